Background: an optimization exercise with open tools, aiming at small area. Do not read the settings as production practice. At most, simulation tests tie the RTL to the original design; equivalence was not proved. Runs are listed by start time; runs that overlapped did not see each other's results, and the first one shown may already differ from the original design. Not every run is shown, and edits may drop behaviour that the tests do not exercise. No functional check of the RTL was part of run 1. Power and IR drop assume default switching activity.

===== design/flow/config.mk =====
export PLATFORM = sky130hd
export DESIGN_NAME = regfile_top
export DESIGN_NICKNAME = regfile_top
export VERILOG_FILES = /design/flow/design.v
export SDC_FILE = /design/flow/constraint.sdc
export NUM_CORES = 4
export LEC_CHECK = 0
export CAP_MARGIN = 20
export CORE_MARGIN = 2
export CORE_UTILIZATION = 40
export SLEW_MARGIN = 20

===== design/flow/constraint.sdc =====
create_clock -name core_clock -period 8.0 [get_ports {clk}]
set_input_delay 1.6000 -clock core_clock [delete_from_list [all_inputs] [get_ports {clk}]]
set_output_delay 1.6000 -clock core_clock [all_outputs]
set_load 0.01 [all_outputs]

===== design/flow/design.v =====
package sys_defs;
  localparam int DEF_IDX_W = 5;
  localparam int ZERO_REG = 0;
  typedef logic [DEF_IDX_W-1:0] regidx_t;
endpackage
module regfile_mp_wsel #(
  parameter int NUM_WR = 1,
  parameter int IDX_W = 5,
  localparam int PW = NUM_WR > 1 ? $clog2(NUM_WR) : 1
) (
  input  logic [IDX_W-1:0]             idx,
  input  logic [NUM_WR-1:0]            wr_en,
  input  logic [NUM_WR-1:0][IDX_W-1:0] wr_idx,
  output logic                         hit,
  output logic [PW-1:0]                sel
);
  always_comb begin
    hit = 1'b0;
    sel = '0;
    for (int p = 0; p < NUM_WR; p++)
      if (wr_en[p] && wr_idx[p] == idx) begin
        hit = 1'b1;
        sel = PW'(p);
      end
  end
endmodule
module regfile_mp #(
  parameter int DATA_W = 32,
  parameter int NUM_REGS = 32,
  parameter int NUM_RD = 2,
  parameter int NUM_WR = 1,
  parameter bit ZERO_REG_EN = 1'b1,
  parameter bit BYPASS = 1'b1,
  localparam int IDX_W = $clog2(NUM_REGS),
  localparam int PW = NUM_WR > 1 ? $clog2(NUM_WR) : 1
) (
  input  logic                              clk,
  input  logic                              rst_n,
  input  logic [NUM_RD-1:0][IDX_W-1:0]      rd_idx,
  output logic [NUM_RD-1:0][DATA_W-1:0]     rd_data,
  output logic [NUM_RD-1:0]                 rd_busy,
  input  logic [NUM_WR-1:0]                 wr_en,
  input  logic [NUM_WR-1:0][IDX_W-1:0]      wr_idx,
  input  logic [NUM_WR-1:0][DATA_W-1:0]     wr_data,
  input  logic                              alloc_en,
  input  logic [IDX_W-1:0]                  alloc_idx,
  input  logic                              flush,
  output logic [IDX_W:0]                    busy_cnt
);
  logic [NUM_REGS-1:0][DATA_W-1:0] regs;
  logic [NUM_REGS-1:0] wr_hit, busy, busy_nxt;
  logic [IDX_W:0] cnt_nxt;
  for (genvar i = 0; i < NUM_REGS; i++) begin : g_reg
    logic [DATA_W-1:0] q;
    logic [PW-1:0] sel;
    regfile_mp_wsel #(.NUM_WR(NUM_WR), .IDX_W(IDX_W)) u_wsel (
      .idx(IDX_W'(i)), .wr_en(wr_en), .wr_idx(wr_idx), .hit(wr_hit[i]), .sel(sel)
    );
    always_ff @(posedge clk or negedge rst_n)
      if (!rst_n) q <= '0;
      else if (wr_hit[i] && !(ZERO_REG_EN && i == sys_defs::ZERO_REG)) q <= wr_data[sel];
    assign regs[i] = q;
  end
  always_comb begin
    busy_nxt = busy;
    cnt_nxt = '0;
    for (int i = 0; i < NUM_REGS; i++) begin
      if (wr_hit[i]) busy_nxt[i] = 1'b0;
      if (alloc_en && alloc_idx == IDX_W'(i)) busy_nxt[i] = 1'b1;
      if (flush || (ZERO_REG_EN && i == sys_defs::ZERO_REG)) busy_nxt[i] = 1'b0;
      cnt_nxt = cnt_nxt + (IDX_W+1)'(busy_nxt[i]);
    end
  end
  always_ff @(posedge clk or negedge rst_n)
    if (!rst_n) begin
      busy <= '0;
      busy_cnt <= '0;
    end else begin
      busy <= busy_nxt;
      busy_cnt <= cnt_nxt;
    end
  for (genvar r = 0; r < NUM_RD; r++) begin : g_rd
    logic hit, zero, byp, same_alloc;
    logic [PW-1:0] sel;
    regfile_mp_wsel #(.NUM_WR(NUM_WR), .IDX_W(IDX_W)) u_wsel (
      .idx(rd_idx[r]), .wr_en(wr_en), .wr_idx(wr_idx), .hit(hit), .sel(sel)
    );
    assign zero = ZERO_REG_EN && rd_idx[r] == IDX_W'(sys_defs::ZERO_REG);
    assign byp = BYPASS && rst_n && hit;
    assign same_alloc = alloc_en && alloc_idx == rd_idx[r];
    assign rd_data[r] = zero ? '0 : byp ? wr_data[sel] : regs[rd_idx[r]];
    assign rd_busy[r] = zero ? 1'b0 : (byp && !same_alloc) ? 1'b0 : busy[rd_idx[r]];
  end
endmodule
module regfile_top (
  input  logic        clk,
  input  logic        rst_n,
  input  logic [9:0]  rd_idx,
  output logic [63:0] rd_data,
  output logic [1:0]  rd_busy,
  input  logic [1:0]  wr_en,
  input  logic [9:0]  wr_idx,
  input  logic [63:0] wr_data,
  input  logic        alloc_en,
  input  logic [4:0]  alloc_idx,
  input  logic        flush,
  output logic [5:0]  busy_cnt
);
  regfile_mp #(
    .DATA_W(32), .NUM_REGS(32), .NUM_RD(2), .NUM_WR(2), .ZERO_REG_EN(1'b1), .BYPASS(1'b1)
  ) u_rf (
    .clk(clk), .rst_n(rst_n), .rd_idx(rd_idx), .rd_data(rd_data), .rd_busy(rd_busy),
    .wr_en(wr_en), .wr_idx(wr_idx), .wr_data(wr_data), .alloc_en(alloc_en),
    .alloc_idx(alloc_idx), .flush(flush), .busy_cnt(busy_cnt)
  );
endmodule

===== design/flow/run.sh =====
#!/bin/bash
# synth_recipe.tcl (not shown) runs the flow's synth.tcl, then flattens the netlist and writes it again
# the make line also repeats each setting of config.mk as NAME=value (left out here)
make -C /OpenROAD-flow-scripts/flow DESIGN_CONFIG=/design/flow/config.mk WORK_HOME=/design/flow/orfs CLKGATE_MAP_FILE= SYNTH_SCRIPT=/design/flow/synth_recipe.tcl finish

==> flow_metrics.tcl, run 1 <==
set metrics [dict create \
    fp.coreArea_sq_um 167000 \
    cts-resized-gates 0 \
    drc 0 \
    grt_usage_pct 30.38 \
    globalRoute.totalOverflow 0 \
    crit_arrival_ns 5.61 \
    synth_seq_cells 1029 \
    drive_gt1_share_pct 15.45 \
    synth_area_sq_um 67200 \
    detailedRoute.firstPassIterationCount 6 \
    crit_slowest_cell "nand2_2" \
    max_freq_mhz 138.8 \
    postCtsHoldBufs 0 \
    dp_hpwl_um 148600 \
    dieArea_sq_um 171300 \
    start_util_pct 40.23 \
    power_mw 17.91 \
    synth_seq_area_share_pct 38.32 \
    syn_avg_cell_area_sq_um 10.05 \
    numCtsBuffers 116 \
    powerDensity_nw_per_um2 240.0 \
    synth_top_cell_area_share_pct 38.32 \
    routedWlPerCell_um 30.35 \
    syn_nets 6812 \
    rsz0062_at_grt "false" \
    synth_warnings 2 \
    antenna_found_initial 6 \
    syn_inst 6685 \
    insertion_delay_ns 0.77 \
    synth_commonest_cells "1,248 x mux2i_1, 1,029 x dfrtp_1, 620 x a21oi_1, 618 x nor2_1, 575 x nand2_1" \
    period_minus_slack_ns 7.206 \
    drt-total-wl_um 263800 \
    grt_max_degree 136 \
    tightest_slew_ns 1.179 \
    hold_class "flop to flop" \
    drv_cap 0 \
    cts_tree "built" \
    postCtsSetupRepairBufs 0 \
    critical_path_class "primary input to primary output" \
    ant_nets 0 \
    worst_setup_path_end_kind "primary output" \
    die_x_um 413.9 \
    fin_ws_ns 0.7937 \
    place.gp.congestion 0.8761 \
    ys_types 55 \
    cts.htree.levels 3 \
    leakage_nw 31.44 \
    slew_viol_final 0 \
    clock-root-buffer "clkbuf_16" \
    critPathBufInv 3 \
    finalNetCount 6514 \
    tns_ns 0 \
    outcome "complete, no violations" \
    vias_per_cell 6.329 \
    clock_sinks 1029 \
    cp_max_fo 11 \
    fin_cells 8690 \
    die_h_um 413.9 \
    n_fill_cell 15620 \
    first_global_vias 53030 \
    max_stage_delay_ns 0.70 \
    pin_count 167 \
    finalSetupViolCount 0 \
    grt_pass1_wl_um 382000 \
    syn_to_final_growth_pct 11.02 \
    path_delay_family "buffers and inverters" \
    finalCritPeriodShare_pct 90.08 \
    worst_path_most_repeated_cell "clkdlybuf4s50_1" \
    synth_area_leaders "dfrtp_1 38%, mux2i_1 19%, mux4_2 12%, a21oi_1 4.6%, o21ai_0 3.9%" \
    place_ws_ns 0.1859 \
    clk_pin_slew_ns 0.07 \
    drtIter0Drc 6854 \
    synth_most_common_cell "mux2i_1" \
    hold_viol_final 0 \
    cp.required_ns 6.40 \
    hold_slack_ns 0.5915 \
    maxSlewHeadroom_pct 21.39 \
    port_buffers 166 \
    crit_path_start_kind "primary input" \
    skew_ns 0.03849 \
    async_flop_share_pct 100.0 \
    dp.cells 8473 \
    yosys_most_used_dff "dfrtp_1" \
    rows 150 \
    clk_path_buf_depth 3 \
    path_cells "clkdlybuf4s50_1, buf_4, xnor2_1, nand4_1, o22ai_1, nand2_1, nand2_2, o21ai_0, clkdlybuf4s50_1" \
    synth_edf_count 0 \
    ir_drop_mv 0.1958 \
    vias 55000 \
    yosysTopAreaCell "dfrtp_1" \
]
==> power breakdown <==
part           total, mW  internal [mW]  switching [mW]
sequential          7.62           6.55            1.06
combinational       4.49           2.37            2.12
clock               5.79           3.40            2.39
total               17.9           12.3            5.58
==> through the flow <==
step	util, %	cell area (sq um)
after floorplan	-	67200
after global placement	42.24	70550
after detailed placement	42.24	70550
after CTS	44.65	74590
after global routing	44.66	74590
final	44.66	74600
==> registers in the layout, indices dropped and copies added, names as in the netlist <==
register,cells
u_rf.busy,31
u_rf.g.q,992
u_rf.busy_cnt,6
==> cells in the final DEF, fill, tap and decap left out, types with 34 or more instances in the layout <==
| cell type | Yosys | routed |
|---|---|---|
| buf_4 | 49 | 243 |
| mux2i_1 | 1248 | 1248 |
| a221oi_1 | 94 | 94 |
| o21ai_0 | 523 | 523 |
| nand2_1 | 575 | 548 |
| dfrtp_1 | 1029 | 1029 |
| clkdlybuf4s50_1 | 0 | 156 |
| nor2b_1 | 116 | 110 |
| nor3_1 | 69 | 68 |
| mux2_2 | 99 | 99 |
| clkbuf_16 | 0 | 117 |
| a22oi_1 | 34 | 34 |
| nor2_1 | 618 | 602 |
| a21oi_1 | 620 | 620 |
| mux4_2 | 370 | 370 |
| a31oi_1 | 34 | 34 |
| inv_1 | 44 | 44 |
==> worst register-to-register path, cell delays in order (launching register included) <==
cell     delay [ns]
dfrtp_1        0.46
a32oi_1        0.22
nor2_1         0.09
ha_1           0.32
inv_1          0.04
fa_1           0.49
fa_1           0.44
fa_1           0.52
fa_1           0.42
fa_1           0.48
inv_1          0.05
fa_1           0.49
ha_1           0.16
inv_1          0.06
fa_1           0.45
inv_1          0.07
a21o_1         0.10
a21oi_1        0.07
xnor2_1        0.14
==> logic make-up after synthesis <==
family | share of synthesized area [%]
adders and majority gates | 0.8528
and+or+nand+nor | 9.278
DFF | 38.32
xor gates and xnor gates | 0.4301
muxes | 32.65
AOI/OAI and AO/OA | 12.79
buffers and inverters | 5.681
==> worst paths after layout <==
path | startpoint | to | slack, ns | cells after the start
min | u_rf.g_reg[18].q[5] | u_rf.g_reg[18].q[5] | 0.59 | 2
max reg2reg | u_rf.busy[2] | u_rf.busy_cnt[4] | 2.83 | 18
max in group asynchronous | rst_n | u_rf.g_reg[26].q[10] | 3.79 | 4
min reg2reg | u_rf.g_reg[18].q[5] | u_rf.g_reg[18].q[5] | 0.59 | 2
max | wr_idx[7] | rd_data[53] | 0.79 | 9
min in group asynchronous | rst_n | u_rf.busy_cnt[1] | 0.94 | 1
==> layer usage <==
layer / share of wire [%] / GRT usage (%) / vias to the layer above
li1: - / - / 23510
met4: 5.3 / 14.89 / 4
met2: 45 / 47.32 / 3272
met5: 0.0083 / 0 / -
met1: 39 / 39.90 / 27500
met3: 9.9 / 6.809 / 719
==> area by class of cell <==
cell class | instances | area [sq um] | share of cell area [%]
timing repair buffer | 419 | 3741 | 5.015
clock buffer | 169 | 3383 | 4.535
antenna | 6 | 15.01 | 0.02013
tap | 2204 | 2758 | 3.696
sequential | 1029 | 25750 | 34.52
multi-input combinational | 4777 | 38140 | 51.12
inverter | 44 | 165.2 | 0.2214
clock inverter | 42 | 654.4 | 0.8771
==> inputs of run 2 (changes only) <==
--- a/design/flow/design.v
+++ b/design/flow/design.v
@@ -106,11 +106,65 @@
   input  logic        flush,
   output logic [5:0]  busy_cnt
 );
-  regfile_mp #(
-    .DATA_W(32), .NUM_REGS(32), .NUM_RD(2), .NUM_WR(2), .ZERO_REG_EN(1'b1), .BYPASS(1'b1)
-  ) u_rf (
-    .clk(clk), .rst_n(rst_n), .rd_idx(rd_idx), .rd_data(rd_data), .rd_busy(rd_busy),
-    .wr_en(wr_en), .wr_idx(wr_idx), .wr_data(wr_data), .alloc_en(alloc_en),
-    .alloc_idx(alloc_idx), .flush(flush), .busy_cnt(busy_cnt)
-  );
+  logic [31:0] wd0, wd1;
+  logic [4:0]  wi0, wi1;
+  assign wd0 = wr_data[31:0];
+  assign wd1 = wr_data[63:32];
+  assign wi0 = wr_idx[4:0];
+  assign wi1 = wr_idx[9:5];
+  logic [31:1] h0, h1, w0, hold, al;
+  logic [31:1] vld, busy, busy_nxt;
+  logic [31:1][31:0] rf;
+  for (genvar i = 1; i < 32; i++) begin : g_reg
+    assign h0[i]   = wr_en[0] && wi0 == 5'(i);
+    assign h1[i]   = wr_en[1] && wi1 == 5'(i);
+    assign w0[i]   = h0[i] && !h1[i];
+    assign hold[i] = !(h0[i] || h1[i]);
+    assign al[i]   = alloc_en && alloc_idx == 5'(i);
+    always_ff @(posedge clk)
+      rf[i] <= ({32{h1[i]}} & wd1) | ({32{w0[i]}} & wd0) | ({32{hold[i]}} & rf[i]);
+    always_ff @(posedge clk or negedge rst_n)
+      if (!rst_n) vld[i] <= 1'b0;
+      else if (!hold[i]) vld[i] <= 1'b1;
+    assign busy_nxt[i] = !flush && ((busy[i] && hold[i]) || al[i]);
+  end
+  logic [4:0] cnt_nxt, cnt;
+  always_comb begin
+    cnt_nxt = '0;
+    for (int i = 1; i < 32; i++) cnt_nxt = cnt_nxt + 5'(busy_nxt[i]);
+  end
+  assign busy_cnt = {1'b0, cnt};
+  always_ff @(posedge clk or negedge rst_n)
+    if (!rst_n) begin
+      busy <= '0;
+      cnt <= '0;
+    end else begin
+      busy <= busy_nxt;
+      cnt <= cnt_nxt;
+    end
+  for (genvar r = 0; r < 2; r++) begin : g_rd
+    logic [4:0] idx;
+    logic z, b0, b1, byp, same_alloc;
+    logic [31:1] sd, sb;
+    logic [31:0] acc;
+    logic bacc;
+    assign idx = rd_idx[5*r +: 5];
+    assign z = idx == 5'd0;
+    assign b1 = rst_n && !z && wr_en[1] && wi1 == idx;
+    assign b0 = rst_n && !z && wr_en[0] && wi0 == idx && !b1;
+    assign byp = b0 || b1;
+    assign same_alloc = alloc_en && alloc_idx == idx;
+    always_comb begin
+      acc = ({32{b1}} & wd1) | ({32{b0}} & wd0);
+      bacc = 1'b0;
+      for (int i = 1; i < 32; i++) begin
+        sd[i] = idx == 5'(i) && vld[i] && !byp;
+        sb[i] = idx == 5'(i) && !(byp && !same_alloc);
+        acc = acc | ({32{sd[i]}} & rf[i]);
+        bacc = bacc | (sb[i] && busy[i]);
+      end
+    end
+    assign rd_data[32*r +: 32] = acc;
+    assign rd_busy[r] = bacc;
+  end
 endmodule
--- a/design/flow/config.mk
+++ b/design/flow/config.mk
@@ -7,5 +7,5 @@
 export LEC_CHECK = 0
 export CAP_MARGIN = 20
 export CORE_MARGIN = 2
-export CORE_UTILIZATION = 40
+export CORE_UTILIZATION = 45
 export SLEW_MARGIN = 20
==> run 2 against run 1 <==
Sequential power grew 9.8%; hold slack got worse by 0.099 ns; flip-flop and latch count is 30 higher; power fell by 1.0%; utilization increased by 7.4 points; largest cell class unchanged.
==> flow_metrics.tcl, run 2 <==
set metrics [dict create \
    grt_pass1_wl_um 481800 \
    met1_usage_pct 61.01 \
    globalRoute.totalOverflow 0 \
    synthAdderAreaFrac_pct 0.9240 \
    rows 133 \
    detailedRoute.firstPassIterationCount 10 \
    synthMuxAreaShare_pct 16.90 \
    antenna_found_initial 34 \
    cts.htree.levels 3 \
    pin_count 167 \
    synth-xor-area-share_pct 0.4283 \
    postCtsHoldBufs 0 \
    finalNetCount 7114 \
    drive_gt1_share_pct 11.74 \
    synth_commonest_cells "996 x mux2i_1, 992 x dfxtp_1, 666 x nand2_1, 614 x nor2_1, 600 x clkbuf_1" \
    regMostFlops "rf" \
    final_area_sq_um 68310 \
    async_flop_share_pct 6.327 \
    synth_warnings 1 \
    powerDensity_nw_per_um2 259.4 \
    ant_nets 0 \
    synth_compound_area_share_pct 25.44 \
    cts-resized-gates 0 \
    outcome "complete, no violations" \
    dieArea_sq_um 134700 \
    power_mw 17.72 \
    cp_max_fo 20 \
    ir_drop_mv 0.2635 \
    postCtsSetupRepairBufs 0 \
    slew_viol_final 0 \
    syn_inst 7106 \
    final_cell_mix "996 x mux2i_1, 992 x dfxtp_1, 637 x nand2_1" \
    insertion_delay_ns 0.79 \
    synth_top_cell_area_share_pct 33.48 \
    synth_comb_area_leader "compound AO/OA/AOI/OAI gates" \
    max_freq_mhz 125.6 \
    synth_area_leaders "dfxtp_1 33%, mux2i_1 17%, a22oi_1 5.9%, a21oi_1 5.0%, o21ai_0 4.5%" \
    place_area_sq_um 64180 \
    met2_usage_pct 69.93 \
    synth_most_common_cell "mux2i_1" \
    busiest_layer "met2" \
    syn_to_final_growth_pct 15.17 \
    critical_path_class "primary input to primary output" \
    synth-simple-area-share_pct 13.70 \
    vias 65040 \
    grt_max_degree 66 \
    syn_avg_cell_area_sq_um 8.346 \
    grt_use_met3_pct 20.93 \
    clk_path_buf_depth 3 \
    reg_top3 "rf (992), busy (31), vld (31)" \
    fin_util_pct 52.09 \
    numCtsBuffers 121 \
    worst_setup_path_end_kind "primary output" \
    fp.coreArea_sq_um 131100 \
    yosysTopAreaCell "dfxtp_1" \
    finalCritPeriodShare_pct 99.49 \
    crit_path_start_kind "primary input" \
    dp_hpwl_um 227800 \
    cp.required_ns 6.40 \
    layout_commonest_cell "mux2i_1" \
    clk_pin_slew_ns 0.06 \
    hold_class "flop to flop" \
    synth_seq_area_share_pct 36.31 \
    first_global_vias 58710 \
    drc 0 \
    die_x_um 367.0 \
    clock-root-buffer "clkbuf_16" \
    tns_ns 0 \
    rsz0062_at_grt "false" \
    drtIter0Drc 13450 \
    clock_sinks 1059 \
    yosys_most_used_dff "dfxtp_1" \
    vias_per_cell 7.330 \
    skew_ns 0.02182 \
    leakage_nw 28.39 \
    hold_viol_final 0 \
    cts_tree "built" \
    ys_types 80 \
    period_minus_slack_ns 7.959 \
    grt_usage_pct 50.60 \
    largest_reg_flops 992 \
    start_util_pct 45.23 \
    syn_nets 7231 \
    drv_cap 0 \
    synth_edf_count 0 \
    tightest_slew_ns 1.303 \
    hold_slack_ns 0.4926 \
    place.gp.congestion 1.033 \
    maxSlewHeadroom_pct 12.78 \
    finalSetupViolCount 0 \
    drt-total-wl_um 356800 \
    port_buffers 165 \
    routedWlPerCell_um 40.21 \
    synth_area_sq_um 59310 \
    crit_arrival_ns 6.36 \
    die_h_um 367.0 \
    synth_seq_cells 1059 \
]
-- run 2: cell types whose count changed in the layout (fill, tap and decap cells not counted), moves of 192 or more --
cell | previous run | this run
mux4_2 | 370 | 0
a22oi_1 | 34 | 463
mux2i_1 | 1248 | 996
buf_4 | 243 | 435
dfrtp_1 | 1029 | 67
dfxtp_1 | 0 | 992
-- run 2: final timing paths --
kind	startpoint	endpoint	slack [ns]	cells after the start
min in group asynchronous	rst_n	vld[16]	0.78	1
max reg2reg	busy[28]	cnt[4]	2.50	16
min reg2reg	vld[25]	vld[25]	0.49	1
min	vld[25]	vld[25]	0.49	1
max	rd_idx[3]	rd_data[0]	0.04	11
max in group asynchronous	rst_n	busy[6]	6.18	2
-- run 2: cell families after synthesis --
family / after synthesis
AO/OA/AOI/OAI: 2284
XOR/XNOR: 29
adder cells (fa/ha/maj): 30
buffers and inverters: 926
flip-flops: 1059
multiplexers: 1001
other: 1
AND/OR/NAND/NOR: 1776
-- run 2: report_power, final --
part / switching [mW] / leakage, nW / internal (mW) / total [mW]
Clock: 2.51 / 1.99 / 3.30 / 5.81
Combinational: 2.00 / 17.2 / 1.54 / 3.54
Sequential: 1.63 / 9.16 / 6.74 / 8.37
Total: 6.14 / 28.4 / 11.6 / 17.7
-- run 2: worst max-delay path, stage by stage --
cell	delay [ns]
clkdlybuf4s50_1	0.47
buf_4	0.31
nor3b_1	0.26
and3_2	1.00
buf_4	0.43
a222oi_1	0.15
and3_1	0.20
a31oi_1	0.78
a221oi_1	0.12
nand3_1	0.31
clkdlybuf4s50_1	0.66
-- run 2: final cells by class --
class                           instances  area [sq um]
Timing Repair Buffer                  641          5698
Clock buffer                          187          3628
Antenna cell                           31         77.57
Inverter                               45         168.9
Multi-Input combinational cell       5121         34600
Tap cell                             1755          2196
Clock inverter                         35         404.1
Sequential cell                      1059         21540
Fill cell                           12560         62820
-- run 2: layer usage --
| layer | wire length (um) | part of all wire [%] |
|---|---|---|
| met5 | 376 | 0.11 |
| met4 | 36900 | 10 |
| met3 | 54040 | 15 |
| met2 | 139800 | 39 |
| met1 | 125700 | 35 |
-- run 2: stage by stage --
step                instances  setup slack [ns]
finish                   8874           0.04118
global route             8843            0.1966
CTS                      8842            0.6635
detailed placement       8620          0.003691
global placement         8619          0.008243
floorplan                7106            0.6040
==> inputs of run 3 (changes only) <==
==> design/flow/flow/run.sh (new file) <==
#!/bin/bash
# Standard synthesis, then the combinational logic between its registers is
# replaced by a hand-mapped netlist (gen.py) with the same registers, then the
# standard layout flow from that netlist.
set -euo pipefail
R=orfs/results/${FLOW_PLATFORM}/regfile_top/base
bash standard.sh synth > synth.log 2>&1
cp $R/1_2_yosys.v std_1_2_yosys.v
python3 flow/gen.py std_1_2_yosys.v gen_1_2_yosys.v > gen.log 2>&1
sleep 1
cp gen_1_2_yosys.v $R/1_2_yosys.v
touch $R/1_2_yosys.v
rm -f $R/1_synth.odb $R/1_synth.sdc
bash standard.sh finish \
  "BUFFER_PORTS_ARGS=-buffer_cell sky130_fd_sc_hd__buf_1" \
  "CTS_ARGS=-sink_clustering_enable -repair_clock_nets -buf_list {sky130_fd_sc_hd__clkbuf_4 sky130_fd_sc_hd__clkbuf_8} -root_buf sky130_fd_sc_hd__clkbuf_16 -sink_clustering_size 20 -sink_clustering_max_diameter 60 -dont_use_dummy_load" \
  > layout.log 2>&1
==> design/flow/flow/gen.py (new file) <==
#!/usr/bin/env python3
"""Write a hand-mapped gate netlist of regfile_top.

usage: gen.py STANDARD_NETLIST OUT_NETLIST

The registers are taken from the standard synthesis (same instance names and
cell types); only the combinational logic between them is mapped here.  The
logic is the same function as rtl/regfile_top.sv:
  rf[(i-1)*32+b]  data bit b of register i (no reset)
  vld[i]          register i written since reset
  busy[i]         busy bit of register i
  cnt[j]          busy count (busy_cnt[4:0]; busy_cnt[5] is 0)
"""
import re
import sys

P = 'sky130_fd_sc_hd__'

src, dst = sys.argv[1], sys.argv[2]
text = open(src).read()

# registers of the standard synthesis: instance name -> cell type
flops = {}
qnet = {}
for m in re.finditer(r'(sky130_fd_sc_hd__(df\w+))\s+(\\\S+|\w+)\s*\((.*?)\);', text, re.S):
    flops[m.group(3)] = m.group(2)
    q = re.search(r'\.Q\((\\\S+ |[\w\[\]]+)\s*\)', m.group(4))
    qnet[m.group(3)] = q.group(1).strip()


def reg_inst(name, idx):
    cands = [k for k in flops if re.fullmatch(r'\\' + name + r'\[' + str(idx) + r'\]\$\S+', k)]
    assert len(cands) == 1, (name, idx, cands)
    return cands[0]


cells = []
wires = set()
cnt = [0]


def net():
    cnt[0] += 1
    n = 'n%d' % cnt[0]
    wires.add(n)
    return n


def cell(typ, out, **pins):
    """Add a cell; out is (pin, ...) of outputs; returns list of output nets."""
    outs = [net() for _ in out]
    conns = dict(pins)
    for p, n in zip(out, outs):
        conns[p] = n
    cells.append((typ, None, conns))
    return outs if len(outs) > 1 else outs[0]


def g(typ, **pins):
    outp = {'inv_1': 'Y', 'nand2_1': 'Y', 'nor2_1': 'Y', 'and2_1': 'X', 'or2_1': 'X',
            'nor2b_1': 'Y', 'and3_1': 'X', 'and4_1': 'X', 'nand3_1': 'Y', 'nand4_1': 'Y',
            'or3_1': 'X', 'or4_1': 'X', 'a222oi_1': 'Y', 'a22oi_1': 'Y', 'a21oi_1': 'Y',
            'xnor2_1': 'Y', 'or2b_1': 'X', 'and4b_1': 'X', 'and4bb_1': 'X', 'nor3_1': 'Y',
            'nor4_1': 'Y', 'and3b_1': 'X', 'and2b_1': 'X', 'nand2b_1': 'Y', 'nor3b_1': 'Y',
            'o21ai_0': 'Y', 'a21o_1': 'X', 'o221ai_1': 'Y'}[typ]
    return cell(typ, (outp,), **pins)


def inv(a): return g('inv_1', A=a)
def and2(a, b): return g('and2_1', A=a, B=b)
def nand2(a, b): return g('nand2_1', A=a, B=b)
def nor2(a, b): return g('nor2_1', A=a, B=b)
def and3(a, b, c): return g('and3_1', A=a, B=b, C=c)
def and4(a, b, c, d): return g('and4_1', A=a, B=b, C=c, D=d)
def nand3(a, b, c): return g('nand3_1', A=a, B=b, C=c)
def nand4(a, b, c, d): return g('nand4_1', A=a, B=b, C=c, D=d)
def xnor2(a, b): return g('xnor2_1', A=a, B=b)


def and_n(xs):
    """AND of 1..5 signals."""
    xs = list(xs)
    if len(xs) == 1:
        return xs[0]
    if len(xs) == 2:
        return and2(*xs)
    if len(xs) == 3:
        return and3(*xs)
    if len(xs) == 4:
        return and4(*xs)
    if len(xs) == 5:
        return and2(and4(*xs[:4]), xs[4])
    raise ValueError(len(xs))


def or_of_low(ys):
    """OR of the complements of ys (active-low terms)."""
    ys = list(ys)
    parts = []
    while ys:
        k = min(4, len(ys))
        if len(ys) == 5:
            k = 3
        grp, ys = ys[:k], ys[k:]
        if k == 1:
            parts.append(inv(grp[0]))
        elif k == 2:
            parts.append(nand2(*grp))
        elif k == 3:
            parts.append(nand3(*grp))
        else:
            parts.append(nand4(*grp))
    if len(parts) == 1:
        return parts[0]
    if len(parts) == 2:
        return g('or2_1', A=parts[0], B=parts[1])
    if len(parts) == 3:
        return g('or3_1', A=parts[0], B=parts[1], C=parts[2])
    if len(parts) == 4:
        return g('or4_1', A=parts[0], B=parts[1], C=parts[2], D=parts[3])
    raise ValueError(len(parts))


def ao_terms(terms):
    """OR over (s, d) pairs of s & d."""
    terms = list(terms)
    ys = []
    while terms:
        if len(terms) >= 3:
            (a1, a2), (b1, b2), (c1, c2) = terms[:3]
            terms = terms[3:]
            ys.append(g('a222oi_1', A1=a1, A2=a2, B1=b1, B2=b2, C1=c1, C2=c2))
        elif len(terms) == 2:
            (a1, a2), (b1, b2) = terms
            terms = []
            ys.append(g('a22oi_1', A1=a1, A2=a2, B1=b1, B2=b2))
        else:
            (a1, a2), = terms
            terms = []
            ys.append(nand2(a1, a2))
    return or_of_low(ys)


def bit(port, i):
    return '%s[%d]' % (port, i)


def predecode(bits, en=None):
    """bits: 5 nets (LSB first). Returns lo[4] (bits 1:0) and hi[8] (bits 4:2, with en)."""
    nb = [inv(b) for b in bits]
    lo = []
    for k in range(4):
        a = bits[0] if k & 1 else nb[0]
        b = bits[1] if k & 2 else nb[1]
        lo.append(and2(a, b))
    hi = []
    for m in range(8):
        xs = [bits[2 + j] if (m >> j) & 1 else nb[2 + j] for j in range(3)]
        if en is not None:
            xs.append(en)
        hi.append(and_n(xs))
    return lo, hi


def eq5(a, b):
    return and_n([xnor2(x, y) for x, y in zip(a, b)])


wd = [[bit('wr_data', 32 * p + b) for b in range(32)] for p in range(2)]
wi = [[bit('wr_idx', 5 * p + j) for j in range(5)] for p in range(2)]
wen = [bit('wr_en', 0), bit('wr_en', 1)]
ai = [bit('alloc_idx', j) for j in range(5)]

# register outputs
Q = {}
D = {}
flop_cells = []


def add_flop(name, idx, reset):
    inst = reg_inst(name, idx)
    typ = flops.pop(inst)
    q = qnet[inst]
    d = net()
    conns = {'CLK': 'clk', 'D': d, 'Q': q}
    if reset:
        assert typ.startswith('dfrtp'), (inst, typ)
        conns['RESET_B'] = 'rst_n'
    else:
        assert typ.startswith('dfxtp'), (inst, typ)
    flop_cells.append((P + typ, inst, conns))
    return q, d


rf = {}
for i in range(1, 32):
    for b in range(32):
        rf[i, b] = add_flop('rf', (i - 1) * 32 + b, False)
vld = {i: add_flop('vld', i, True) for i in range(1, 32)}
busy = {i: add_flop('busy', i, True) for i in range(1, 32)}
cntf = [add_flop('cnt', j, True) for j in range(5)]
assert not flops, flops


def drive(d, n):
    """Connect net n to flop input net d (through a buffer-free rename)."""
    alias.append((d, n))


alias = []

# ---- write side
wlo = []
whi = []
for p in range(2):
    lo, hi = predecode(wi[p], wen[p])
    wlo.append(lo)
    whi.append(hi)
alo, ahi = predecode(ai, 'alloc_en')
nflush = inv('flush')

# inverted write data, shared by all registers
wdn = [[inv(wd[p][b]) for b in range(32)] for p in range(2)]

hold = {}
for i in range(1, 32):
    h0n = nand2(wlo[0][i & 3], whi[0][i >> 2])
    h1n = nand2(wlo[1][i & 3], whi[1][i >> 2])
    w0n = g('nand2b_1', A_N=h0n, B=h1n)       # !(h0 & !h1)
    hd = and2(h0n, h1n)                       # no write
    hold[i] = hd
    for b in range(32):
        q, d = rf[i, b]
        # !((!h1 | !wd1) & (!w0 | !wd0) & !(hold & q))
        hq = nand2(hd, q)
        drive(d, g('o221ai_1', A1=h1n, A2=wdn[1][b], B1=w0n, B2=wdn[0][b], C1=hq))
    vq, vd = vld[i]
    drive(vd, g('or2b_1', A=vq, B_N=hd))     # vld | written
    # busy: writeback clears, allocation sets, flush clears
    al = and2(alo[i & 3], ahi[i >> 2])
    bq, bd = busy[i]
    x = g('a21oi_1', A1=bq, A2=hd, B1=al)     # !(busy & hold | al)
    bn = nor2(x, 'flush')
    drive(bd, bn)
    busy[i] = (bq, bd, bn)

# ---- busy count: popcount of the next busy bits (at most 31, 5 bits)
# column by column, full adders taken first-in first-out (a balanced tree)
cols = {0: [busy[i][2] for i in range(1, 32)]}
for k in range(5):
    xs = list(cols.get(k, []))
    while len(xs) > 1:
        if len(xs) >= 3:
            s_, c_ = cell('fa_1', ('SUM', 'COUT'), A=xs[0], B=xs[1], CIN=xs[2])
            xs = xs[3:] + [s_]
        else:
            s_, c_ = cell('ha_1', ('SUM', 'COUT'), A=xs[0], B=xs[1])
            xs = [s_]
        cols.setdefault(k + 1, []).append(c_)
    cols[k] = xs
for j in range(5):
    drive(cntf[j][1], cols[j][0])
# cols[5] (a carry out of bit 4) is always 0 for 31 inputs; it is left unused

# ---- read ports
rd_data = {}
rd_busy = {}
for r in range(2):
    idx = [bit('rd_idx', 5 * r + j) for j in range(5)]
    lo, hi = predecode(idx)
    nz = g('or4_1', A=idx[0], B=idx[1], C=idx[2], D=g('or2_1', A=idx[3], B=idx[4]))
    e1 = eq5(wi[1], idx)
    e0 = eq5(wi[0], idx)
    ea = eq5(ai, idx)
    b1 = and4(e1, wen[1], 'rst_n', nz)
    b0p = and4(e0, wen[0], 'rst_n', nz)
    b0 = g('and2b_1', A_N=b1, B=b0p)           # b0p & !b1
    nbyp = nor2(b1, b0p)                       # no bypass
    # busy is shown unless bypassed without a same-cycle allocation
    sa = and2(ea, 'alloc_en')
    bshow = nand2(g('or2_1', A=b1, B=b0p), inv(sa))  # !(byp & !sa)
    hid = [and2(hi[m], nbyp) for m in range(8)]
    hib = [and2(hi[m], bshow) for m in range(8)]
    sd = {}
    for i in range(1, 32):
        sd[i] = and3(lo[i & 3], hid[i >> 2], vld[i][0])
    for b in range(32):
        terms = [(sd[i], rf[i, b][0]) for i in range(1, 32)]
        terms += [(b1, wd[1][b]), (b0, wd[0][b])]
        rd_data[32 * r + b] = ao_terms(terms)
    # rd_busy: two-level, low index bits first then the high group
    grp = []
    for m in range(8):
        ts = [(lo[k], busy[4 * m + k][0]) for k in range(4) if 4 * m + k >= 1]
        grp.append(ao_terms(ts))
    rd_busy[r] = ao_terms([(hib[m], grp[m]) for m in range(8)])

used = set()
for _, _, conns in cells + flop_cells:
    for p, n in conns.items():
        used.add(n)

# ---- write out
lines = []
ports = ('module regfile_top(clk, rst_n, rd_idx, rd_data, rd_busy, wr_en, wr_idx, wr_data, '
         'alloc_en, alloc_idx, flush, busy_cnt);')
lines.append(ports)
lines += ['  input clk;', '  input rst_n;', '  input [9:0] rd_idx;', '  output [63:0] rd_data;',
          '  output [1:0] rd_busy;', '  input [1:0] wr_en;', '  input [9:0] wr_idx;',
          '  input [63:0] wr_data;', '  input alloc_en;', '  input [4:0] alloc_idx;',
          '  input flush;', '  output [5:0] busy_cnt;']

# resolve aliases: flop D nets are replaced by their driving nets
amap = dict(alias)
outmap = {}
for k, n in rd_data.items():
    outmap[n] = outmap.get(n, []) + ['rd_data[%d]' % k]
for k, n in rd_busy.items():
    outmap[n] = outmap.get(n, []) + ['rd_busy[%d]' % k]
for j in range(5):
    outmap[cntf[j][0]] = outmap.get(cntf[j][0], []) + ['busy_cnt[%d]' % j]


def ren(n):
    n = amap.get(n, n)
    if n in outmap:
        return outmap[n][0]
    return n


# an output port may be driven by one net only once; extra port names get buffers
extra = []
for n, names in outmap.items():
    for nm in names[1:]:
        extra.append((P + 'buf_1', None, {'A': names[0], 'X': nm}))

allcells = [(t if t.startswith(P) else P + t, nm, c) for t, nm, c in cells] + flop_cells + extra
# remove cells whose outputs are unused (dead helper logic)
outpins = {'Y', 'X', 'Q', 'SUM', 'COUT', 'HI', 'LO'}
changed = True
while changed:
    changed = False
    loads = set()
    for t, nm, c in allcells:
        for p, n in c.items():
            if p not in outpins:
                loads.add(ren(n))
    keep = []
    for t, nm, c in allcells:
        outs = [ren(n) for p, n in c.items() if p in outpins]
        live = any(o in loads or not o.startswith('n') for o in outs)
        if live or 'df' in t:
            keep.append((t, nm, c))
        else:
            changed = True
    allcells = keep

usedw = set()
for t, nm, c in allcells:
    for p, n in c.items():
        rn = ren(n)
        if re.fullmatch(r'n\d+', rn) or rn.startswith('\\'):
            usedw.add(rn)
for wname in sorted(usedw, key=lambda s: (s[0] != 'n', int(s[1:]) if s[0] == 'n' else s)):
    lines.append('  wire %s ;' % wname)
k = 0
for t, nm, c in allcells:
    if nm is None:
        k += 1
        nm = 'g%d' % k
    pins = ', '.join('.%s(%s)' % (p, ren(n) + (' ' if ren(n).startswith('\\') else '')) for p, n in c.items())
    lines.append('  %s %s  (%s);' % (t, nm + ' ' if nm.startswith('\\') else nm, pins))
tie = 'sky130_fd_sc_hd__conb_1 tie0 (.LO(busy_cnt[5]));'
lines.append('  ' + tie)
lines.append('endmodule')
open(dst, 'w').write('\n'.join(lines) + '\n')

area = {}
print('cells:', len(allcells) + 1)
==> design/flow/standard.sh (new file) <==
#!/bin/bash
# synth_recipe.tcl (not shown) runs the flow's synth.tcl, then flattens the netlist and writes it again
# the make line also repeats each setting of config.mk as NAME=value (left out here)
make -C /OpenROAD-flow-scripts/flow DESIGN_CONFIG=/design/flow/config.mk WORK_HOME=/design/flow/orfs CLKGATE_MAP_FILE= SYNTH_SCRIPT=/design/flow/synth_recipe.tcl "${@:-finish}"
--- a/design/flow/config.mk
+++ b/design/flow/config.mk
@@ -6,6 +6,9 @@
 export NUM_CORES = 4
 export LEC_CHECK = 0
 export CAP_MARGIN = 20
+export CELL_PAD_IN_SITES_DETAIL_PLACEMENT = 1
+export CELL_PAD_IN_SITES_GLOBAL_PLACEMENT = 2
 export CORE_MARGIN = 2
-export CORE_UTILIZATION = 45
+export CORE_UTILIZATION = 32
+export PLACE_DENSITY = 0.4
 export SLEW_MARGIN = 20
removed: design/flow/run.sh
==> run 3 against run 2 <==
First-iteration DRC count down 12%; synthesized area decreased by 22%; via count decreased by 15%; flip-flop and latch count unchanged; clock power is 38% lower; clock skew is 0.012 ns higher; sequential share of layout area is 8.4 points higher; die area grew 10%; synthesized cell count down 35%; critical path type unchanged; register-to-register slack gained 0.96 ns; highest routed layer unchanged; utilization decreased by 15 points.
==> flow_metrics.tcl, run 3 <==
set metrics [dict create \
    postCtsSetupRepairBufs 0 \
    rows 139 \
    worst_setup_path_end_kind "primary output" \
    met1_usage_pct 56.78 \
    hold_slack_ns 0.4840 \
    antenna_found_initial 32 \
    detailedRoute.firstPassIterationCount 13 \
    fin_ws_ns 0.4773 \
    finalCritPeriodShare_pct 94.03 \
    numCtsBuffers 133 \
    drv_cap 0 \
    start_util_pct 32.31 \
    r2r-end "cnt[3]" \
    fin_cells 7119 \
    routedWlPerCell_um 46.23 \
    drt-total-wl_um 329100 \
    cp_max_fo 32 \
    hold_class "flop to flop" \
    cts.htree.levels 4 \
    ant_nets 0 \
    clk_path_buf_depth 3 \
    maxSlewHeadroom_pct 15.51 \
    dp_hpwl_um 191100 \
    place_ws_ns 0.6743 \
    outcome "complete, no violations" \
    crit_path_start_kind "primary input" \
    globalRoute.totalOverflow 0 \
    pin_count 167 \
    dieArea_sq_um 148500 \
    rsz0062_at_grt "false" \
    tns_ns 0 \
    grt_max_degree 35 \
    period_minus_slack_ns 7.523 \
    max_freq_mhz 132.9 \
    insertion_delay_ns 0.73 \
    clock-root-buffer "clkbuf_16" \
    clock_sinks 1059 \
    synth_warnings 1 \
    first_global_vias 53060 \
    synth_area_sq_um 46530 \
    place.gp.congestion 0.9280 \
    drc 0 \
    die_h_um 385.3 \
    final_cell_mix "1,053 x nand2_1, 992 x o221ai_1, 992 x dfxtp_1" \
    skew_ns 0.03345 \
    cts_tree "built" \
    hp-start "vld[4]" \
    finalSetupViolCount 0 \
    port_buffers 165 \
    syn_inst 4637 \
    postCtsHoldBufs 0 \
    drive_gt1_share_pct 10.56 \
    n_fill_cell 16240 \
    clk_pin_slew_ns 0.04 \
    hold_viol_final 0 \
    slew_viol_final 0 \
    met2_usage_pct 60.56 \
    syn_to_final_growth_pct 15.91 \
    layout_commonest_cell "nand2_1" \
    syn_nets 4758 \
    min_path_cells 1 \
    largest_reg_flops 992 \
    leakage_nw 20.51 \
    r2r_start "busy[2]" \
    critical_path_class "primary input to primary output" \
    vias_per_cell 7.767 \
    reg_top3 "rf (992), busy (31), vld (31)" \
    crit_arrival_ns 5.92 \
    cts-resized-gates 0 \
    dp.cells 6948 \
    vias 55300 \
    powerDensity_nw_per_um2 259.5 \
    busiest_layer "met2" \
    cp.required_ns 6.40 \
    drtIter0Drc 11790 \
    grt_use_met3_pct 13.78 \
    grt_usage_pct 42.68 \
    ff2ff_setup_slack_ns 3.46 \
    fp.coreArea_sq_um 144000 \
    grt_pass1_wl_um 444400 \
    reg2reg_depth 10 \
    syn_avg_cell_area_sq_um 10.03 \
    die_x_um 385.3 \
    tightest_slew_ns 1.267 \
    regMostFlops "rf" \
    hold_end "vld[4]" \
    ir_drop_mv 0.1574 \
    finalNetCount 5303 \
]
==> run 3: where the power goes <==
group	internal, mW	total [mW]	switching [mW]
clock network	1.49	3.61	2.12
registers	6.59	7.70	1.11
logic	1.06	2.69	1.63
total	9.14	14.0	4.85
==> run 3: per-layer routing <==
layer	vias to the layer above	part of all wire, %
met4	18	5.9
met5	-	0.075
met3	869	12
met2	4390	41
met1	28500	41
li1	21520	-
==> run 3: worst max path at each step <==
stage                         start          end  cells past startpoint  slack (ns)
after global routing      rd_idx[8]  rd_data[46]                     12        0.50
after global placement    rd_idx[8]  rd_data[46]                     12        0.75
after floorplan           wr_idx[9]       cnt[3]                     14        0.90
after detailed placement  rd_idx[8]  rd_data[63]                     11        0.67
final                     rd_idx[8]  rd_data[63]                     11        0.48
after CTS                 rd_idx[8]  rd_data[63]                     11        0.67
==> run 3: layout make-up <==
type	count	area (sq um)	area share (%)
well taps	1903	2381	4.415
diodes	36	90.09	0.1670
inverters	93	349.1	0.6472
repair buffers	410	2795	5.182
flip-flops and latches	1059	21540	39.93
clock buffers	133	1842	3.415
multi-input cells	3485	24940	46.25
==> run 3: critical path, stage by stage <==
cell and delay [ns]:
buf_1 0.21, or2_1 0.28, or4_1 0.42, and4_2 0.26
nor2_1 0.51, and2_1 0.26, and3_2 1.00, a222oi_1 0.31
nand4_1 0.55, or3_1 0.30, buf_1 0.18
==> run 3: through the flow <==
stage / instance area, sq um / util, % / power, mW
detailed placement: 51950 / 36.08 / 10.31
global placement: 51930 / 36.06 / 10.21
CTS: 53790 / 37.36 / 13.87
global route: 53910 / 37.44 / 14.57
finish: 53940 / 37.45 / 14.00
floorplan: 46530 / - / 9.054
==> inputs of run 4 (changes only) <==
--- a/design/flow/flow/gen.py
+++ b/design/flow/flow/gen.py
@@ -62,7 +62,7 @@
             'or3_1': 'X', 'or4_1': 'X', 'a222oi_1': 'Y', 'a22oi_1': 'Y', 'a21oi_1': 'Y',
             'xnor2_1': 'Y', 'or2b_1': 'X', 'and4b_1': 'X', 'and4bb_1': 'X', 'nor3_1': 'Y',
             'nor4_1': 'Y', 'and3b_1': 'X', 'and2b_1': 'X', 'nand2b_1': 'Y', 'nor3b_1': 'Y',
-            'o21ai_0': 'Y', 'a21o_1': 'X', 'o221ai_1': 'Y'}[typ]
+            'o21ai_0': 'Y', 'a21o_1': 'X', 'o221ai_1': 'Y', 'inv_4': 'Y', 'nand2_4': 'Y', 'nand2b_4': 'Y', 'and2_4': 'X', 'and3_4': 'X'}[typ]
     return cell(typ, (outp,), **pins)
 
 
@@ -220,14 +220,14 @@
 nflush = inv('flush')
 
 # inverted write data, shared by all registers
-wdn = [[inv(wd[p][b]) for b in range(32)] for p in range(2)]
+wdn = [[g('inv_4', A=wd[p][b]) for b in range(32)] for p in range(2)]
 
 hold = {}
 for i in range(1, 32):
     h0n = nand2(wlo[0][i & 3], whi[0][i >> 2])
-    h1n = nand2(wlo[1][i & 3], whi[1][i >> 2])
-    w0n = g('nand2b_1', A_N=h0n, B=h1n)       # !(h0 & !h1)
-    hd = and2(h0n, h1n)                       # no write
+    h1n = g('nand2_4', A=wlo[1][i & 3], B=whi[1][i >> 2])
+    w0n = g('nand2b_4', A_N=h0n, B=h1n)       # !(h0 & !h1)
+    hd = g('and2_4', A=h0n, B=h1n)            # no write
     hold[i] = hd
     for b in range(32):
         q, d = rf[i, b]
@@ -283,7 +283,7 @@
     hib = [and2(hi[m], bshow) for m in range(8)]
     sd = {}
     for i in range(1, 32):
-        sd[i] = and3(lo[i & 3], hid[i >> 2], vld[i][0])
+        sd[i] = g('and3_4', A=lo[i & 3], B=hid[i >> 2], C=vld[i][0])
     for b in range(32):
         terms = [(sd[i], rf[i, b][0]) for i in range(1, 32)]
         terms += [(b1, wd[1][b]), (b0, wd[0][b])]
--- a/design/flow/config.mk
+++ b/design/flow/config.mk
@@ -10,5 +10,6 @@
 export CELL_PAD_IN_SITES_GLOBAL_PLACEMENT = 2
 export CORE_MARGIN = 2
 export CORE_UTILIZATION = 32
+export GPL_TIMING_DRIVEN = 0
 export PLACE_DENSITY = 0.4
 export SLEW_MARGIN = 20
==> run 4 against run 3 <==
Cell area fell by 2.4%; maximum frequency fell by 3.7%; clock power rose by 1%; non-clock buffer count fell by 239; cell count fell by 3.0%; worst setup slack got worse by 0.29 ns; die area rose by 2.2%; critical path type is now primary input to flop.
==> flow_metrics.tcl, run 4 <==
set metrics [dict create \
    synth_area_sq_um 47550 \
    fp.coreArea_sq_um 147700 \
    postCtsHoldBufs 0 \
    power_frac_clock_pct 26.2 \
    globalRoute.totalOverflow 0 \
    critical_path_class "primary input to flop" \
    finalNetCount 5065 \
    rsz0062_at_grt "false" \
    grt_pass1_wl_um 441500 \
    place_area_sq_um 50730 \
    period_minus_slack_ns 7.813 \
    clk_path_buf_depth 3 \
    reg_top3 "rf (992), busy (31), vld (31)" \
    finalSetupViolCount 0 \
    layout_commonest_cell "nand2_1" \
    p_int_mw 9.127 \
    hold_viol_final 0 \
    drv_cap 0 \
    hold_class "flop to flop" \
    grt_max_degree 35 \
    outcome "complete, no violations" \
    die_x_um 389.5 \
    cp_max_fo 34 \
    maxSlewHeadroom_pct 24.34 \
    detailedRoute.firstPassIterationCount 13 \
    clock_sinks 1059 \
    power_frac_comb_pct 19.0 \
    insertion_delay_ns 0.72 \
    worst_setup_path_end_kind "flop" \
    cp.required_ns 8.58 \
    clk_pin_slew_ns 0.06 \
    max_freq_mhz 128.0 \
    port_buffers 165 \
    synth_warnings 1 \
    syn_inst 4637 \
    antenna_found_initial 40 \
    finalCritPeriodShare_pct 97.66 \
    tightest_slew_ns 1.135 \
    vias 53320 \
    syn_nets 4758 \
    ff2ff_setup_slack_ns 3.37 \
    leakage_nw 19.98 \
    routedWlPerCell_um 47.47 \
    power_frac_seq_pct 54.9 \
    switching_share_pct 34.51 \
    ant_nets 0 \
    syn_to_final_growth_pct 10.76 \
    regMostFlops "rf" \
    final_area_sq_um 52660 \
    crit_path_start_kind "primary input" \
    switchingPower_mw 4.809 \
    drtIter0Drc 10800 \
    pin_count 167 \
    syn_avg_cell_area_sq_um 10.25 \
    numCtsBuffers 134 \
    clock-root-buffer "clkbuf_16" \
    vias_per_cell 7.724 \
    drt-total-wl_um 327700 \
    place.gp.congestion 0.9246 \
    first_global_vias 52740 \
    dieArea_sq_um 151700 \
    cts-resized-gates 0 \
    largest_reg_flops 992 \
    crit_arrival_ns 8.40 \
    slew_viol_final 0 \
    drc 0 \
    final_cell_mix "1,053 x nand2_1, 992 x o221ai_1, 992 x dfxtp_1" \
    die_h_um 389.5 \
    powerDensity_nw_per_um2 264.6 \
    start_util_pct 32.20 \
    dp_hpwl_um 172200 \
    skew_ns 0.02398 \
    cts.htree.levels 4 \
    grt_usage_pct 41.40 \
    n_fill_cell 16540 \
    rows 141 \
    power_mw 13.94 \
    drive_gt1_share_pct 7.386 \
    cts_tree "built" \
    postCtsSetupRepairBufs 0 \
    ir_drop_mv 0.1836 \
]
==> run 4: worst paths after layout <==
kind,from,to,cells after the start
min,vld[2],vld[2],1
max in group asynchronous,rst_n,vld[4],2
max,wr_idx[6],cnt[3],15
max reg2reg,busy[1],cnt[3],10
min in group asynchronous,rst_n,cnt[4],1
min reg2reg,vld[2],vld[2],1
==> run 4: layout make-up <==
type | count | area (sq um) | area share (%)
Multi-Input combinational cell | 3485 | 25510 | 48.44
Sequential cell | 1059 | 21540 | 40.90
Tap cell | 1930 | 2415 | 4.586
Clock buffer | 134 | 1856 | 3.524
Timing Repair Buffer | 171 | 757.0 | 1.437
Inverter | 93 | 509.2 | 0.9670
Antenna cell | 31 | 77.57 | 0.1473
==> run 4: layer usage <==
metal / part of all wire, % / vias up / global-route usage [%]
met4: 6.6 / 24 / 25.12
met5: 0.048 / - / 0
met2: 43 / 3894 / 61.05
met1: 39 / 27410 / 52.58
li1: - / 21060 / -
met3: 12 / 924 / 13.09
==> run 4: metrics by stage <==
step | utilization [%] | worst slack [ns] | hold slack (ns) | TNS, ns | std cells
after detailed placement | 34.35 | -0.4116 | 0.4729 | -0.8030 | 6738
after floorplan | - | 1.218 | 0.4569 | 0 | 4637
after global routing | 35.65 | 0.06454 | 0.5161 | 0 | 6893
final | 35.66 | 0.1870 | 0.4946 | 0 | 6903
after CTS | 35.61 | 0.3524 | 0.4928 | 0 | 6872
after global placement | 34.25 | -4.070 | 0.4682 | -246.26 | 6732
==> run 4: power by group through the flow <==
stage               logic, mW  clock network, mW  registers (mW)
floorplan                1.68                  0            7.41
global placement         2.45                  0            7.65
detailed placement       2.55                  0            7.67
CTS                      2.57               3.69            7.58
global route             2.85               3.88            7.78
finish                   2.64               3.65            7.65
==> run 4: worst max-delay path, stage by stage <==
cell,delay [ns]
buf_1,0.35
inv_1,0.11
and2_1,0.45
nand2_4,0.84
and2_4,0.94
a21oi_1,0.16
nor2_1,0.23
fa_1,0.52
fa_1,0.52
fa_1,0.47
fa_1,0.41
fa_1,0.47
fa_1,0.43
fa_1,0.45
fa_1,0.43
==> inputs of run 5 (changes only) <==
--- a/design/flow/design.v
+++ b/design/flow/design.v
@@ -129,10 +129,64 @@
     assign busy_nxt[i] = !flush && ((busy[i] && hold[i]) || al[i]);
   end
   logic [4:0] cnt_nxt, cnt;
-  always_comb begin
-    cnt_nxt = '0;
-    for (int i = 1; i < 32; i++) cnt_nxt = cnt_nxt + 5'(busy_nxt[i]);
-  end
+  logic [25:0] pc_s, pc_c;
+  assign pc_s[0] = busy_nxt[1] ^ busy_nxt[2] ^ busy_nxt[3];
+  assign pc_c[0] = (busy_nxt[1] & busy_nxt[2]) | (busy_nxt[1] & busy_nxt[3]) | (busy_nxt[2] & busy_nxt[3]);
+  assign pc_s[1] = busy_nxt[4] ^ busy_nxt[5] ^ busy_nxt[6];
+  assign pc_c[1] = (busy_nxt[4] & busy_nxt[5]) | (busy_nxt[4] & busy_nxt[6]) | (busy_nxt[5] & busy_nxt[6]);
+  assign pc_s[2] = busy_nxt[7] ^ busy_nxt[8] ^ busy_nxt[9];
+  assign pc_c[2] = (busy_nxt[7] & busy_nxt[8]) | (busy_nxt[7] & busy_nxt[9]) | (busy_nxt[8] & busy_nxt[9]);
+  assign pc_s[3] = busy_nxt[10] ^ busy_nxt[11] ^ busy_nxt[12];
+  assign pc_c[3] = (busy_nxt[10] & busy_nxt[11]) | (busy_nxt[10] & busy_nxt[12]) | (busy_nxt[11] & busy_nxt[12]);
+  assign pc_s[4] = busy_nxt[13] ^ busy_nxt[14] ^ busy_nxt[15];
+  assign pc_c[4] = (busy_nxt[13] & busy_nxt[14]) | (busy_nxt[13] & busy_nxt[15]) | (busy_nxt[14] & busy_nxt[15]);
+  assign pc_s[5] = busy_nxt[16] ^ busy_nxt[17] ^ busy_nxt[18];
+  assign pc_c[5] = (busy_nxt[16] & busy_nxt[17]) | (busy_nxt[16] & busy_nxt[18]) | (busy_nxt[17] & busy_nxt[18]);
+  assign pc_s[6] = busy_nxt[19] ^ busy_nxt[20] ^ busy_nxt[21];
+  assign pc_c[6] = (busy_nxt[19] & busy_nxt[20]) | (busy_nxt[19] & busy_nxt[21]) | (busy_nxt[20] & busy_nxt[21]);
+  assign pc_s[7] = busy_nxt[22] ^ busy_nxt[23] ^ busy_nxt[24];
+  assign pc_c[7] = (busy_nxt[22] & busy_nxt[23]) | (busy_nxt[22] & busy_nxt[24]) | (busy_nxt[23] & busy_nxt[24]);
+  assign pc_s[8] = busy_nxt[25] ^ busy_nxt[26] ^ busy_nxt[27];
+  assign pc_c[8] = (busy_nxt[25] & busy_nxt[26]) | (busy_nxt[25] & busy_nxt[27]) | (busy_nxt[26] & busy_nxt[27]);
+  assign pc_s[9] = busy_nxt[28] ^ busy_nxt[29] ^ busy_nxt[30];
+  assign pc_c[9] = (busy_nxt[28] & busy_nxt[29]) | (busy_nxt[28] & busy_nxt[30]) | (busy_nxt[29] & busy_nxt[30]);
+  assign pc_s[10] = busy_nxt[31] ^ pc_s[0] ^ pc_s[1];
+  assign pc_c[10] = (busy_nxt[31] & pc_s[0]) | (busy_nxt[31] & pc_s[1]) | (pc_s[0] & pc_s[1]);
+  assign pc_s[11] = pc_s[2] ^ pc_s[3] ^ pc_s[4];
+  assign pc_c[11] = (pc_s[2] & pc_s[3]) | (pc_s[2] & pc_s[4]) | (pc_s[3] & pc_s[4]);
+  assign pc_s[12] = pc_s[5] ^ pc_s[6] ^ pc_s[7];
+  assign pc_c[12] = (pc_s[5] & pc_s[6]) | (pc_s[5] & pc_s[7]) | (pc_s[6] & pc_s[7]);
+  assign pc_s[13] = pc_s[8] ^ pc_s[9] ^ pc_s[10];
+  assign pc_c[13] = (pc_s[8] & pc_s[9]) | (pc_s[8] & pc_s[10]) | (pc_s[9] & pc_s[10]);
+  assign pc_s[14] = pc_s[11] ^ pc_s[12] ^ pc_s[13];
+  assign pc_c[14] = (pc_s[11] & pc_s[12]) | (pc_s[11] & pc_s[13]) | (pc_s[12] & pc_s[13]);
+  assign pc_s[15] = pc_c[0] ^ pc_c[1] ^ pc_c[2];
+  assign pc_c[15] = (pc_c[0] & pc_c[1]) | (pc_c[0] & pc_c[2]) | (pc_c[1] & pc_c[2]);
+  assign pc_s[16] = pc_c[3] ^ pc_c[4] ^ pc_c[5];
+  assign pc_c[16] = (pc_c[3] & pc_c[4]) | (pc_c[3] & pc_c[5]) | (pc_c[4] & pc_c[5]);
+  assign pc_s[17] = pc_c[6] ^ pc_c[7] ^ pc_c[8];
+  assign pc_c[17] = (pc_c[6] & pc_c[7]) | (pc_c[6] & pc_c[8]) | (pc_c[7] & pc_c[8]);
+  assign pc_s[18] = pc_c[9] ^ pc_c[10] ^ pc_c[11];
+  assign pc_c[18] = (pc_c[9] & pc_c[10]) | (pc_c[9] & pc_c[11]) | (pc_c[10] & pc_c[11]);
+  assign pc_s[19] = pc_c[12] ^ pc_c[13] ^ pc_c[14];
+  assign pc_c[19] = (pc_c[12] & pc_c[13]) | (pc_c[12] & pc_c[14]) | (pc_c[13] & pc_c[14]);
+  assign pc_s[20] = pc_s[15] ^ pc_s[16] ^ pc_s[17];
+  assign pc_c[20] = (pc_s[15] & pc_s[16]) | (pc_s[15] & pc_s[17]) | (pc_s[16] & pc_s[17]);
+  assign pc_s[21] = pc_s[18] ^ pc_s[19] ^ pc_s[20];
+  assign pc_c[21] = (pc_s[18] & pc_s[19]) | (pc_s[18] & pc_s[20]) | (pc_s[19] & pc_s[20]);
+  assign pc_s[22] = pc_c[15] ^ pc_c[16] ^ pc_c[17];
+  assign pc_c[22] = (pc_c[15] & pc_c[16]) | (pc_c[15] & pc_c[17]) | (pc_c[16] & pc_c[17]);
+  assign pc_s[23] = pc_c[18] ^ pc_c[19] ^ pc_c[20];
+  assign pc_c[23] = (pc_c[18] & pc_c[19]) | (pc_c[18] & pc_c[20]) | (pc_c[19] & pc_c[20]);
+  assign pc_s[24] = pc_c[21] ^ pc_s[22] ^ pc_s[23];
+  assign pc_c[24] = (pc_c[21] & pc_s[22]) | (pc_c[21] & pc_s[23]) | (pc_s[22] & pc_s[23]);
+  assign pc_s[25] = pc_c[22] ^ pc_c[23] ^ pc_c[24];
+  assign pc_c[25] = (pc_c[22] & pc_c[23]) | (pc_c[22] & pc_c[24]) | (pc_c[23] & pc_c[24]);
+  assign cnt_nxt[0] = pc_s[14];
+  assign cnt_nxt[1] = pc_s[21];
+  assign cnt_nxt[2] = pc_s[24];
+  assign cnt_nxt[3] = pc_s[25];
+  assign cnt_nxt[4] = pc_c[25];
   assign busy_cnt = {1'b0, cnt};
   always_ff @(posedge clk or negedge rst_n)
     if (!rst_n) begin
--- a/design/flow/config.mk
+++ b/design/flow/config.mk
@@ -10,6 +10,5 @@
 export CELL_PAD_IN_SITES_GLOBAL_PLACEMENT = 2
 export CORE_MARGIN = 2
 export CORE_UTILIZATION = 32
-export GPL_TIMING_DRIVEN = 0
 export PLACE_DENSITY = 0.4
 export SLEW_MARGIN = 20
==> run 5 against run 4 <==
Die area unchanged; combinational power about the same; clock skew grew 0.030 ns; flip-flop and latch count unchanged; power up 0.49%; cell area rose by 1.2%; maximum frequency is 8.2% higher; register-to-register slack gained 0.04 ns; utilization is 0.43 points higher; hold slack better by 0.0021 ns; critical endpoint is now rd_data[55]; largest power group unchanged; highest routed layer unchanged.
==> flow_metrics.tcl, run 5 <==
set metrics [dict create \
    grt_usage_pct 41.28 \
    drtIter0Drc 11120 \
    max_freq_mhz 138.5 \
    clock-root-buffer "clkbuf_16" \
    rsz0062_at_grt "false" \
    postCtsSetupRepairBufs 0 \
    dieArea_sq_um 151700 \
    drv_cap 0 \
    final_cell_mix "1,053 x nand2_1, 992 x o221ai_1, 992 x dfxtp_1" \
    power_frac_clock_pct 25.7 \
    power_frac_comb_pct 19.0 \
    cp.required_ns 6.40 \
    r2r-end "cnt[3]" \
    fp.coreArea_sq_um 147700 \
    ant_nets 0 \
    ff2ff_setup_slack_ns 3.41 \
    cp_max_fo 32 \
    finalSetupViolCount 0 \
    slew_viol_final 0 \
    switching_share_pct 34.90 \
    syn_avg_cell_area_sq_um 10.25 \
    place.gp.congestion 0.9340 \
    cts.htree.levels 4 \
    cp-startpoint "rd_idx[8]" \
    reg2reg_depth 10 \
    vias_per_cell 7.751 \
    drc 0 \
    grt_max_degree 48 \
    drt-total-wl_um 326400 \
    clock_sinks 1059 \
    syn_inst 4637 \
    maxSlewHeadroom_pct 21.09 \
    syn_to_final_growth_pct 12.09 \
    leakage_nw 20.41 \
    tns_ns 0 \
    rows 141 \
    ir_drop_mv 0.1647 \
    synth_area_sq_um 47550 \
    critical_path_class "primary input to primary output" \
    largest_reg_flops 992 \
    die_h_um 389.5 \
    routedWlPerCell_um 46.68 \
    period_minus_slack_ns 7.222 \
    clk_pin_slew_ns 0.05 \
    cts-resized-gates 0 \
    layout_commonest_cell "nand2_1" \
    power_frac_seq_pct 55.3 \
    endpoint "rd_data[55]" \
    vias 54200 \
    start_util_pct 32.20 \
    finalNetCount 5163 \
    globalRoute.totalOverflow 0 \
    cts_tree "built" \
    postCtsHoldBufs 0 \
    clk_path_buf_depth 3 \
    syn_nets 4758 \
    die_x_um 389.5 \
    crit_arrival_ns 5.62 \
    grt_pass1_wl_um 442200 \
    first_global_vias 53400 \
    antenna_found_initial 18 \
    dp_hpwl_um 183300 \
    outcome "complete, no violations" \
    hold_class "flop to flop" \
    crit_path_start_kind "primary input" \
    reg_top3 "rf (992), busy (31), vld (31)" \
    powerDensity_nw_per_um2 262.8 \
    switchingPower_mw 4.887 \
    regMostFlops "rf" \
    port_buffers 165 \
    numCtsBuffers 132 \
    hold_viol_final 0 \
    detailedRoute.firstPassIterationCount 13 \
    r2r_start "busy[1]" \
    insertion_delay_ns 0.74 \
    finalCritPeriodShare_pct 90.28 \
    p_int_mw 9.116 \
    tightest_slew_ns 1.184 \
    synth_warnings 1 \
    hold_slack_ns 0.4967 \
    worst_setup_path_end_kind "primary output" \
    n_fill_cell 16610 \
    drive_gt1_share_pct 9.167 \
    skew_ns 0.05422 \
    pin_count 167 \
]
## run 5: how the worst min path moves through the flow
stage | from | endpoint | cells past startpoint
CTS | rf[968] | rf[968] | 2
finish | rf[298] | rf[298] | 2
detailed placement | rf[776] | rf[776] | 2
global route | rf[877] | rf[877] | 2
global placement | rf[258] | rf[258] | 2
floorplan | rf[0] | rf[0] | 2
## run 5: per-layer routing
metal  track usage (%)  vias to the layer above  routed length (um)
met5                 0                        -                  10
met3             10.70                      916               36740
li1                  -                    21230                   -
met4             25.98                        2               22570
met2             60.88                     4244              137900
met1             53.53                    27800              129200
## run 5: power groups by stage
stage          Clock (mW)  Sequential, mW  Combinational, mW
3_3_place_gp            0            7.77               2.49
3_5_place_dp            0            7.76               2.58
6_report             3.60            7.74               2.66
5_1_grt              3.84            7.87               2.87
2_1_floorplan           0            7.41               1.68
4_1_cts              3.64            7.67               2.59
## run 5: metrics by stage
stage	cells	worst slack [ns]	power (mW)	util (%)	cell area, sq um
after floorplan	4637	1.218	9.095	-	47550
after global placement	6838	0.8031	10.25	34.82	51410
after detailed placement	6838	0.8046	10.34	34.82	51410
after CTS	6970	0.9531	13.91	36.05	53240
after global routing	6985	0.7824	14.58	36.08	53270
final	6992	0.7775	14.00	36.09	53290
## run 5: worst max-delay path, stage by stage
cell	delay [ns]
buf_1	0.21
or2_1	0.27
or4_1	0.42
and4_2	0.26
nor2_1	0.64
and2_1	0.31
and3_4	0.64
a222oi_1	0.25
nand4_1	0.47
or3_1	0.31
buf_1	0.18
## run 5: area by class of cell
| class | count | area, sq um | share of cell area, % |
|---|---|---|---|
| Clock buffer | 132 | 1828 | 3.430 |
| Antenna cell | 22 | 55.05 | 0.1033 |
| Inverter | 93 | 509.2 | 0.9556 |
| Sequential cell | 1059 | 21540 | 40.41 |
| Timing Repair Buffer | 271 | 1444 | 2.709 |
| Multi-Input combinational cell | 3485 | 25510 | 47.86 |
| Tap cell | 1930 | 2415 | 4.531 |
==> inputs of run 6 (changes only) <==
--- a/design/flow/config.mk
+++ b/design/flow/config.mk
@@ -10,5 +10,6 @@
 export CELL_PAD_IN_SITES_GLOBAL_PLACEMENT = 2
 export CORE_MARGIN = 2
 export CORE_UTILIZATION = 32
+export GPL_TIMING_DRIVEN = 0
 export PLACE_DENSITY = 0.4
 export SLEW_MARGIN = 20
==> run 6 against run 5 <==
Highest routed layer unchanged; cell count down 1.3%; hold slack worse by 0.0021 ns; worst setup slack worse by 0.59 ns; global-route usage up 0.12 points; clock power up 1%; synthesized cell count unchanged.
==> flow_metrics.tcl, run 6 <==
set metrics [dict create \
    outcome "complete, no violations" \
    syn_to_final_growth_pct 10.76 \
    clk_pin_slew_ns 0.06 \
    cts_tree "built" \
    place.gp.congestion 0.9246 \
    powerDensity_nw_per_um2 264.6 \
    critical_path_class "primary input to flop" \
    dieArea_sq_um 151700 \
    antenna_found_initial 40 \
    cp.required_ns 8.58 \
    leakage_nw 19.98 \
    die_h_um 389.5 \
    rsz0062_at_grt "false" \
    die_x_um 389.5 \
    finalCritPeriodShare_pct 97.66 \
    slew_viol_final 0 \
    cp_max_fo 34 \
    hold_viol_final 0 \
    tightest_slew_ns 1.135 \
    tns_ns 0 \
    r2r-end "cnt[3]" \
    dp.cells 6738 \
    worst_setup_path_end_kind "flop" \
    start_util_pct 32.20 \
    fp.coreArea_sq_um 147700 \
    drv_cap 0 \
    synth_area_sq_um 47550 \
    finalSetupViolCount 0 \
    cts-resized-gates 0 \
    drtIter0Drc 10800 \
    vias_per_cell 7.724 \
    grt_pass1_wl_um 441500 \
    drive_gt1_share_pct 7.386 \
    maxSlewHeadroom_pct 24.34 \
    drc 0 \
    dp_hpwl_um 172200 \
    fin_cells 6903 \
    ant_nets 0 \
    cp-startpoint "wr_idx[6]" \
    ir_drop_mv 0.1836 \
    endpoint "cnt[3]" \
    syn_avg_cell_area_sq_um 10.25 \
    largest_reg_flops 992 \
    first_global_vias 52740 \
    numCtsBuffers 134 \
    routedWlPerCell_um 47.47 \
    syn_nets 4758 \
    r2r_start "busy[1]" \
    ff2ff_setup_slack_ns 3.37 \
    skew_ns 0.02398 \
    layout_commonest_cell "nand2_1" \
    vias 53320 \
    syn_inst 4637 \
    postCtsHoldBufs 0 \
    clk_path_buf_depth 3 \
    pin_count 167 \
    synth_warnings 1 \
    grt_usage_pct 41.40 \
    insertion_delay_ns 0.72 \
    max_freq_mhz 128.0 \
    detailedRoute.firstPassIterationCount 13 \
    port_buffers 165 \
    clock_sinks 1059 \
    postCtsSetupRepairBufs 0 \
    crit_path_start_kind "primary input" \
    hp-start "vld[2]" \
    regMostFlops "rf" \
    reg_top3 "rf (992), busy (31), vld (31)" \
    grt_max_degree 35 \
    drt-total-wl_um 327700 \
    crit_arrival_ns 8.40 \
    n_fill_cell 16540 \
    hold_class "flop to flop" \
    reg2reg_depth 10 \
    period_minus_slack_ns 7.813 \
    rows 141 \
    hold_slack_ns 0.4946 \
    finalNetCount 5065 \
    final_cell_mix "1,053 x nand2_1, 992 x o221ai_1, 992 x dfxtp_1" \
    globalRoute.totalOverflow 0 \
    cts.htree.levels 4 \
    clock-root-buffer "clkbuf_16" \
]
## run 6: cell type report
class	count	area [sq um]	share of cell area, %
timing repair buffer	171	757.0	1.437
inverter	93	509.2	0.9670
antenna	31	77.57	0.1473
multi-input combinational	3485	25510	48.44
clock buffer	134	1856	3.524
tap	1930	2415	4.586
sequential	1059	21540	40.90
## run 6: metal layers
metal / GRT usage [%] / wire (um) / vias up
met3: 13.09 / 38110 / 924
met1: 52.58 / 128500 / 27410
met2: 61.05 / 139400 / 3894
met4: 25.12 / 21570 / 24
met5: 0 / 157 / -
li1: - / - / 21060
## run 6: power by group
part / switching, mW / total, mW / internal [mW]
sequential: 1.05 / 7.65 / 6.59
combinational: 1.61 / 2.64 / 1.03
clock: 2.14 / 3.65 / 1.50
total: 4.81 / 13.9 / 9.13
## run 6: worst min-delay path by stage
stage | end | depth (start not counted)
5_1_grt | vld[14] | 1
4_1_cts | vld[2] | 1
2_1_floorplan | rf[0] | 2
3_3_place_gp | rf[989] | 2
3_5_place_dp | rf[682] | 2
6_report | vld[2] | 1
## run 6: stage by stage
| stage | util, % | setup slack, ns | cell area, sq um | power [mW] |
|---|---|---|---|---|
| finish | 35.66 | 0.1870 | 52660 | 13.94 |
| global route | 35.65 | 0.06454 | 52640 | 14.51 |
| CTS | 35.61 | 0.3524 | 52580 | 13.83 |
| detailed placement | 34.35 | -0.4116 | 50730 | 10.22 |
| global placement | 34.25 | -4.070 | 50580 | 10.11 |
| floorplan | - | 1.218 | 47550 | 9.095 |
## run 6: worst max-delay path: stages
cell	delay [ns]
buf_1	0.35
inv_1	0.11
and2_1	0.45
nand2_4	0.84
and2_4	0.94
a21oi_1	0.16
nor2_1	0.23
fa_1	0.52
fa_1	0.52
fa_1	0.47
fa_1	0.41
fa_1	0.47
fa_1	0.43
fa_1	0.45
fa_1	0.43
==> inputs of run 7 (changes only) <==
--- a/design/flow/flow/run.sh
+++ b/design/flow/flow/run.sh
@@ -13,5 +13,5 @@
 rm -f $R/1_synth.odb $R/1_synth.sdc
 bash standard.sh finish \
   "BUFFER_PORTS_ARGS=-buffer_cell sky130_fd_sc_hd__buf_1" \
-  "CTS_ARGS=-sink_clustering_enable -repair_clock_nets -buf_list {sky130_fd_sc_hd__clkbuf_4 sky130_fd_sc_hd__clkbuf_8} -root_buf sky130_fd_sc_hd__clkbuf_16 -sink_clustering_size 20 -sink_clustering_max_diameter 60 -dont_use_dummy_load" \
+  "CTS_ARGS=-sink_clustering_enable -repair_clock_nets -buf_list {sky130_fd_sc_hd__clkbuf_4 sky130_fd_sc_hd__clkbuf_8} -root_buf sky130_fd_sc_hd__clkbuf_16 -sink_clustering_size 14 -sink_clustering_max_diameter 90 -dont_use_dummy_load" \
   > layout.log 2>&1
==> run 7 against run 6 <==
Largest cell class unchanged; still clean on timing, DRC and antenna; clock power shrank 15%; critical path depth is the same; utilization shrank 0.39 points; non-clock buffer count is the same; global-route usage shrank 0.15 points; largest power group unchanged; combinational power is essentially flat.
==> flow_metrics.tcl, run 7 <==
set metrics [dict create \
    outcome "complete, no violations" \
    skew_ns 0.01663 \
    reg_top3 "rf (992), busy (31), vld (31)" \
    max_freq_mhz 127.2 \
    drtIter0Drc 10950 \
    clock-root-buffer "clkbuf_16" \
    layout_commonest_cell "nand2_1" \
    globalRoute.totalOverflow 0 \
    vias_per_cell 7.778 \
    clk_path_buf_depth 3 \
    numCtsBuffers 86 \
    routedWlPerCell_um 47.69 \
    finalCritPeriodShare_pct 98.28 \
    power_mw 13.40 \
    critical_path_class "primary input to flop" \
    syn_nets 4758 \
    largest_reg_flops 992 \
    pin_count 167 \
    start_util_pct 32.20 \
    die_h_um 389.5 \
    powerDensity_nw_per_um2 257.3 \
    final_cell_mix "1,053 x nand2_1, 992 x o221ai_1, 992 x dfxtp_1" \
    finalSetupViolCount 0 \
    hold_viol_final 0 \
    postCtsHoldBufs 0 \
    dp_hpwl_um 172200 \
    drc 0 \
    first_global_vias 52220 \
    fin_cells 6854 \
    vias 53310 \
    drt-total-wl_um 326900 \
    grt_usage_pct 41.25 \
    cp.required_ns 8.57 \
    postCtsSetupRepairBufs 0 \
    cts.htree.levels 3 \
    slew_viol_final 0 \
    fp.coreArea_sq_um 147700 \
    ant_nets 0 \
    crit_path_start_kind "primary input" \
    rows 141 \
    crit_arrival_ns 8.43 \
    drv_cap 0 \
    cts_tree "built" \
    clock_sinks 1059 \
    period_minus_slack_ns 7.862 \
    worst_setup_path_end_kind "flop" \
    clk_pin_slew_ns 0.09 \
    detailedRoute.firstPassIterationCount 14 \
    hold_class "flop to flop" \
    dieArea_sq_um 151700 \
    syn_to_final_growth_pct 9.553 \
    antenna_found_initial 43 \
    n_fill_cell 16540 \
    syn_avg_cell_area_sq_um 10.25 \
    die_x_um 389.5 \
    place.gp.congestion 0.9246 \
    leakage_nw 19.68 \
    regMostFlops "rf" \
    synth_warnings 1 \
    synth_area_sq_um 47550 \
    syn_inst 4637 \
    rsz0062_at_grt "false" \
    tightest_slew_ns 1.122 \
    grt_max_degree 35 \
    maxSlewHeadroom_pct 25.21 \
    ir_drop_mv 0.1508 \
    finalNetCount 5017 \
    dp.cells 6738 \
    cp_max_fo 34 \
    port_buffers 165 \
    insertion_delay_ns 0.71 \
    grt_pass1_wl_um 440200 \
    cts-resized-gates 0 \
    drive_gt1_share_pct 6.477 \
]
## run 7: metal layers
metal | vias to the layer above | track usage, % | share of wire, %
met5 | - | 0 | 0.061
met4 | 24 | 24.64 | 6.5
met3 | 927 | 12.48 | 11
met2 | 3871 | 60.87 | 43
met1 | 27520 | 52.85 | 39
li1 | 20970 | - | -
## run 7: cell type report
cell class / count / area [sq um] / share of cell area (%)
Inverter: 93 / 509.2 / 0.9777
Antenna cell: 30 / 75.07 / 0.1441
Sequential cell: 1059 / 21540 / 41.35
Timing Repair Buffer: 171 / 757.0 / 1.453
Clock buffer: 86 / 1285 / 2.467
Tap cell: 1930 / 2415 / 4.636
Multi-Input combinational cell: 3485 / 25510 / 48.98
## run 7: through the flow
step | hold slack, ns | setup TNS, ns | setup slack [ns] | util (%) | area (sq um)
2_1_floorplan | 0.4569 | 0 | 1.218 | - | 47550
3_3_place_gp | 0.4682 | -246.26 | -4.070 | 34.25 | 50580
3_5_place_dp | 0.4729 | -0.8030 | -0.4116 | 34.35 | 50730
4_1_cts | 0.5022 | 0 | 0.3280 | 35.22 | 52010
5_1_grt | 0.5228 | 0 | 0.04878 | 35.25 | 52060
6_report | 0.5034 | 0 | 0.1375 | 35.27 | 52090
## run 7: where the power goes
part	internal (mW)	leakage [nW]	switching (mW)
clock	1.07	0.665	2.04
combinational	1.03	9.90	1.61
sequential	6.59	9.11	1.05
## run 7: worst paths after layout
path                            slack, ns       from  cells after the start      end
max in group asynchronous            6.61      rst_n                      2  vld[17]
worst min register to register       0.50    rf[982]                      2  rf[982]
worst min-delay path                 0.50    rf[982]                      2  rf[982]
worst max register to register       3.37    busy[1]                     10   cnt[3]
min in group asynchronous            0.84      rst_n                      1   cnt[4]
worst max-delay path                 0.14  wr_idx[6]                     15   cnt[3]
## run 7: worst max-delay path, cell delays in order
cell     delay [ns]
buf_1          0.35
inv_1          0.11
and2_1         0.45
nand2_4        0.85
and2_4         0.94
a21oi_1        0.16
nor2_1         0.24
fa_1           0.53
fa_1           0.53
fa_1           0.47
fa_1           0.41
fa_1           0.47
fa_1           0.43
fa_1           0.45
fa_1           0.43
==> inputs of run 8 (changes only) <==
--- a/design/flow/flow/run.sh
+++ b/design/flow/flow/run.sh
@@ -13,5 +13,5 @@
 rm -f $R/1_synth.odb $R/1_synth.sdc
 bash standard.sh finish \
   "BUFFER_PORTS_ARGS=-buffer_cell sky130_fd_sc_hd__buf_1" \
-  "CTS_ARGS=-sink_clustering_enable -repair_clock_nets -buf_list {sky130_fd_sc_hd__clkbuf_4 sky130_fd_sc_hd__clkbuf_8} -root_buf sky130_fd_sc_hd__clkbuf_16 -sink_clustering_size 14 -sink_clustering_max_diameter 90 -dont_use_dummy_load" \
+  "CTS_ARGS=-sink_clustering_enable -repair_clock_nets -buf_list {sky130_fd_sc_hd__clkbuf_4 sky130_fd_sc_hd__clkbuf_8} -root_buf sky130_fd_sc_hd__clkbuf_16 -sink_clustering_size 20 -sink_clustering_max_diameter 60 -dont_use_dummy_load" \
   > layout.log 2>&1
--- a/design/flow/config.mk
+++ b/design/flow/config.mk
@@ -9,7 +9,7 @@
 export CELL_PAD_IN_SITES_DETAIL_PLACEMENT = 1
 export CELL_PAD_IN_SITES_GLOBAL_PLACEMENT = 2
 export CORE_MARGIN = 2
-export CORE_UTILIZATION = 32
+export CORE_UTILIZATION = 38
 export GPL_TIMING_DRIVEN = 0
-export PLACE_DENSITY = 0.4
+export PLACE_DENSITY = 0.48
 export SLEW_MARGIN = 20
==> run 8 against run 7 <==
Synthesized area is the same; largest power group unchanged; cell area is essentially flat; power grew 2.8%; worst setup slack gained 0.043 ns; critical path depth shrank 1; combinational power grew 2%; sequential share of layout area is essentially flat; clock-buffer cell count grew 29; utilization grew 6.7 points; hold slack lost 0.0041 ns; non-clock buffer count is the same.
==> flow_metrics.tcl, run 8 <==
set metrics [dict create \
    globalRoute.totalOverflow 0 \
    r2r_start "busy[4]" \
    ff2ff_setup_slack_ns 3.30 \
    pin_count 167 \
    antenna_found_initial 21 \
    drt-total-wl_um 304000 \
    largest_reg_flops 992 \
    tns_ns 0 \
    cts_tree "built" \
    r2r-end "cnt[3]" \
    leakage_nw 19.89 \
    finalSetupViolCount 0 \
    grt_max_degree 35 \
    start_util_pct 38.36 \
    reg_top3 "rf (992), busy (31), vld (31)" \
    switchingPower_mw 4.767 \
    switching_share_pct 34.61 \
    dp_hpwl_um 162500 \
    regMostFlops "rf" \
    die_h_um 357.7 \
    vias 53800 \
    vias_per_cell 8.179 \
    drc 0 \
    port_buffers 165 \
    drv_cap 0 \
    period_minus_slack_ns 7.819 \
    power_mw 13.77 \
    ir_drop_mv 0.1573 \
    cp.required_ns 8.54 \
    power_frac_clock_pct 25.0 \
    place_area_sq_um 50350 \
    hold_viol_final 0 \
    crit_path_start_kind "primary input" \
    final_cell_mix "1,053 x nand2_1, 992 x o221ai_1, 992 x dfxtp_1" \
    postCtsSetupRepairBufs 0 \
    max_freq_mhz 127.9 \
    slew_viol_final 0 \
    power_frac_comb_pct 19.4 \
    layout_commonest_cell "nand2_1" \
    powerDensity_nw_per_um2 264.5 \
    postCtsHoldBufs 0 \
    tightest_slew_ns 1.214 \
    synth_warnings 1 \
    n_fill_cell 13890 \
    multi_input_comb_area_sq_um 25510 \
    syn_inst 4637 \
    reg2reg_depth 10 \
    worst_setup_path_end_kind "flop" \
    synth_area_sq_um 47550 \
    final_area_sq_um 52080 \
    place.gp.congestion 0.9402 \
    syn_avg_cell_area_sq_um 10.25 \
    clk_pin_slew_ns 0.06 \
    clock-root-buffer "clkbuf_16" \
    insertion_delay_ns 0.71 \
    maxSlewHeadroom_pct 19.09 \
    endpoint "cnt[3]" \
    crit_arrival_ns 8.36 \
    cp_max_fo 34 \
    power_frac_seq_pct 55.6 \
    syn_nets 4758 \
    routedWlPerCell_um 46.21 \
    drive_gt1_share_pct 7.028 \
    skew_ns 0.03297 \
    syn_to_final_growth_pct 9.534 \
    grt_pass1_wl_um 413300 \
    finalNetCount 5046 \
    outcome "complete, no violations" \
    rows 129 \
    finalCritPeriodShare_pct 97.74 \
    critical_path_class "primary input to flop" \
    die_x_um 357.7 \
    seqCellArea_sq_um 21540 \
    fin_util_pct 42.01 \
    hold_class "flop to flop" \
    numCtsBuffers 115 \
    detailedRoute.firstPassIterationCount 14 \
    rsz0062_at_grt "false" \
    grt_usage_pct 45.62 \
    cp-startpoint "wr_idx[5]" \
    clk_path_buf_depth 3 \
    cts-resized-gates 0 \
    dieArea_sq_um 128000 \
    fp.coreArea_sq_um 124000 \
    clock_sinks 1059 \
    ant_nets 0 \
    p_int_mw 9.006 \
    first_global_vias 52520 \
    cts.htree.levels 3 \
    drtIter0Drc 12140 \
]
[run 8: layout make-up]
cell class	count	area share, %
Clock buffer	115	3.234
Timing Repair Buffer	171	1.439
Antenna cell	18	0.08649
Inverter	93	0.9778
Sequential cell	1059	41.35
Multi-Input combinational cell	3485	48.98
Tap cell	1637	3.933
[run 8: per-stage QoR]
step / cells / hold slack (ns) / setup slack [ns]
after floorplan: 4637 / 0.4569 / 1.218
after global placement: 6439 / 0.4685 / -3.431
after detailed placement: 6445 / 0.4753 / -0.4030
after CTS: 6560 / 0.4965 / 0.2698
after global routing: 6566 / 0.5156 / 0.1325
final: 6578 / 0.4994 / 0.1806
[run 8: how the worst min path moves through the flow]
stage          endpoint    start  cells after the start  slack, ns
3_3_place_gp    rf[600]  rf[600]                      2       0.47
3_5_place_dp    rf[895]  rf[895]                      2       0.48
2_1_floorplan     rf[0]    rf[0]                      2       0.46
4_1_cts         rf[858]  rf[858]                      2       0.50
6_report        rf[610]  rf[610]                      2       0.50
5_1_grt         vld[12]  vld[12]                      1       0.52
[run 8: routing by layer]
metal,share of wire [%],GRT usage (%)
met3,14,16.67
met2,41,64.82
met5,0.0023,0
met1,38,58.59
met4,6.7,27.91
[run 8: power groups by stage]
stage / sequential [mW] / combinational [mW] / clock (mW)
2_1_floorplan: 7.41 / 1.68 / 0
3_5_place_dp: 7.67 / 2.55 / 0
4_1_cts: 7.58 / 2.56 / 3.44
6_report: 7.65 / 2.68 / 3.45
3_3_place_gp: 7.63 / 2.44 / 0
5_1_grt: 7.79 / 2.85 / 3.64
[run 8: critical path, cell delays in order]
cell and delay (ns):
buf_1 0.38, and2_1 0.80, nand2_4 0.69, and2_4 0.66
a21oi_1 0.26, nor2_1 0.10, fa_1 0.66, fa_1 0.46
fa_1 0.48, fa_1 0.39, fa_1 0.47, fa_1 0.45
fa_1 0.44, fa_1 0.49

static timing again, ports no longer ideal:
The flow's constraints put no driver on any port. The routed layouts listed below were extracted and timed again, unchanged, in two steps. Step 1: set_driving_cell puts a clkbuf_16 on clk and a buf_2 on each other input, an assumption about the parent block. Step 2 also shifts input and output timing later by t, the mid clock arrival at the registers, as if the neighbouring blocks saw the same clock. a / b / c = no drivers / after step 1 / after step 2; a / b = the first two.
run	t (ns)	setup WS [ns]	worst setup path after step 2	clock arrival spread, ns	worst slew at a driven data input, ns
run 1	0.831	0.794 / 0.711 / 0.047	input to register	0.044 / 0.044	0.13
run 2	0.874	0.041 / -0.030 / -0.146	input to register	0.039 / 0.040	0.26
run 3	0.810	0.477 / 0.440 / 0.440	input to output	0.077 / 0.077	0.19
run 4	0.806	0.187 / 0.251 / -0.555	input to register	0.070 / 0.069	0.18
run 5	0.814	0.778 / 0.755 / 0.755	input to output	0.090 / 0.090	0.16
run 6	0.806	0.187 / 0.251 / -0.555	input to register	0.070 / 0.069	0.18
run 7	0.778	0.138 / 0.203 / -0.574	input to register	0.065 / 0.065	0.18
run 8	0.788	0.181 / 0.219 / -0.548	input to register	0.066 / 0.066	0.05
With both steps, setup timing fails in 5 of these runs, where it was met with ideal ports. The setup slack of run 1, which loses most, moves by -0.083 ns with the drivers and by -0.747 ns with both steps.
